Source: an optimization exercise on an open RTL-to-GDS flow (aim: small area, a short achievable clock period and few clock cycles). Production flows keep margins and buffers that such runs may drop.
Only simulation tests tie the RTL to the original design; equivalence was not proved.
The runs stand in the order in which they began. Some may have run side by side, so a run need not build on the results above it, and the first need not be the original design.
Not every run is shown, and edits may drop behaviour that the tests do not exercise.
Power and IR drop assume default switching activity.

==> design.v <==
package dcache_pkg;
    typedef enum logic [2:0] {
        IDLE,            
        RESP,            
        MISS_WB,         
        MISS_RD,         
        FLUSH_SCAN,      
        FLUSH_WAIT       
    } dc_state_e;
    typedef logic [32-1:0]          word_t;
    typedef logic [128-1:0]     line_t;
    typedef logic [24-1:0]      tag_t;
    typedef logic [4-1:0]      idx_t;
    typedef logic [$clog2(2)-1:0]  way_t;
    typedef logic [32/8-1:0]        be_t;      
endpackage
`timescale 1ns/100ps
module dcache_word_merge (
    input  dcache_pkg::line_t         line_i,      
    input  logic                      fill_i,
    input  logic                      rw_i,
    input  logic [2-1:0]   offset_i,    
    input  dcache_pkg::word_t         wdata_i,
    input  dcache_pkg::be_t           be_i,
    output dcache_pkg::line_t         line_o
);
    always_comb
    begin
        for (int w = 0; w < 4; w++)
            for (int b = 0; b < 32/8; b++)
                line_o[w*32 + b*8 +: 8] =
                    (fill_i && !(rw_i && (offset_i == w[2-1:0]) && be_i[b])) ?
                    line_i[w*32 + b*8 +: 8] : wdata_i[b*8 +: 8];
    end
endmodule
`timescale 1ns/100ps
module dcache_ways (
    input  logic               clk_i,
    input  logic               rst_i,
    input  dcache_pkg::idx_t   ridx_i,
    output dcache_pkg::line_t  rd_line0_o,
    output dcache_pkg::line_t  rd_line1_o,
    output dcache_pkg::tag_t   rd_tag0_o,
    output dcache_pkg::tag_t   rd_tag1_o,
    output logic [1:0]         rd_valid_o,
    output logic [1:0]         rd_dirty_o,
    output logic [2*16-1:0] dirty_vec_o,
    input  dcache_pkg::idx_t   wr_set_i,
    input  dcache_pkg::way_t   wr_way_i,
    input  logic               fill_we_i,      
    input  dcache_pkg::tag_t   fill_tag_i,
    input  logic               fill_dirty_i,
    input  logic               word_we_i,      
    input  logic [2-1:0] wr_ofs_i,
    input  dcache_pkg::be_t    wr_be_i,
    input  dcache_pkg::line_t  wr_line_i,
    input  logic               clr_we_i,
    input  dcache_pkg::idx_t   clr_set_i,
    input  dcache_pkg::way_t   clr_way_i
);
    dcache_pkg::tag_t   tag0_q  [16];
    dcache_pkg::tag_t   tag1_q  [16];
    dcache_pkg::line_t  data0_q [16];
    dcache_pkg::line_t  data1_q [16];
    logic [16-1:0] valid0_q, valid1_q;
    logic [16-1:0] dirty0_q, dirty1_q;
    assign rd_line0_o  = data0_q[ridx_i];
    assign rd_line1_o  = data1_q[ridx_i];
    assign rd_tag0_o   = tag0_q[ridx_i];
    assign rd_tag1_o   = tag1_q[ridx_i];
    assign rd_valid_o  = {valid1_q[ridx_i], valid0_q[ridx_i]};
    assign rd_dirty_o  = {dirty1_q[ridx_i], dirty0_q[ridx_i]};
    assign dirty_vec_o = {dirty1_q, dirty0_q};
    logic [4*32/8-1:0] byte_en;
    always_comb
    begin
        for (int w = 0; w < 4; w++)
            for (int b = 0; b < 32/8; b++)
                byte_en[w*(32/8) + b] = fill_we_i ||
                    (word_we_i && (wr_ofs_i == w[2-1:0]) && wr_be_i[b]);
    end
    for (genvar s = 0; s < 16; s++)
    begin : g_set
        logic sel0, sel1;
        assign sel0 = (wr_set_i == s[4-1:0]) && (wr_way_i == 1'b0);
        assign sel1 = (wr_set_i == s[4-1:0]) && (wr_way_i == 1'b1);
        always_ff @(posedge clk_i)
        begin
            if (fill_we_i && sel0)
                tag0_q[s] <= fill_tag_i;
            if (fill_we_i && sel1)
                tag1_q[s] <= fill_tag_i;
            for (int k = 0; k < 4*32/8; k++)
            begin
                if (byte_en[k] && sel0)
                    data0_q[s][8*k +: 8] <= wr_line_i[8*k +: 8];
                if (byte_en[k] && sel1)
                    data1_q[s][8*k +: 8] <= wr_line_i[8*k +: 8];
            end
        end
    end
    always_ff @(posedge clk_i)
    begin
        if (rst_i)
        begin
            valid0_q <= '0;
            valid1_q <= '0;
            dirty0_q <= '0;
            dirty1_q <= '0;
        end
        else
        begin
            if (fill_we_i)
            begin
                if (wr_way_i == 1'b0)
                begin
                    valid0_q[wr_set_i] <= 1'b1;
                    dirty0_q[wr_set_i] <= fill_dirty_i;
                end
                else
                begin
                    valid1_q[wr_set_i] <= 1'b1;
                    dirty1_q[wr_set_i] <= fill_dirty_i;
                end
            end
            if (word_we_i)
            begin
                if (wr_way_i == 1'b0)
                    dirty0_q[wr_set_i] <= 1'b1;
                else
                    dirty1_q[wr_set_i] <= 1'b1;
            end
            if (clr_we_i)
            begin
                if (clr_way_i == 1'b0)
                    dirty0_q[clr_set_i] <= 1'b0;
                else
                    dirty1_q[clr_set_i] <= 1'b0;
            end
        end
    end
endmodule
`timescale 1ns/100ps
module dcache_fifo_repl (
    input  logic              clk_i,
    input  logic              rst_i,
    input  dcache_pkg::idx_t  ridx_i,          
    output dcache_pkg::way_t  victim_way_o,
    input  dcache_pkg::idx_t  fill_idx_i,
    input  logic              fill_i           
);
    logic [16-1:0] ptr_q;
    assign victim_way_o = ptr_q[ridx_i];
    always_ff @(posedge clk_i)
    begin
        if (rst_i)
            ptr_q <= '0;                         
        else if (fill_i)
            ptr_q[fill_idx_i] <= ~ptr_q[fill_idx_i];    
    end
endmodule
`timescale 1ns/100ps
module dcache_ctrl (
    input  logic               clk_i,
    input  logic               rst_i,
    input  logic               p_strobe_i,
    input  logic               p_rw_i,
    input  logic               p_flush_i,
    input  dcache_pkg::word_t  p_addr_i,
    input  dcache_pkg::word_t  p_data_i,
    input  dcache_pkg::be_t    p_be_i,
    output dcache_pkg::word_t  p_data_o,
    output logic               p_ready_o,
    output logic               busy_flushing_o,
    output logic               m_strobe_o,
    output logic               m_rw_o,
    output dcache_pkg::word_t  m_addr_o,
    output dcache_pkg::line_t  m_data_o,
    input  dcache_pkg::line_t  m_data_i,
    input  logic               m_ready_i,
    output dcache_pkg::idx_t   ridx_o,
    input  dcache_pkg::line_t  rd_line0_i,
    input  dcache_pkg::line_t  rd_line1_i,
    input  dcache_pkg::tag_t   rd_tag0_i,
    input  dcache_pkg::tag_t   rd_tag1_i,
    input  logic [1:0]         rd_valid_i,
    input  logic [1:0]         rd_dirty_i,
    input  logic [2*16-1:0] dirty_vec_i,
    input  dcache_pkg::way_t   victim_way_i,
    output dcache_pkg::idx_t   wr_set_o,
    output dcache_pkg::way_t   wr_way_o,
    output logic               fill_we_o,
    output dcache_pkg::tag_t   fill_tag_o,
    output logic               fill_dirty_o,
    output logic               word_we_o,
    output logic [2-1:0] wr_ofs_o,
    output dcache_pkg::be_t    wr_be_o,
    output dcache_pkg::line_t  wr_line_o,
    output logic               clr_we_o,
    output dcache_pkg::idx_t   clr_set_o,
    output dcache_pkg::way_t   clr_way_o
);
    dcache_pkg::dc_state_e state_q, state_d;
    logic                     rw_q;
    dcache_pkg::tag_t         tag_q;
    dcache_pkg::idx_t         idx_q;
    logic [2-1:0]  ofs_q;
    dcache_pkg::word_t        wdata_q;
    dcache_pkg::be_t          be_q;
    dcache_pkg::way_t         way_q;         
    logic                     wr_hit_q;      
    logic                     p_ready_q;
    dcache_pkg::word_t        p_data_q;
    logic                     busy_q;
    logic                     m_strobe_q;
    logic                     m_rw_q;
    dcache_pkg::word_t        m_addr_q;
    dcache_pkg::line_t        m_data_q;
    logic                     idle;
    logic                     req;
    logic                     hit0, hit1, hit;
    logic                     vdirty;
    dcache_pkg::tag_t         req_tag;
    dcache_pkg::idx_t         req_idx;
    logic [2-1:0]  req_ofs;
    dcache_pkg::word_t        rd_word0, rd_word1;
    logic                     fl_any;
    logic [4:0]    fl_ent;        
    dcache_pkg::line_t        sel_line;
    dcache_pkg::tag_t         sel_tag;
    logic                     fl_go;         
    assign idle    = (state_q == dcache_pkg::IDLE);
    assign req     = idle && p_strobe_i;
    assign req_tag = p_addr_i[32-1 -: 24];
    assign req_idx = p_addr_i[2+2 +: 4];
    assign req_ofs = p_addr_i[2 +: 2];
    always_comb
    begin
        fl_any = 1'b0;
        fl_ent = '0;
        for (int e = 2*16-1; e >= 0; e--)
            if (dirty_vec_i[e])
            begin
                fl_any = 1'b1;
                fl_ent = e[4:0];
            end
    end
    assign ridx_o = idle ? req_idx : fl_ent[4-1:0];
    assign hit0   = rd_valid_i[0] && (rd_tag0_i == req_tag);
    assign hit1   = rd_valid_i[1] && (rd_tag1_i == req_tag);
    assign hit    = hit0 || hit1;
    assign vdirty = victim_way_i ? rd_dirty_i[1] : rd_dirty_i[0];    
    assign rd_word0 = rd_line0_i[req_ofs*32 +: 32];
    assign rd_word1 = rd_line1_i[req_ofs*32 +: 32];
    always_comb
    begin
        if (idle ? victim_way_i : fl_ent[4])
        begin
            sel_line = rd_line1_i;
            sel_tag  = rd_tag1_i;
        end
        else
        begin
            sel_line = rd_line0_i;
            sel_tag  = rd_tag0_i;
        end
    end
    assign fl_go = (state_q == dcache_pkg::FLUSH_SCAN) ||
                   ((state_q == dcache_pkg::FLUSH_WAIT) && m_ready_i);
    always_comb
    begin
        state_d = state_q;
        case (state_q)
            dcache_pkg::IDLE:
                if (p_strobe_i)
                    state_d = hit ? dcache_pkg::RESP :
                              (vdirty ? dcache_pkg::MISS_WB : dcache_pkg::MISS_RD);
                else if (p_flush_i)
                    state_d = dcache_pkg::FLUSH_SCAN;
            dcache_pkg::RESP:
                state_d = dcache_pkg::IDLE;
            dcache_pkg::MISS_WB:
                if (m_ready_i)
                    state_d = dcache_pkg::MISS_RD;
            dcache_pkg::MISS_RD:
                if (m_ready_i)
                    state_d = dcache_pkg::RESP;
            dcache_pkg::FLUSH_SCAN:
                state_d = fl_any ? dcache_pkg::FLUSH_WAIT : dcache_pkg::RESP;
            dcache_pkg::FLUSH_WAIT:
                if (m_ready_i)
                    state_d = fl_any ? dcache_pkg::FLUSH_WAIT : dcache_pkg::RESP;
            default:
                state_d = dcache_pkg::IDLE;
        endcase
    end
    always_ff @(posedge clk_i)
    begin
        if (rst_i)
            state_q <= dcache_pkg::IDLE;
        else
            state_q <= state_d;
    end
    always_ff @(posedge clk_i)
    begin
        if (req)
        begin
            rw_q     <= p_rw_i;
            tag_q    <= req_tag;
            idx_q    <= req_idx;
            ofs_q    <= req_ofs;
            wdata_q  <= p_data_i;
            be_q     <= p_be_i;
            way_q    <= hit ? hit1 : victim_way_i;
        end
    end
    always_ff @(posedge clk_i)
    begin
        if (rst_i)
            wr_hit_q <= 1'b0;
        else
            wr_hit_q <= req && hit && p_rw_i;
    end
    always_ff @(posedge clk_i)
    begin
        if (rst_i)
            p_ready_q <= 1'b0;
        else
            p_ready_q <= (req && hit) ||
                         ((state_q == dcache_pkg::MISS_RD) && m_ready_i) ||
                         (fl_go && !fl_any);
    end
    always_ff @(posedge clk_i)
    begin
        if (idle)
            p_data_q <= hit1 ? rd_word1 : rd_word0;
        else if (state_q == dcache_pkg::MISS_RD)
            p_data_q <= m_data_i[ofs_q*32 +: 32];
    end
    always_ff @(posedge clk_i)
    begin
        if (rst_i)
            busy_q <= 1'b0;
        else if (idle && p_flush_i && !p_strobe_i)
            busy_q <= 1'b1;
        else if (state_q == dcache_pkg::RESP)
            busy_q <= 1'b0;
    end
    assign p_ready_o       = p_ready_q;
    assign p_data_o        = p_data_q;
    assign busy_flushing_o = busy_q;
    always_ff @(posedge clk_i)
    begin
        if (rst_i)
            m_strobe_q <= 1'b0;
        else
            m_strobe_q <= (req && !hit) ||
                          ((state_q == dcache_pkg::MISS_WB) && m_ready_i) ||
                          (fl_go && fl_any);
    end
    always_ff @(posedge clk_i)
    begin
        if (idle)
        begin
            m_rw_q   <= vdirty;
            m_addr_q <= {(vdirty ? sel_tag : req_tag), req_idx, {(2+2){1'b0}}};
            m_data_q <= sel_line;
        end
        else if (state_q == dcache_pkg::MISS_WB)
        begin
            m_rw_q   <= 1'b0;
            m_addr_q <= {tag_q, idx_q, {(2+2){1'b0}}};
        end
        else if (fl_go)
        begin
            m_rw_q   <= 1'b1;
            m_addr_q <= {sel_tag, fl_ent[4-1:0], {(2+2){1'b0}}};
            m_data_q <= sel_line;
        end
    end
    assign m_strobe_o = m_strobe_q;
    assign m_rw_o     = m_rw_q;
    assign m_addr_o   = m_addr_q;
    assign m_data_o   = m_data_q;
    assign fill_we_o    = (state_q == dcache_pkg::MISS_RD) && m_ready_i;
    assign word_we_o    = (state_q == dcache_pkg::RESP) && wr_hit_q;
    assign wr_set_o     = idx_q;
    assign wr_way_o     = way_q;
    assign fill_tag_o   = tag_q;
    assign fill_dirty_o = rw_q;
    assign wr_ofs_o     = ofs_q;
    assign wr_be_o      = be_q;
    assign clr_we_o     = fl_go && fl_any;
    assign clr_set_o    = fl_ent[4-1:0];
    assign clr_way_o    = fl_ent[4];
    dcache_word_merge u_merge (
        .line_i   (m_data_i),
        .fill_i   (state_q == dcache_pkg::MISS_RD),
        .rw_i     (rw_q),
        .offset_i (ofs_q),
        .wdata_i  (wdata_q),
        .be_i     (be_q),
        .line_o   (wr_line_o)
    );
endmodule
`timescale 1ns/100ps
module dcache_top (
    input  logic               clk_i,
    input  logic               rst_i,
    input  logic               p_strobe_i,
    input  logic               p_rw_i,           
    input  logic               p_flush_i,
    input  dcache_pkg::word_t  p_addr_i,
    input  dcache_pkg::word_t  p_data_i,
    input  dcache_pkg::be_t    p_be_i,
    output dcache_pkg::word_t  p_data_o,
    output logic               p_ready_o,
    output logic               busy_flushing_o,
    output logic               m_strobe_o,
    output logic               m_rw_o,           
    output dcache_pkg::word_t  m_addr_o,
    output dcache_pkg::line_t  m_data_o,
    input  dcache_pkg::line_t  m_data_i,
    input  logic               m_ready_i
);
    dcache_pkg::idx_t  ridx;
    dcache_pkg::line_t rd_line0, rd_line1;
    dcache_pkg::tag_t  rd_tag0, rd_tag1;
    logic [1:0]        rd_valid, rd_dirty;
    logic [2*16-1:0] dirty_vec;
    dcache_pkg::way_t  victim_way;
    dcache_pkg::idx_t  wr_set;
    dcache_pkg::way_t  wr_way;
    logic              fill_we;
    dcache_pkg::tag_t  fill_tag;
    logic              fill_dirty;
    logic              word_we;
    logic [2-1:0] wr_ofs;
    dcache_pkg::be_t   wr_be;
    dcache_pkg::line_t wr_line;
    logic              clr_we;
    dcache_pkg::idx_t  clr_set;
    dcache_pkg::way_t  clr_way;
    dcache_ctrl u_ctrl (
        .clk_i           (clk_i),
        .rst_i           (rst_i),
        .p_strobe_i      (p_strobe_i),
        .p_rw_i          (p_rw_i),
        .p_flush_i       (p_flush_i),
        .p_addr_i        (p_addr_i),
        .p_data_i        (p_data_i),
        .p_be_i          (p_be_i),
        .p_data_o        (p_data_o),
        .p_ready_o       (p_ready_o),
        .busy_flushing_o (busy_flushing_o),
        .m_strobe_o      (m_strobe_o),
        .m_rw_o          (m_rw_o),
        .m_addr_o        (m_addr_o),
        .m_data_o        (m_data_o),
        .m_data_i        (m_data_i),
        .m_ready_i       (m_ready_i),
        .ridx_o          (ridx),
        .rd_line0_i      (rd_line0),
        .rd_line1_i      (rd_line1),
        .rd_tag0_i       (rd_tag0),
        .rd_tag1_i       (rd_tag1),
        .rd_valid_i      (rd_valid),
        .rd_dirty_i      (rd_dirty),
        .dirty_vec_i     (dirty_vec),
        .victim_way_i    (victim_way),
        .wr_set_o        (wr_set),
        .wr_way_o        (wr_way),
        .fill_we_o       (fill_we),
        .fill_tag_o      (fill_tag),
        .fill_dirty_o    (fill_dirty),
        .word_we_o       (word_we),
        .wr_ofs_o        (wr_ofs),
        .wr_be_o         (wr_be),
        .wr_line_o       (wr_line),
        .clr_we_o        (clr_we),
        .clr_set_o       (clr_set),
        .clr_way_o       (clr_way)
    );
    dcache_ways u_ways (
        .clk_i        (clk_i),
        .rst_i        (rst_i),
        .ridx_i       (ridx),
        .rd_line0_o   (rd_line0),
        .rd_line1_o   (rd_line1),
        .rd_tag0_o    (rd_tag0),
        .rd_tag1_o    (rd_tag1),
        .rd_valid_o   (rd_valid),
        .rd_dirty_o   (rd_dirty),
        .dirty_vec_o  (dirty_vec),
        .wr_set_i     (wr_set),
        .wr_way_i     (wr_way),
        .fill_we_i    (fill_we),
        .fill_tag_i   (fill_tag),
        .fill_dirty_i (fill_dirty),
        .word_we_i    (word_we),
        .wr_ofs_i     (wr_ofs),
        .wr_be_i      (wr_be),
        .wr_line_i    (wr_line),
        .clr_we_i     (clr_we),
        .clr_set_i    (clr_set),
        .clr_way_i    (clr_way)
    );
    dcache_fifo_repl u_repl (
        .clk_i        (clk_i),
        .rst_i        (rst_i),
        .ridx_i       (ridx),
        .victim_way_o (victim_way),
        .fill_idx_i   (wr_set),
        .fill_i       (fill_we)
    );
endmodule
==> run.sh <==
#!/bin/bash
# synth_recipe.tcl (not shown) runs the flow's synth.tcl, then flattens the netlist and writes it again
# the make line also repeats each setting of config.mk as NAME=value (left out here)
make -C /OpenROAD-flow-scripts/flow DESIGN_CONFIG=/design/flow/config.mk WORK_HOME=/design/flow/orfs CLKGATE_MAP_FILE= SYNTH_SCRIPT=/design/flow/synth_recipe.tcl finish
==> config.mk <==
export PLATFORM = sky130hd
export DESIGN_NAME = dcache_top
export DESIGN_NICKNAME = dcache_top
export VERILOG_FILES = /design/flow/design.v
export SDC_FILE = /design/flow/constraint.sdc
export NUM_CORES = 4
export LEC_CHECK = 0
export CAP_MARGIN = 30
export CORE_MARGIN = 2
export CORE_UTILIZATION = 32
export SLEW_MARGIN = 40
==> constraint.sdc <==
create_clock -name core_clock -period 10.0 [get_ports {clk_i}]
set_input_delay 2.0000 -clock core_clock [delete_from_list [all_inputs] [get_ports {clk_i}]]
set_output_delay 2.0000 -clock core_clock [all_outputs]
set_load 0.01 [all_outputs]
==> qor.yml, run 1 <==
status: "complete, no violations"
final_common_cell: "edfxtp_1"
critPathSlowestCell: "nor4_4"
cp.depth: 17
instances_no_fill: 21186
placedCellCount: 20203
hold_violations: 0
clock_skew_ns: 0.122
yosysWarningCount: 8
crit_family: "simple AND/OR/NAND/NOR gates"
hold_path_depth: 2
cts_hold_buf: 0
pin_count: 398
grt_pass1_wl_um: 935000
setup_violations: 0
synth-seq-cells: 5208
synth_edf_count: 5121
route.met3.wl_um: 93000
post_cts_buffers: 0
async_reset_ff_share_pct: 0
vdd_drop_max_v: 0.000315
gp_congestion: 0.891
drc: 0
syn_inst: 12046
clock_latency_ns: 1.12
top_layer: "met5"
tritoncts: "done"
tightest_slew_ns: 1.01
post_cts_resize_count: 0
path_cells: "clkdlybuf4s50_1, mux2_2, nand2_8, mux2_1, a32oi_1, o311ai_1, or3_1, a2111o_1, a2111o_1, nor4_4, buf_4, nand2_8, buf_4, buf_12, and3_1, nor3_1, o211ai_1"
die_y_um: 793
p_leak_nw: 70.8
grt_pass1_vias: 115310
nets: 12659
dp_hpwl_um: 428000
start_util_pct: 32.1
slowest_delay_ns: 0.56
rsz0062_at_grt: "no"
cts_buffers: 532
met2_length_um: 301000
cp_data_arrival_time_ns: 8.32
cp_num_buf_inv: 4
cp-end-kind: "flop"
cts_root_buf: "clkbuf_16"
grt-ovfl-total: 0
area_growth_syn_to_layout_pct: 17.0
synth_top_area_share_pct: 77.2
grt_max_degree: 124
synth_cell_types: 100
cts.sinks: 5208
core_um2: 620000
vias: 123417
pre_cts_slack_ns: 1.45
syn_area_um2: 199000
synth_ff_type: "edfxtp_1"
cp-start-kind: "input port"
drt-total-wl_um: 688000
synth_area_leaders: "edfxtp_1 (77%), a222oi_1 (2.6%), a22oi_1 (2.5%)"
slew_violations: 0
power_density_nw_per_um2: 283
wl_per_cell_um: 32.5
drive_above_1_share_pct: 14.7
worstPathMaxFanout: 67
antenna_found_initial: 61
drt_first_pass_iters: 14
io_buffers: 391
final.setup.tns_ns: 0
r2r_cells: 21
synth_area_per_cell_um2: 16.5
yosysTopAreaCell: "edfxtp_1"
clkSlewWorstSetupHoldPaths_ns: 0.06
dieArea_um2: 629000
final_util_pct: 37.6
timing.hold.ws_ns: 0.453
fmax_ghz: 0.132
worstHoldPathType: "reg -> reg"
postRouteAntennaNets: 0
synth.yosys.seq_area_share_pct: 78.1
htree_num_levels: 6
cap_violations: 0
clockBufferDepth: 4
wl_met1_um: 268000
final_cell_mix: "edfxtp_1 (5,121), nor2_1 (817), nand2_1 (664)"
crit_type: "in -> reg"
period_minus_slack_ns: 7.59
fp.dieW_um: 793
viasPerCell: 5.83
setup_ws_ns: 2.41
slew_headroom_pct: 32.9
drtIter0Drc: 23056
crit_required_ns: 10.73
post-route-period-util_pct: 75.9
rows: 289
grt_use_total_pct: 20.9
## logic make-up after synthesis
group                    share of synthesized area, %
AO/OA/AOI/OAI                                    10.5
other                                         0.00188
AND/OR/NAND/NOR                                  5.95
adder cells (fa/ha/maj)                        0.0565
XOR/XNOR                                        0.141
flip-flops                                       78.1
buffers and inverters                            1.82
multiplexers                                     3.45
## layer usage
layer / vias up / GRT usage [%]
li1: 50011 / -
met1: 63783 / 29.3
met2: 8485 / 31.2
met3: 1104 / 5.67
met4: 34 / 7.48
met5: - / 0
## stage by stage
step                area, µm²  power (mW)
floorplan              199000        36.2
global placement       213000        45.9
detailed placement     216000        46.1
CTS                    232000        65.5
global route           233000        67.3
finish                 233000        65.8
## synth_stat cells, types with 21 or more instances
cell type,count
mux4_2,51
clkbuf_1,531
edfxtp_1,5121
o21ai_0,119
o211ai_1,25
a211oi_1,236
o22ai_1,22
a22oi_1,656
mux2_2,274
and3_1,94
nor3_1,49
mux2i_1,262
a21oi_1,456
a22o_1,52
a222oi_1,520
xnor2_1,29
a221oi_1,266
buf_1,155
a21o_1,22
nand4_1,85
buf_2,149
nor4_1,21
inv_1,49
o31ai_1,37
and4_1,207
nor2_1,1194
and2_1,39
o22a_1,40
nand3_1,127
nand2_1,686
dfxtp_1,87
a31oi_1,118
## power by group
part / internal, mW / leakage, nW / switching, mW
Clock: 11.0 / 8.21 / 8.61
Sequential: 25.9 / 47.0 / 0.474
Combinational: 5.78 / 15.6 / 14.1
Total: 42.7 / 70.8 / 23.1
## worst paths after layout
check / startpoint / end / slack (ns)
hold reg to reg: u_ways.valid1_q[2] / u_ways.valid1_q[2] / 0.45
setup reg to reg: u_ctrl.state_q[0] / u_ctrl.p_data_q[2] / 2.54
hold / removal: u_ways.valid1_q[2] / u_ways.valid1_q[2] / 0.45
setup / recovery: p_addr_i[6] / u_ctrl.p_data_q[2] / 2.41
## area by class of cell
cell class | count | area, µm²
well taps | 8293 | 10400
flip-flops and latches | 5208 | 156000
inverters | 51 | 201
repair buffers | 713 | 7770
multi-input cells | 5942 | 42100
clock inverters | 276 | 2860
clock buffers | 668 | 14000
fillers | 56983 | 387000
diodes | 35 | 87.6
## sequential cells by signal, indices dropped and copies added (netlist names), 24 cells and up
signal and cells:
u_ways.data0_q 2048, u_ctrl.m_addr_q 28, u_ctrl.p_data_q 32, u_ctrl.m_data_q 128, u_ways.data1_q 2048, u_ways.tag1_q 384, u_ctrl.tag_q 24, u_ctrl.wdata_q 32
u_ways.tag0_q 384
## worst register-to-register path, delay by kind of cell, from the launching register on
family,cells,cell delay (ns)
AND/OR/NAND/NOR,9,3.22
buffers and inverters,6,1.79
AO/OA/AOI/OAI,6,1.53
flip-flops,1,0.66
Testbench counts, summed over its fixed seeds: cycles 66,847.
==> run 2: changes to the inputs <==
--- a/config.mk
+++ b/config.mk
@@ -8,4 +8,6 @@
 export CAP_MARGIN = 30
 export CORE_MARGIN = 2
 export CORE_UTILIZATION = 32
+export SETUP_SLACK_MARGIN = 5
 export SLEW_MARGIN = 40
+export TNS_END_PERCENT = 100
==> run 2 against run 1 <==
Effect of this change:
- still clean on timing, DRC and antenna
- critical path depth unchanged
- synthesized area unchanged
- core utilization increased by 0.71 points
- power up 3.6%
- design area increased by 1.9%
- first-iteration DRC count grew 4.4%
- clock-buffer cell count is 25 lower
- setup slack improved by 1.5 ns
- via count is 1.8% higher
==> qor.yml, run 2 <==
status: "complete, no violations"
clkPwrFrac_pct: 27.7
rows: 289
io_buffers: 391
p_comb_share_pct: 33.2
tritoncts: "done"
cp_data_arrival_time_ns: 6.89
nets: 12881
synth_cell_types: 100
synth_ff_type: "edfxtp_1"
synth.yosys.seq_area_share_pct: 78.1
slew_headroom_pct: 32.8
crit_type: "reg -> reg"
worstHoldPathType: "reg -> reg"
drt_first_pass_iters: 10
drt-total-wl_um: 725000
post-route-period-util_pct: 60.6
core_um2: 620000
grt_pass1_vias: 116164
yosysWarningCount: 8
cap_violations: 0
die_y_um: 793
htree_num_levels: 6
intPower_mw: 43.6
fp.dieW_um: 793
synth_area_per_cell_um2: 16.5
top_regs: "u_ways.data0_q x2048, u_ways.data1_q x2048"
cp-end-kind: "flop"
clockBufferDepth: 4
grt_pass1_wl_um: 964000
dp_hpwl_um: 433000
cts_hold_buf: 0
p_seq_share_pct: 39.1
fmax_ghz: 0.165
total_power_mw: 68.2
n_fill_cell: 56550
timing.hold.ws_ns: 0.456
final_common_cell: "edfxtp_1"
vias: 125670
clock_latency_ns: 1.09
power.switching_mw: 24.6
cts_root_buf: "clkbuf_16"
grt_max_degree: 124
rsz0062_at_grt: "yes"
met2_length_um: 311000
syn_inst: 12046
wl_met1_um: 270000
synth_top_area_share_pct: 77.2
crit_required_ns: 10.83
setup_violations: 0
p_leak_nw: 72.8
antenna_found_initial: 79
grt_use_total_pct: 21.7
clock_skew_ns: 0.152
hold_violations: 0
placed_area_um2: 216000
tightest_slew_ns: 1.01
period_minus_slack_ns: 6.06
slew_violations: 0
yosysTopAreaCell: "edfxtp_1"
clkSlewWorstSetupHoldPaths_ns: 0.06
syn_area_um2: 199000
top_layer: "met5"
worstPathMaxFanout: 29
area_growth_syn_to_layout_pct: 19.2
cp-start-kind: "flop"
power_density_nw_per_um2: 287
gp_congestion: 0.904
drive_above_1_share_pct: 17.6
drc: 0
route.met3.wl_um: 109000
final_util_pct: 38.3
cts_buffers: 521
postRouteAntennaNets: 0
final.setup.tns_ns: 0
design_area_um2: 237000
final_cell_mix: "edfxtp_1 (5,121), nor2_1 (814), nand2_1 (655), a22oi_1 (655), clkbuf_16 (548)"
dieArea_um2: 629000
start_util_pct: 32.1
drtIter0Drc: 24068
synth_most_common_cell: "edfxtp_1"
synth-seq-cells: 5208
grt-ovfl-total: 0
synth_edf_count: 5121
wl_per_cell_um: 33.8
synth_area_leaders: "edfxtp_1 (77%), a222oi_1 (2.6%), a22oi_1 (2.5%)"
cts.sinks: 5208
async_reset_ff_share_pct: 0
vdd_drop_max_v: 0.000208
viasPerCell: 5.87
yosys-top-cells-count: "edfxtp_1 (5,121), nor2_1 (1,194), nand2_1 (686)"
pin_count: 398
switching_share_pct: 36.1
[run 2: power groups by stage]
stage | combinational (mW) | sequential [mW] | clock (mW)
global route | 23.1 | 26.6 | 19.8
detailed placement | 19.5 | 27.1 | 0
finish | 22.6 | 26.6 | 18.9
global placement | 19.2 | 27.2 | 0
floorplan | 9.68 | 26.8 | 0
CTS | 21.0 | 26.6 | 19.0
[run 2: kinds of logic (layout without fill, tap and decap cells)]
family | count (synthesis) | count (layout) | share of synthesized area (%)
buf+inv | 899 | 1892 | 1.82
simple gates | 2582 | 2591 | 5.95
mux | 588 | 588 | 3.45
flops | 5208 | 5208 | 78.1
other cells | 1 | 79 | 0.00188
xor+xnor | 32 | 32 | 0.141
compound gates | 2727 | 2730 | 10.5
fa+ha+maj | 9 | 9 | 0.0565
[run 2: final cells by class]
cell class              instances  area [µm²]  area share, %
inverters                      51         208         0.0875
well taps                    8293       10400           4.37
multi-input cells            5954       43700           18.4
clock inverters               264        2260          0.950
diodes                         75         188         0.0791
clock buffers                 643       13800           5.80
flip-flops and latches       5208      156000           65.5
repair buffers                934       11300           4.75
[run 2: through the flow]
step,std cells,setup slack [ns]
finish,21422,3.94
global route,21380,3.96
global placement,20142,1.27
CTS,21279,4.15
floorplan,12049,4.41
detailed placement,20223,1.33
[run 2: worst paths after layout]
kind                                    startpoint             endpoint  slack, ns  cells past startpoint
worst max-delay path            u_ways.dirty1_q[0]  u_ctrl.p_data_q[17]       3.94                     17
worst min-delay path            u_ways.valid1_q[2]   u_ways.valid1_q[2]       0.46                      2
worst max register to register  u_ways.dirty1_q[0]  u_ctrl.p_data_q[17]       3.94                     17
worst min register to register  u_ways.valid1_q[2]   u_ways.valid1_q[2]       0.46                      2
[run 2: timing repair]
action | 4_1_cts | 5_1_grt
resized for setup | 294 | 192
setup endpoints to repair | 561 | 187
pin swaps | 59 | 53
setup buffers | 124 | 36
cloned | 25 | 19
[run 2: layer usage]
layer,track usage (%),vias to the layer above
li1,-,50530
met4,9.28,37
met2,31.8,9565
met5,0,-
met3,7.12,1365
met1,29.6,64173
[run 2: worst max-delay path: stages, from the launching register on]
cell and delay (ns):
dfxtp_4 0.38, or4_4 0.54, a211oi_4 0.38, o22a_4 0.39, a21oi_2 0.09, buf_6 0.24
nand2_8 0.27, o311ai_4 0.20, or3_4 0.38, a2111o_1 0.37, a2111o_1 0.44, nor4_4 0.53
buf_6 0.30, buf_4 0.20, nand2_4 0.24, nand3_1 0.24, a31oi_4 0.19, a211o_1 0.36
==> run 3: changes to the inputs <==
--- a/design.v
+++ b/design.v
@@ -45,6 +45,9 @@
     output logic [1:0]         rd_valid_o,
     output logic [1:0]         rd_dirty_o,
     output logic [2*16-1:0] dirty_vec_o,
+    input  dcache_pkg::tag_t   cmp_tag_i,
+    output logic [16-1:0] match0_o,
+    output logic [16-1:0] match1_o,
     input  dcache_pkg::idx_t   wr_set_i,
     input  dcache_pkg::way_t   wr_way_i,
     input  logic               fill_we_i,      
@@ -71,6 +74,14 @@
     assign rd_valid_o  = {valid1_q[ridx_i], valid0_q[ridx_i]};
     assign rd_dirty_o  = {dirty1_q[ridx_i], dirty0_q[ridx_i]};
     assign dirty_vec_o = {dirty1_q, dirty0_q};
+    always_comb
+    begin
+        for (int s = 0; s < 16; s++)
+        begin
+            match0_o[s] = valid0_q[s] && (tag0_q[s] == cmp_tag_i);
+            match1_o[s] = valid1_q[s] && (tag1_q[s] == cmp_tag_i);
+        end
+    end
     logic [4*32/8-1:0] byte_en;
     always_comb
     begin
@@ -186,6 +197,8 @@
     input  logic [1:0]         rd_valid_i,
     input  logic [1:0]         rd_dirty_i,
     input  logic [2*16-1:0] dirty_vec_i,
+    input  logic [16-1:0] match0_i,
+    input  logic [16-1:0] match1_i,
     input  dcache_pkg::way_t   victim_way_i,
     output dcache_pkg::idx_t   wr_set_o,
     output dcache_pkg::way_t   wr_way_o,
@@ -224,8 +237,8 @@
     dcache_pkg::idx_t         req_idx;
     logic [2-1:0]  req_ofs;
     dcache_pkg::word_t        rd_word0, rd_word1;
-    logic                     fl_any;
-    logic [4:0]    fl_ent;        
+    logic                     fl_any, fl_any_q;
+    logic [4:0]    fl_ent, fl_ent_q;    
     dcache_pkg::line_t        sel_line;
     dcache_pkg::tag_t         sel_tag;
     logic                     fl_go;         
@@ -245,16 +258,21 @@
                 fl_ent = e[4:0];
             end
     end
-    assign ridx_o = idle ? req_idx : fl_ent[4-1:0];
-    assign hit0   = rd_valid_i[0] && (rd_tag0_i == req_tag);
-    assign hit1   = rd_valid_i[1] && (rd_tag1_i == req_tag);
+    always_ff @(posedge clk_i)
+    begin
+        fl_any_q <= fl_any;
+        fl_ent_q <= fl_ent;
+    end
+    assign ridx_o = idle ? req_idx : fl_ent_q[4-1:0];
+    assign hit0   = |(match0_i & (16'(1) << req_idx));
+    assign hit1   = |(match1_i & (16'(1) << req_idx));
     assign hit    = hit0 || hit1;
     assign vdirty = victim_way_i ? rd_dirty_i[1] : rd_dirty_i[0];    
     assign rd_word0 = rd_line0_i[req_ofs*32 +: 32];
     assign rd_word1 = rd_line1_i[req_ofs*32 +: 32];
     always_comb
     begin
-        if (idle ? victim_way_i : fl_ent[4])
+        if (idle ? victim_way_i : fl_ent_q[4])
         begin
             sel_line = rd_line1_i;
             sel_tag  = rd_tag1_i;
@@ -286,10 +304,10 @@
                 if (m_ready_i)
                     state_d = dcache_pkg::RESP;
             dcache_pkg::FLUSH_SCAN:
-                state_d = fl_any ? dcache_pkg::FLUSH_WAIT : dcache_pkg::RESP;
+                state_d = fl_any_q ? dcache_pkg::FLUSH_WAIT : dcache_pkg::RESP;
             dcache_pkg::FLUSH_WAIT:
                 if (m_ready_i)
-                    state_d = fl_any ? dcache_pkg::FLUSH_WAIT : dcache_pkg::RESP;
+                    state_d = fl_any_q ? dcache_pkg::FLUSH_WAIT : dcache_pkg::RESP;
             default:
                 state_d = dcache_pkg::IDLE;
         endcase
@@ -328,14 +346,14 @@
         else
             p_ready_q <= (req && hit) ||
                          ((state_q == dcache_pkg::MISS_RD) && m_ready_i) ||
-                         (fl_go && !fl_any);
+                         (fl_go && !fl_any_q);
     end
     always_ff @(posedge clk_i)
     begin
-        if (idle)
-            p_data_q <= hit1 ? rd_word1 : rd_word0;
-        else if (state_q == dcache_pkg::MISS_RD)
+        if (state_q == dcache_pkg::MISS_RD)
             p_data_q <= m_data_i[ofs_q*32 +: 32];
+        else
+            p_data_q <= hit1 ? rd_word1 : rd_word0;      
     end
     always_ff @(posedge clk_i)
     begin
@@ -356,7 +374,7 @@
         else
             m_strobe_q <= (req && !hit) ||
                           ((state_q == dcache_pkg::MISS_WB) && m_ready_i) ||
-                          (fl_go && fl_any);
+                          (fl_go && fl_any_q);
     end
     always_ff @(posedge clk_i)
     begin
@@ -374,7 +392,7 @@
         else if (fl_go)
         begin
             m_rw_q   <= 1'b1;
-            m_addr_q <= {sel_tag, fl_ent[4-1:0], {(2+2){1'b0}}};
+            m_addr_q <= {sel_tag, fl_ent_q[4-1:0], {(2+2){1'b0}}};
             m_data_q <= sel_line;
         end
     end
@@ -390,9 +408,9 @@
     assign fill_dirty_o = rw_q;
     assign wr_ofs_o     = ofs_q;
     assign wr_be_o      = be_q;
-    assign clr_we_o     = fl_go && fl_any;
-    assign clr_set_o    = fl_ent[4-1:0];
-    assign clr_way_o    = fl_ent[4];
+    assign clr_we_o     = fl_go && fl_any_q;
+    assign clr_set_o    = fl_ent_q[4-1:0];
+    assign clr_way_o    = fl_ent_q[4];
     dcache_word_merge u_merge (
         .line_i   (m_data_i),
         .fill_i   (state_q == dcache_pkg::MISS_RD),
@@ -429,6 +447,7 @@
     logic [1:0]        rd_valid, rd_dirty;
     logic [2*16-1:0] dirty_vec;
     dcache_pkg::way_t  victim_way;
+    logic [16-1:0] match0, match1;
     dcache_pkg::idx_t  wr_set;
     dcache_pkg::way_t  wr_way;
     logic              fill_we;
@@ -467,6 +486,8 @@
         .rd_valid_i      (rd_valid),
         .rd_dirty_i      (rd_dirty),
         .dirty_vec_i     (dirty_vec),
+        .match0_i        (match0),
+        .match1_i        (match1),
         .victim_way_i    (victim_way),
         .wr_set_o        (wr_set),
         .wr_way_o        (wr_way),
@@ -492,6 +513,9 @@
         .rd_valid_o   (rd_valid),
         .rd_dirty_o   (rd_dirty),
         .dirty_vec_o  (dirty_vec),
+        .cmp_tag_i    (p_addr_i[32-1 -: 24]),
+        .match0_o     (match0),
+        .match1_o     (match1),
         .wr_set_i     (wr_set),
         .wr_way_i     (wr_way),
         .fill_we_i    (fill_we),
==> flow/run.sh (new file) <==
#!/bin/bash
set -euo pipefail
MARGIN=6.5
sed -E "s/SETUP_SLACK_MARGIN=[0-9.]+/SETUP_SLACK_MARGIN=${MARGIN}/" standard.sh > standard_tight.sh
grep -q "SETUP_SLACK_MARGIN=${MARGIN}" standard_tight.sh
bash standard_tight.sh > make_flow.log 2>&1
test -f out/final.def
==> standard.sh (new file) <==
#!/bin/bash
# synth_recipe.tcl (not shown) runs the flow's synth.tcl, then flattens the netlist and writes it again
# the make line also repeats each setting of config.mk as NAME=value (left out here)
make -C /OpenROAD-flow-scripts/flow DESIGN_CONFIG=/design/flow/config.mk WORK_HOME=/design/flow/orfs CLKGATE_MAP_FILE= SYNTH_SCRIPT=/design/flow/synth_recipe.tcl "${@:-finish}"
removed: run.sh
==> run 3 against run 2 <==
Effect of this change:
- still clean on timing, DRC and antenna
- clock power up 4%
- flip-flop and latch count up 6
- synthesized cell count up 3.6%
- synthesized area up 2.9%
- power down 19%
- via count up 10%
- critical path type is now in -> reg
- largest cell class unchanged
- highest routed layer unchanged
==> qor.yml, run 3 <==
grt_max_degree: 88
htree_num_levels: 6
period_minus_slack_ns: 4.62
cts_root_buf: "clkbuf_16"
grt_use_total_pct: 25.7
synth-seq-cells: 5214
worstPathMaxFanout: 48
design_area_um2: 257000
drive_above_1_share_pct: 25.7
synth_area_leaders: "edfxtp_1 (75%), a22oi_1 (3.2%), xnor2_1 (2.5%)"
synth_ff_type: "edfxtp_1"
syn_inst: 12479
post-route-period-util_pct: 46.2
cp-end-kind: "flop"
yosysTopAreaCell: "edfxtp_1"
viasPerCell: 6.23
setup_violations: 0
power_density_nw_per_um2: 216
synth_cell_types: 79
drtIter0Drc: 29308
slowest_delay_ns: 0.81
syn_area_um2: 205000
r2r_start: "u_ctrl.state_q[2]"
clock_latency_ns: 1.12
yosysWarningCount: 8
yosys-top-cells-count: "edfxtp_1 (5,089), nor2_1 (907), a22oi_1 (879)"
synth_most_common_cell: "edfxtp_1"
rr_endpoint: "u_ctrl.p_data_q[31]"
cts_hold_buf: 0
crit_start: "p_addr_i[4]"
slew_headroom_pct: 26.5
final.setup.tns_ns: 0
crit_end: "u_ctrl.m_addr_q[30]"
placed_area_um2: 223000
hold_violations: 0
rrSetupSlack_ns: 5.49
clkSlewWorstSetupHoldPaths_ns: 0.06
tightest_slew_ns: 1.10
critPathSlowestCell: "a22oi_1"
drt_first_pass_iters: 10
die_y_um: 804
top_regs: "u_ways.data0_q x2048, u_ways.data1_q x2048"
async_reset_ff_share_pct: 0
slew_violations: 0
cts.sinks: 5214
antenna_found_initial: 74
pin_count: 398
drc: 0
crit_family: "simple AND/OR/NAND/NOR gates"
synth_area_per_cell_um2: 16.4
dp_hpwl_um: 500000
io_buffers: 391
final_common_cell: "edfxtp_1"
cap_violations: 0
final_cell_mix: "edfxtp_1 (5,089), a22oi_1 (872), clkbuf_16 (575)"
vias: 138865
area_growth_syn_to_layout_pct: 25.3
p_leak_nw: 78.6
hold_start: "u_ways.valid0_q[3]"
nets: 13618
wl_per_cell_um: 39.8
path_cells: "buf_12, buf_12, clkbuf_16, nand4b_1, mux2i_4, buf_4, buf_12, a22oi_1, nand4_1, nor3_1, a211oi_1, nor3_1, nor3_4"
crit_type: "in -> reg"
instances_no_fill: 22274
grt-ovfl-total: 0
grt_pass1_vias: 126082
cp_num_buf_inv: 5
cp_data_arrival_time_ns: 5.42
worstHoldPathType: "reg -> reg"
clockBufferDepth: 4
gp_congestion: 0.976
synth_top_area_share_pct: 74.6
cp.depth: 13
dieArea_um2: 647000
clock_skew_ns: 0.0723
placedCellCount: 20732
synth_edf_count: 5089
drt-total-wl_um: 886000
total_power_mw: 55.4
rsz0062_at_grt: "yes"
grt_pass1_wl_um: 1150000
fp.dieW_um: 804
vdd_drop_max_v: 0.000188
fmax_ghz: 0.216
r2r_cells: 18
postRouteAntennaNets: 0
cts_buffers: 529
rows: 293
start_util_pct: 32.2
status: "complete, no violations"
cp-start-kind: "input port"
cp_common_cell: "buf_12"
synth.yosys.seq_area_share_pct: 75.8
tritoncts: "done"
final_util_pct: 40.3
crit_required_ns: 10.80
core_um2: 637000
## run 3: cell types whose count changed after synthesis, moves of 158 or more
cell      previous run  this run
a22oi_1            656       879
a221oi_1           266       431
nand4_1             85       255
xor2_1               3       190
a21oi_1            456       109
a22o_1              52       427
xnor2_1             29       583
and4_1             207         0
a222oi_1           520       352
a211oi_1           236        52
nor2_1            1194       907
a41oi_1              2       170
mux2i_1            262       104
## run 3: worst reg2reg max path: stages (launching register included)
cell       delay, ns
dfxtp_2         0.35
buf_12          0.15
or3_4           0.43
buf_12          0.16
buf_8           0.15
mux2i_4         0.20
buf_12          0.15
buf_6           0.12
buf_12          0.12
buf_16          0.17
buf_12          0.17
buf_16          0.16
buf_12          0.16
a22oi_1         0.23
o2111ai_2       0.23
o22a_1          0.32
mux4_2          0.67
mux2i_4         0.35
o21ai_1         0.11
## run 3: cells by family (layout without fill, tap and decap cells)
family | after synthesis | count (layout) | synth area share (%)
mux | 353 | 353 | 2.43
compound gates | 2621 | 2622 | 10.5
other cells | 1 | 55 | 0.00183
flops | 5214 | 5214 | 75.8
fa+ha+maj | 9 | 9 | 0.0550
xor+xnor | 773 | 773 | 3.30
buf+inv | 936 | 2265 | 1.89
simple gates | 2572 | 2576 | 6.03
## run 3: through the flow
stage | hold slack, ns | setup WS (ns)
after floorplan | 0.426 | 4.95
after global placement | 0.475 | 2.08
after detailed placement | 0.479 | 2.43
after CTS | 0.492 | 5.57
after global routing | 0.527 | 5.43
final | 0.495 | 5.38
## run 3: area by class of cell
type	count	area (µm²)
clock inverters	284	2730
clock buffers	656	14000
well taps	8407	10500
fillers	56689	380000
repair buffers	1299	18000
diodes	51	128
multi-input cells	6337	55900
inverters	26	97.6
flip-flops and latches	5214	155000
## run 3: how the worst min path moves through the flow
stage,end,slack (ns),cells after the start
after floorplan,u_ways.valid0_q[10],0.43,2
after global placement,u_ways.valid1_q[4],0.47,2
after detailed placement,u_ways.valid0_q[3],0.48,2
after CTS,u_ways.valid0_q[3],0.49,2
after global routing,u_ways.valid1_q[4],0.53,2
final,u_ways.valid0_q[3],0.49,2
## run 3: metal layers
metal / track usage (%) / vias up / share of wire, %
met5: 0 / - / 0.016
met3: 7.96 / 2244 / 15
met1: 33.9 / 70982 / 35
met2: 36.9 / 12574 / 42
met4: 16.0 / 22 / 7.5
li1: - / 53043 / -
## run 3: power breakdown
| group | internal, mW | total [mW] | switching, mW | leakage, nW |
|---|---|---|---|---|
| sequential | 25.1 | 25.6 | 0.439 | 47.0 |
| clock | 10.9 | 19.7 | 8.84 | 8.15 |
| combinational | 3.24 | 10.1 | 6.87 | 23.5 |
| total | 39.3 | 55.4 | 16.1 | 78.6 |
## run 3: repair_timing
| item | in CTS | in global routing |
|---|---|---|
| gates cloned | 134 | 33 |
| setup endpoints to repair | 7872 | 4819 |
| resized for setup | 2081 | 732 |
| setup buffers | 241 | 140 |
| pin swaps | 196 | 188 |
Testbench counts for the RTL of run 3, summed over its fixed seeds: cycles 66,847.
==> run 4: changes to the inputs <==
--- a/design.v
+++ b/design.v
@@ -378,22 +378,21 @@
     end
     always_ff @(posedge clk_i)
     begin
+        m_data_q <= sel_line;
         if (idle)
         begin
             m_rw_q   <= vdirty;
             m_addr_q <= {(vdirty ? sel_tag : req_tag), req_idx, {(2+2){1'b0}}};
-            m_data_q <= sel_line;
         end
         else if (state_q == dcache_pkg::MISS_WB)
         begin
             m_rw_q   <= 1'b0;
             m_addr_q <= {tag_q, idx_q, {(2+2){1'b0}}};
         end
-        else if (fl_go)
+        else
         begin
             m_rw_q   <= 1'b1;
             m_addr_q <= {sel_tag, fl_ent_q[4-1:0], {(2+2){1'b0}}};
-            m_data_q <= sel_line;
         end
     end
     assign m_strobe_o = m_strobe_q;
==> run 4 against run 3 <==
Effect of this change:
- first-iteration DRC count decreased by 9.9%
- critical path depth increased by 2
- synthesized area shrank 0.75%
- still clean
- critical endpoint is now u_ctrl.p_data_q[8]
- highest routed layer unchanged
- largest power group unchanged
==> qor.yml, run 4 <==
ff_latch_area_um2: 154000
setup_violations: 0
grt_use_total_pct: 25.4
area_growth_syn_to_layout_pct: 27.1
r2r_cells: 13
synth_ff_type: "edfxtp_1"
placed_area_um2: 222000
critPathSlowestCell: "mux4_2"
clkSlewWorstSetupHoldPaths_ns: 0.06
nets: 13673
cp_common_cell: "buf_12"
cp-start-kind: "input port"
grt_pass1_wl_um: 1130000
postRouteAntennaNets: 0
synth-seq-cells: 5214
met2_length_um: 374000
syn_inst: 12406
cp_num_buf_inv: 6
yosys-top-cells-count: "edfxtp_1 (4,932), nor2_1 (847), a221oi_1 (735)"
min_to: "u_ways.tag0_q[5][5]"
p_leak_nw: 80.7
synth_most_common_cell: "edfxtp_1"
cp.depth: 15
path_cells: "buf_12, buf_12, buf_4, nand4bb_4, mux2i_4, buf_12, buf_8, bufbuf_16, a22o_1, a221oi_1, nand4_1, nor2_1, mux4_2, mux2_4, a21oi_2"
gp_congestion: 0.945
fmax_ghz: 0.224
wl_per_cell_um: 39.1
synth_top_area_share_pct: 72.8
cap_violations: 0
period_minus_slack_ns: 4.46
rrSetupSlack_ns: 5.73
cts.sinks: 5214
drt_first_pass_iters: 9
drt-total-wl_um: 872000
syn_area_um2: 203000
dp_hpwl_um: 475000
drtIter0Drc: 26392
crit_required_ns: 10.97
viasPerCell: 6.19
grt_pass1_vias: 125908
rr_endpoint: "u_ctrl.m_addr_q[21]"
status: "complete, no violations"
drc: 0
synth_edf_count: 4932
yosysWarningCount: 8
crit_family: "buffers and inverters"
grt-ovfl-total: 0
instances_no_fill: 22292
wl_met1_um: 303000
hold_path_depth: 0
final_cell_mix: "edfxtp_1 (4,932), a22o_1 (635), a22oi_1 (579)"
clockBufferDepth: 4
placedCellCount: 20619
worstPathMaxFanout: 9
dieArea_um2: 642000
clock_skew_ns: 0.132
synth_area_leaders: "edfxtp_1 (73%), a221oi_1 (3.2%), dfxtp_1 (2.8%)"
top_regs: "u_ways.data0_q x2048, u_ways.data1_q x2048"
async_reset_ff_share_pct: 0
final.setup.tns_ns: 0
power_density_nw_per_um2: 245
pin_count: 398
grt_max_degree: 92
antenna_found_initial: 62
crit_type: "in -> reg"
core_um2: 633000
route.met3.wl_um: 122000
slew_headroom_pct: 32.6
synth_area_per_cell_um2: 16.4
vias: 137888
cp-end-kind: "flop"
n_fill_cell: 55850
cts_root_buf: "clkbuf_16"
io_buffers: 391
synth_cell_types: 84
start_util_pct: 32.1
tightest_slew_ns: 1.01
rsz0062_at_grt: "yes"
cts_buffers: 520
hold_start: "u_ctrl.tag_q[5]"
synth.yosys.seq_area_share_pct: 75.6
fp.dieW_um: 801
top_layer: "met5"
tritoncts: "done"
worstHoldPathType: "reg -> reg"
yosysTopAreaCell: "edfxtp_1"
r2r_start: "u_ctrl.state_q[0]"
slowest_delay_ns: 0.53
final_common_cell: "edfxtp_1"
vdd_drop_max_v: 0.000233
design_area_um2: 258000
rows: 292
multi_input_area_um2: 55900
die_y_um: 801
htree_num_levels: 6
slew_violations: 0
cp_data_arrival_time_ns: 5.43
post-route-period-util_pct: 44.6
drive_above_1_share_pct: 28.0
hold_violations: 0
clock_latency_ns: 1.14
run 4: cell count changes in the layout (fill, tap and decap cells not counted), moves of 104 or more:
cell	delta
a221oi_1	+197
a222oi_1	-212
a22o_1	+209
a22oi_1	-293
buf_2	-129
buf_6	+146
edfxtp_1	-157
nand2_1	+218
nand2_4	-113
nand4_1	+115
nor2_1	-104
run 4: logic make-up after synthesis:
kind of cell | share of synthesized area (%)
AO/OA/AOI/OAI | 10.8
XOR/XNOR | 3.34
adder cells (fa/ha/maj) | 0.0554
buffers and inverters | 1.91
flip-flops | 75.6
multiplexers | 2.49
other | 0.00184
AND/OR/NAND/NOR | 5.79
run 4: per-layer routing:
| layer | track usage (%) | vias to the layer above |
|---|---|---|
| met4 | 17.0 | 14 |
| met1 | 32.6 | 70603 |
| li1 | - | 52842 |
| met2 | 37.4 | 12027 |
| met3 | 7.19 | 2402 |
| met5 | 0 | - |
run 4: power breakdown:
group,internal [mW],switching [mW]
logic,6.31,11.0
registers,25.8,0.869
clock network,10.6,8.84
total,42.6,20.7
run 4: cell type report:
type,instances,share of cell area (%)
flip-flops and latches,5214,59.7
multi-input cells,6282,21.6
repair buffers,1419,8.19
clock buffers,685,5.38
well taps,8379,4.06
clock inverters,251,1.02
inverters,25,0.0411
diodes,37,0.0358
run 4: how the worst max path moves through the flow:
stage	start	to	slack (ns)
after floorplan	p_addr_i[5]	u_ctrl.m_addr_q[22]	5.14
after global placement	p_addr_i[4]	u_ctrl.p_data_q[18]	2.24
after detailed placement	p_addr_i[4]	u_ctrl.m_addr_q[14]	2.42
after CTS	p_addr_i[4]	u_ctrl.m_addr_q[30]	5.71
after global routing	p_addr_i[5]	u_ctrl.m_addr_q[30]	5.62
final	p_addr_i[7]	u_ctrl.p_data_q[8]	5.54
run 4: what timing repair did:
item / 4_1_cts / 5_1_grt
hold buffers: 0 / 0
setup buffers: 362 / 138
setup endpoints to repair: 7561 / 2738
pin swaps: 232 / 226
resized for setup: 2625 / 572
gates cloned: 161 / 36
run 4: per-stage QoR:
step | util, % | hold slack [ns] | worst slack, ns | power [mW]
after global routing | 40.8 | 0.474 | 5.62 | 64.0
after global placement | 34.8 | 0.429 | 2.24 | 38.2
after detailed placement | 35.0 | 0.438 | 2.42 | 38.3
after CTS | 40.1 | 0.453 | 5.71 | 61.1
after floorplan | - | 0.429 | 5.14 | 32.3
final | 40.8 | 0.453 | 5.54 | 63.3
Testbench counts for the RTL of run 4, summed over its fixed seeds: cycles 66,847.
==> run 5: changes to the inputs <==
--- a/design.v
+++ b/design.v
@@ -40,8 +40,8 @@
     input  dcache_pkg::idx_t   ridx_i,
     output dcache_pkg::line_t  rd_line0_o,
     output dcache_pkg::line_t  rd_line1_o,
-    output dcache_pkg::tag_t   rd_tag0_o,
-    output dcache_pkg::tag_t   rd_tag1_o,
+    input  logic [2*16-1:0] tsel_i,
+    output dcache_pkg::tag_t   sel_tag_o,
     output logic [1:0]         rd_valid_o,
     output logic [1:0]         rd_dirty_o,
     output logic [2*16-1:0] dirty_vec_o,
@@ -69,8 +69,13 @@
     logic [16-1:0] dirty0_q, dirty1_q;
     assign rd_line0_o  = data0_q[ridx_i];
     assign rd_line1_o  = data1_q[ridx_i];
-    assign rd_tag0_o   = tag0_q[ridx_i];
-    assign rd_tag1_o   = tag1_q[ridx_i];
+    always_comb
+    begin
+        sel_tag_o = '0;
+        for (int s = 0; s < 16; s++)
+            sel_tag_o = sel_tag_o | ({24{tsel_i[s]}} & tag0_q[s])
+                                  | ({24{tsel_i[16+s]}} & tag1_q[s]);
+    end
     assign rd_valid_o  = {valid1_q[ridx_i], valid0_q[ridx_i]};
     assign rd_dirty_o  = {dirty1_q[ridx_i], dirty0_q[ridx_i]};
     assign dirty_vec_o = {dirty1_q, dirty0_q};
@@ -157,11 +162,13 @@
     input  logic              rst_i,
     input  dcache_pkg::idx_t  ridx_i,          
     output dcache_pkg::way_t  victim_way_o,
+    output logic [16-1:0] ptr_o,         
     input  dcache_pkg::idx_t  fill_idx_i,
     input  logic              fill_i           
 );
     logic [16-1:0] ptr_q;
     assign victim_way_o = ptr_q[ridx_i];
+    assign ptr_o        = ptr_q;
     always_ff @(posedge clk_i)
     begin
         if (rst_i)
@@ -192,8 +199,9 @@
     output dcache_pkg::idx_t   ridx_o,
     input  dcache_pkg::line_t  rd_line0_i,
     input  dcache_pkg::line_t  rd_line1_i,
-    input  dcache_pkg::tag_t   rd_tag0_i,
-    input  dcache_pkg::tag_t   rd_tag1_i,
+    output logic [2*16-1:0] tsel_o,
+    input  dcache_pkg::tag_t   sel_tag_i,
+    input  logic [16-1:0] ptr_i,
     input  logic [1:0]         rd_valid_i,
     input  logic [1:0]         rd_dirty_i,
     input  logic [2*16-1:0] dirty_vec_i,
@@ -239,6 +247,9 @@
     dcache_pkg::word_t        rd_word0, rd_word1;
     logic                     fl_any, fl_any_q;
     logic [4:0]    fl_ent, fl_ent_q;    
+    logic [2*16-1:0]    fl_hot, fl_hot_q;    
+    logic [16-1:0]      req_dec;             
+    logic [2*16-1:0]    vd_mask;             
     dcache_pkg::line_t        sel_line;
     dcache_pkg::tag_t         sel_tag;
     logic                     fl_go;         
@@ -262,27 +273,21 @@
     begin
         fl_any_q <= fl_any;
         fl_ent_q <= fl_ent;
+        fl_hot_q <= fl_hot;
     end
+    assign fl_hot = dirty_vec_i & ~(dirty_vec_i - 1'b1);    
+    assign req_dec = 16'(1) << req_idx;
+    assign vd_mask = {ptr_i, ~ptr_i} & dirty_vec_i;
+    assign tsel_o  = idle ? ({req_dec, req_dec} & vd_mask) : fl_hot_q;
     assign ridx_o = idle ? req_idx : fl_ent_q[4-1:0];
     assign hit0   = |(match0_i & (16'(1) << req_idx));
     assign hit1   = |(match1_i & (16'(1) << req_idx));
     assign hit    = hit0 || hit1;
-    assign vdirty = victim_way_i ? rd_dirty_i[1] : rd_dirty_i[0];    
+    assign vdirty = |({req_dec, req_dec} & vd_mask);      
     assign rd_word0 = rd_line0_i[req_ofs*32 +: 32];
     assign rd_word1 = rd_line1_i[req_ofs*32 +: 32];
-    always_comb
-    begin
-        if (idle ? victim_way_i : fl_ent_q[4])
-        begin
-            sel_line = rd_line1_i;
-            sel_tag  = rd_tag1_i;
-        end
-        else
-        begin
-            sel_line = rd_line0_i;
-            sel_tag  = rd_tag0_i;
-        end
-    end
+    assign sel_line = (idle ? victim_way_i : fl_ent_q[4]) ? rd_line1_i : rd_line0_i;
+    assign sel_tag  = sel_tag_i;
     assign fl_go = (state_q == dcache_pkg::FLUSH_SCAN) ||
                    ((state_q == dcache_pkg::FLUSH_WAIT) && m_ready_i);
     always_comb
@@ -382,7 +387,7 @@
         if (idle)
         begin
             m_rw_q   <= vdirty;
-            m_addr_q <= {(vdirty ? sel_tag : req_tag), req_idx, {(2+2){1'b0}}};
+            m_addr_q <= {sel_tag | ({24{!vdirty}} & req_tag), req_idx, {(2+2){1'b0}}};
         end
         else if (state_q == dcache_pkg::MISS_WB)
         begin
@@ -442,7 +447,9 @@
 );
     dcache_pkg::idx_t  ridx;
     dcache_pkg::line_t rd_line0, rd_line1;
-    dcache_pkg::tag_t  rd_tag0, rd_tag1;
+    logic [2*16-1:0] tsel;
+    dcache_pkg::tag_t  sel_tag;
+    logic [16-1:0] ptr;
     logic [1:0]        rd_valid, rd_dirty;
     logic [2*16-1:0] dirty_vec;
     dcache_pkg::way_t  victim_way;
@@ -480,8 +487,9 @@
         .ridx_o          (ridx),
         .rd_line0_i      (rd_line0),
         .rd_line1_i      (rd_line1),
-        .rd_tag0_i       (rd_tag0),
-        .rd_tag1_i       (rd_tag1),
+        .tsel_o          (tsel),
+        .sel_tag_i       (sel_tag),
+        .ptr_i           (ptr),
         .rd_valid_i      (rd_valid),
         .rd_dirty_i      (rd_dirty),
         .dirty_vec_i     (dirty_vec),
@@ -507,8 +515,8 @@
         .ridx_i       (ridx),
         .rd_line0_o   (rd_line0),
         .rd_line1_o   (rd_line1),
-        .rd_tag0_o    (rd_tag0),
-        .rd_tag1_o    (rd_tag1),
+        .tsel_i       (tsel),
+        .sel_tag_o    (sel_tag),
         .rd_valid_o   (rd_valid),
         .rd_dirty_o   (rd_dirty),
         .dirty_vec_o  (dirty_vec),
@@ -533,6 +541,7 @@
         .rst_i        (rst_i),
         .ridx_i       (ridx),
         .victim_way_o (victim_way),
+        .ptr_o        (ptr),
         .fill_idx_i   (wr_set),
         .fill_i       (fill_we)
     );
==> run 5 against run 4 <==
Effect of this change:
- non-clock buffer count increased by 13
- core utilization increased by 0.25 points
- flip-flop and latch count up 32
- via count increased by 3.4%
- register-to-register slack worse by 0.21 ns
- die area increased by 0.49%
- synthesized cell count increased by 0.51%
- largest power group unchanged
==> qor.yml, run 5 <==
status: "complete, no violations"
cp_data_arrival_time_ns: 5.92
ff_latch_area_um2: 155000
synth-compound-area-share_pct: 10.9
crit_end: "u_ctrl.p_data_q[7]"
clock_latency_ns: 1.17
wl_per_cell_um: 42.8
synth_comb_area_leader: "compound AO/OA/AOI/OAI gates"
fmax_ghz: 0.202
async_reset_ff_share_pct: 0
cp.depth: 15
final_common_cell: "edfxtp_1"
multi_input_area_um2: 59000
final_util_pct: 41.1
syn_inst: 12469
power_density_nw_per_um2: 236
slew_headroom_pct: 25.8
nets: 13851
period_minus_slack_ns: 4.95
drive_above_1_share_pct: 28.1
synth_edf_count: 4932
clkSlewWorstSetupHoldPaths_ns: 0.06
dieArea_um2: 645000
placedCellCount: 20803
tightest_slew_ns: 1.10
grt_max_degree: 93
synth-seq-cells: 5246
start_util_pct: 32.1
clockBufferDepth: 4
n_fill_cell: 56298
top_regs: "u_ways.data0_q x2048, u_ways.data1_q x2048"
slowest_delay_ns: 0.88
crit_family: "buffers and inverters"
yosys-top-cells-count: "edfxtp_1 (4,932), a22oi_1 (1,468), nor2_1 (685)"
rrSetupSlack_ns: 5.52
worstPathMaxFanout: 17
dp_hpwl_um: 571000
synth.yosys.seq_area_share_pct: 75.5
synth_top_area_share_pct: 72.5
vias: 142552
cp_num_buf_inv: 7
hold_violations: 0
postRouteAntennaNets: 0
core_um2: 636000
synth_fa_ha_area_share_pct: 0.0490
synth_cell_types: 71
drt-total-wl_um: 967000
pin_count: 398
muxShareOfSynthArea_pct: 2.79
critPathSlowestCell: "xnor2_1"
grt-ovfl-total: 0
htree_num_levels: 6
r2r_start: "u_ctrl.fl_ent_q[2]"
crit_type: "in -> reg"
fp.dieW_um: 803
setup_violations: 0
cp_common_cell: "buf_12"
area_growth_syn_to_layout_pct: 28.0
cts.sinks: 5246
vdd_drop_max_v: 0.000191
final.setup.tns_ns: 0
rr_endpoint: "u_ctrl.p_data_q[13]"
cp-end-kind: "flop"
synthSimpleGateAreaFrac_pct: 5.39
rsz0062_at_grt: "yes"
grt_pass1_vias: 128353
synth_most_common_cell: "edfxtp_1"
synth_area_per_cell_um2: 16.4
syn_area_um2: 204000
synth_area_leaders: "edfxtp_1 (72%), a22oi_1 (5.4%), dfxtp_1 (3.1%)"
slew_violations: 0
die_y_um: 803
drt_first_pass_iters: 8
drtIter0Drc: 29280
yosysWarningCount: 8
path_cells: "buf_8, xnor2_1, nand4_1, nor4_4, buf_4, nor4_2, nand4_1, buf_6, buf_8, buf_12, buf_12, buf_12, mux4_2, o22ai_1, a21o_1"
grt_use_total_pct: 28.2
drc: 0
tritoncts: "done"
clock_skew_ns: 0.133
post-route-period-util_pct: 49.5
crit_required_ns: 10.97
antenna_found_initial: 95
io_buffers: 391
crit_start: "p_addr_i[22]"
rows: 293
instances_no_fill: 22576
cts_root_buf: "clkbuf_16"
gp_congestion: 1.06
p_leak_nw: 80.9
final_cell_mix: "edfxtp_1 (4,932), a22oi_1 (1,434), clkbuf_16 (579)"
grt_pass1_wl_um: 1230000
cap_violations: 0
viasPerCell: 6.31
cp-start-kind: "input port"
synth_ff_type: "edfxtp_1"
worstHoldPathType: "reg -> reg"
r2r_cells: 12
cts_buffers: 557
synth_xor_area_share_pct: 3.33
yosysTopAreaCell: "edfxtp_1"
==> run 5: cell types whose count changed in the layout (fill, tap and decap cells not counted), moves of 128 or more <==
cell and change:
a22oi_1 +855, nand4_1 +181, buf_16 -128, a221oi_1 -270, a22o_1 -268, a21oi_1 +214, xor2_1 +161, nor2_4 +164
nand2_1 -314, nor2_2 -221, xnor2_1 -203
==> run 5: worst reg2reg max path, delay by kind of cell (launching register included) <==
kind / cells / cell delay (ns)
mux: 4 / 1.10
buf+inv: 3 / 1.20
compound gates: 3 / 0.55
simple gates: 2 / 1.07
flops: 1 / 0.44
==> run 5: worst min-delay path by stage <==
stage	startpoint	to	depth (start not counted)
floorplan	u_ways.dirty0_q[0]	u_ctrl.fl_hot_q[0]	0
global placement	u_ways.valid0_q[7]	u_ways.valid0_q[7]	2
detailed placement	u_ways.valid0_q[7]	u_ways.valid0_q[7]	2
CTS	u_ways.valid0_q[7]	u_ways.valid0_q[7]	2
global route	u_ways.valid0_q[7]	u_ways.valid0_q[7]	2
finish	u_ways.valid1_q[13]	u_ways.valid1_q[13]	2
==> run 5: final cells by class <==
| cell class | instances | area share [%] |
|---|---|---|
| multi-input cells | 6373 | 22.6 |
| inverters | 31 | 0.0445 |
| clock inverters | 309 | 1.25 |
| repair buffers | 1432 | 7.26 |
| well taps | 8407 | 4.02 |
| flip-flops and latches | 5246 | 59.2 |
| diodes | 75 | 0.0717 |
| clock buffers | 703 | 5.63 |
==> run 5: layer usage <==
layer | share of wire [%] | vias to the layer above | GRT usage [%]
met4 | 8.1 | 40 | 18.1
met3 | 16 | 2694 | 10.3
met1 | 34 | 72669 | 36.0
met5 | 0.046 | - | 0.162
li1 | - | 53582 | -
met2 | 42 | 13567 | 40.4
==> run 5: repair_timing <==
| action | 4_1_cts | 5_1_grt |
|---|---|---|
| pin swaps | 184 | 307 |
| setup buffers | 287 | 285 |
| cloned | 91 | 19 |
| resized for setup | 2901 | 657 |
| hold buffers | 0 | 0 |
| endpoints found under the setup margin | 9175 | 3693 |
==> run 5: through the flow <==
step	area (µm²)	power (mW)	hold slack (ns)	setup slack (ns)
after global placement	220000	37.2	0.502	2.03
after CTS	254000	60.4	0.513	5.23
final	262000	61.9	0.527	5.05
after floorplan	207000	30.9	0.412	5.43
after detailed placement	222000	37.4	0.496	2.30
after global routing	261000	62.6	0.545	5.23
==> run 5: cells by family after synthesis <==
| family | count (synthesis) |
|---|---|
| adders and majority gates | 8 |
| other | 1 |
| AOI/OAI and AO/OA | 2980 |
| DFF | 5246 |
| xor gates and xnor gates | 776 |
| buffers and inverters | 881 |
| muxes | 442 |
| and+or+nand+nor | 2135 |
==> run 5: power by group <==
| part | switching (mW) | total, mW | internal, mW |
|---|---|---|---|
| logic | 9.83 | 14.6 | 4.73 |
| registers | 0.671 | 26.5 | 25.8 |
| clock network | 9.21 | 20.8 | 11.6 |
Testbench counts for the RTL of run 5, summed over its fixed seeds: cycles 66,847.
==> run 6: changes to the inputs <==
--- a/config.mk
+++ b/config.mk
@@ -8,6 +8,8 @@
 export CAP_MARGIN = 30
 export CORE_MARGIN = 2
 export CORE_UTILIZATION = 32
+export CTS_BUF_LIST = sky130_fd_sc_hd__clkbuf_8
+export CTS_CLUSTER_SIZE = 24
 export SETUP_SLACK_MARGIN = 5
 export SLEW_MARGIN = 40
 export TNS_END_PERCENT = 100
==> run 6 against run 5 <==
Effect of this change:
- still clean on timing, DRC and antenna
- clock skew grew 0.052 ns
- global-route usage grew 0.12 points
- critical path depth grew 1
- final cell count grew 1.5%
- critical endpoint unchanged
- largest cell class unchanged
- largest power group unchanged
==> qor.yml, run 6 <==
hold_path_depth: 2
cts_root_buf: "clkbuf_8"
grt_use_total_pct: 28.3
fmax_ghz: 0.211
cp_data_arrival_time_ns: 5.95
viasPerCell: 6.22
cp-start-kind: "input port"
grt_pass1_wl_um: 1240000
antenna_found_initial: 82
dieArea_um2: 645000
post-route-period-util_pct: 47.3
crit_required_ns: 11.22
grt-ovfl-total: 0
multi_input_area_um2: 56600
cp-end-kind: "flop"
start_util_pct: 32.1
nets: 13947
async_reset_ff_share_pct: 0
drive_above_1_share_pct: 27.5
drt-total-wl_um: 961000
setup_violations: 0
drc: 0
die_y_um: 803
ff_latch_area_um2: 155000
power_density_nw_per_um2: 231
cts.sinks: 5246
r2r_cells: 15
clockBufferDepth: 4
final_common_cell: "edfxtp_1"
final_util_pct: 39.9
worstHoldPathType: "reg -> reg"
fp.dieW_um: 803
setup_ws_ns: 5.27
yosysTopAreaCell: "edfxtp_1"
cts_buffers: 837
final.setup.tns_ns: 0
io_buffers: 391
top_regs: "u_ways.data0_q x2048, u_ways.data1_q x2048"
slew_headroom_pct: 33.3
tritoncts: "done"
vias: 142482
synth_top_area_share_pct: 72.5
slew_violations: 0
clkSlewWorstSetupHoldPaths_ns: 0.06
grt_pass1_vias: 130304
rows: 293
clock_latency_ns: 1.42
syn_inst: 12469
synth.yosys.seq_area_share_pct: 75.5
crit_type: "in -> reg"
pre_cts_slack_ns: 2.30
grt_max_degree: 93
drt_first_pass_iters: 9
htree_num_levels: 6
cap_violations: 0
yosysWarningCount: 8
clock_skew_ns: 0.185
synth_ff_type: "edfxtp_1"
wl_per_cell_um: 41.9
area_growth_syn_to_layout_pct: 24.3
rsz0062_at_grt: "yes"
postRouteAntennaNets: 0
yosys-top-cells-count: "edfxtp_1 (4,932), a22oi_1 (1,468), nor2_1 (685)"
tightest_slew_ns: 0.994
synth_area_leaders: "edfxtp_1 (72%), a22oi_1 (5.4%), dfxtp_1 (3.1%)"
synth_area_per_cell_um2: 16.4
status: "complete, no violations"
synth-seq-cells: 5246
dp_hpwl_um: 571000
synth_cell_types: 71
core_um2: 636000
final_cell_mix: "edfxtp_1 (4,932), a22oi_1 (1,449), clkbuf_8 (895)"
gp_congestion: 1.06
n_fill_cell: 57519
hold_violations: 0
cts_hold_buf: 0
vdd_drop_max_v: 0.000183
drtIter0Drc: 28119
synth_most_common_cell: "edfxtp_1"
period_minus_slack_ns: 4.73
pin_count: 398
p_leak_nw: 79.8
worstPathMaxFanout: 8
synth_edf_count: 4932
syn_area_um2: 204000
run 6: report_power, final:
group | total, mW | internal, mW | switching [mW]
registers | 26.5 | 25.8 | 0.674
logic | 14.2 | 4.59 | 9.65
clock network | 17.9 | 8.83 | 9.09
run 6: per-layer routing:
metal | GRT usage (%) | wire (µm) | vias up
met5 | 0 | 359 | -
met4 | 17.7 | 74000 | 36
met3 | 10.5 | 148000 | 2594
met2 | 40.8 | 405000 | 13326
met1 | 36.1 | 334000 | 72711
li1 | - | - | 53815
run 6: path summary, 6_finish.rpt:
| check | startpoint | to | slack (ns) |
|---|---|---|---|
| max | p_addr_i[6] | u_ctrl.p_data_q[7] | 5.27 |
| max reg2reg | u_ways.tag1_q[9][20] | u_ctrl.p_data_q[7] | 5.50 |
| min reg2reg | u_ways.dirty1_q[2] | u_ctrl.fl_hot_q[18] | 0.49 |
| min | u_ways.dirty1_q[2] | u_ctrl.fl_hot_q[18] | 0.49 |
run 6: critical path, cell delays in order:
cell and delay, ns:
buf_12 0.12, buf_12 0.12, and4bb_4 0.45, nand4_1 0.14, or4_4 0.45, nor4_4 0.75, nor4_2 0.15, nand4_1 0.13
buf_6 0.18, buf_8 0.15, buf_12 0.13, buf_4 0.15, buf_12 0.14, mux4_2 0.41, o22ai_1 0.17, a21o_1 0.24
run 6: layout make-up:
type	instances	share of cell area [%]
clock inverters	643	1.39
multi-input cells	6369	22.3
inverters	31	0.0458
diodes	70	0.0690
clock buffers	894	4.84
flip-flops and latches	5246	60.9
repair buffers	1252	6.30
well taps	8407	4.14
run 6: kinds of logic (layout without fill, tap and decap cells):
| logic type | count (synthesis) | after routing | synth area share [%] |
|---|---|---|---|
| other cells | 1 | 74 | 0.00184 |
| simple gates | 2135 | 2136 | 5.39 |
| compound gates | 2980 | 2980 | 10.9 |
| xor+xnor | 776 | 776 | 3.33 |
| mux | 442 | 465 | 2.79 |
| buf+inv | 881 | 2820 | 2.04 |
| fa+ha+maj | 8 | 8 | 0.0490 |
| flops | 5246 | 5246 | 75.5 |
run 6: repair_timing:
action | in CTS | in global routing
pin swaps | 169 | 112
gates cloned | 100 | 13
setup buffers | 288 | 101
gates resized for setup | 2601 | 457
endpoints found under the hold margin | 0 | 0
setup endpoints to repair | 9212 | 2344
run 6: per-stage QoR:
step	cells	total power [mW]	cell area [µm²]	hold slack [ns]
2_1_floorplan	12472	30.9	207000	0.412
3_3_place_gp	20774	37.2	220000	0.502
3_5_place_dp	20803	37.4	222000	0.496
4_1_cts	22728	57.2	250000	0.512
5_1_grt	22871	59.5	254000	0.539
6_report	22912	58.6	254000	0.488
==> run 7: changes to the inputs <==
--- a/design.v
+++ b/design.v
@@ -232,6 +232,8 @@
     logic                     wr_hit_q;      
     logic                     p_ready_q;
     dcache_pkg::word_t        p_data_q;
+    dcache_pkg::word_t        p_word0_q, p_word1_q;
+    logic                     p_way_q;
     logic                     busy_q;
     logic                     m_strobe_q;
     logic                     m_rw_q;
@@ -356,10 +358,21 @@
     always_ff @(posedge clk_i)
     begin
         if (state_q == dcache_pkg::MISS_RD)
-            p_data_q <= m_data_i[ofs_q*32 +: 32];
+        begin
+            p_word0_q <= m_data_i[ofs_q*32 +: 32];
+            p_word1_q <= m_data_i[ofs_q*32 +: 32];
+        end
         else
-            p_data_q <= hit1 ? rd_word1 : rd_word0;      
+        begin
+            p_word0_q <= rd_word0;                   
+            p_word1_q <= rd_word1;
+        end
+    end
+    always_ff @(posedge clk_i)
+    begin
+        p_way_q <= hit1;
     end
+    assign p_data_q = p_way_q ? p_word1_q : p_word0_q;
     always_ff @(posedge clk_i)
     begin
         if (rst_i)
--- a/config.mk
+++ b/config.mk
@@ -7,9 +7,7 @@
 export LEC_CHECK = 0
 export CAP_MARGIN = 30
 export CORE_MARGIN = 2
-export CORE_UTILIZATION = 32
-export CTS_BUF_LIST = sky130_fd_sc_hd__clkbuf_8
-export CTS_CLUSTER_SIZE = 24
+export CORE_UTILIZATION = 40
 export SETUP_SLACK_MARGIN = 5
 export SLEW_MARGIN = 40
 export TNS_END_PERCENT = 100
==> run 7 against run 6 <==
Effect of this change:
- still clean on timing, DRC and antenna
- global-route usage rose by 8.4 points
- wire length up 3.9%
- power down 11%
- design area is 6.0% higher
- critical path depth fell by 3
- hold slack got worse by 0.013 ns
- register-to-register slack gained 0.28 ns
- sequential power down 6%
- combinational power fell by 52%
- flip-flop and latch count is 33 higher
- core utilization is 13 points higher
- critical endpoint is now u_ctrl.m_addr_q[17]
==> qor.yml, run 7 <==
area_growth_syn_to_layout_pct: 32.1
cts_buffers: 557
top_regs: "u_ways.data0_q x2048, u_ways.data1_q x2048"
syn_area_um2: 204000
synth_fa_ha_area_share_pct: 0.0491
total_power_mw: 52.5
cp-start-kind: "input port"
cp_num_buf_inv: 5
clockBufferDepth: 4
tightest_slew_ns: 1.15
ff_latch_area_um2: 155000
hold_violations: 0
fmax_ghz: 0.223
slowest_delay_ns: 0.64
async_reset_ff_share_pct: 0
grt_pass1_vias: 131640
synth_comb_area_leader: "compound AO/OA/AOI/OAI gates"
fp.dieW_um: 718
dieArea_um2: 515000
wl_per_cell_um: 46.7
yosys-top-cells-count: "edfxtp_1 (4,932), a22oi_1 (1,243), nor2_1 (746)"
synth-compound-area-share_pct: 11.1
synth_area_leaders: "edfxtp_1 (73%), a22oi_1 (4.6%), dfxtp_1 (3.4%)"
io_buffers: 391
power_density_nw_per_um2: 195
vias: 147388
pre_cts_slack_ns: 2.90
placed_area_um2: 220000
n_fill_cell: 39634
design_area_um2: 269000
final_cell_mix: "edfxtp_1 (4,932), a22oi_1 (1,073), xnor2_1 (683)"
period_minus_slack_ns: 4.49
gp_congestion: 1.06
rows: 262
crit_type: "in -> reg"
drtIter0Drc: 30349
vdd_drop_max_v: 0.000170
htree_num_levels: 6
synth-seq-cells: 5279
clkSlewWorstSetupHoldPaths_ns: 0.06
synth_cell_types: 76
start_util_pct: 40.1
crit_required_ns: 10.92
tritoncts: "done"
slew_headroom_pct: 22.9
postRouteAntennaNets: 0
cts.sinks: 5279
grt_pass1_wl_um: 1270000
viasPerCell: 6.90
yosysTopAreaCell: "edfxtp_1"
worstPathMaxFanout: 5
synth_xor_area_share_pct: 3.32
cts_hold_buf: 0
post-route-period-util_pct: 44.9
rsz0062_at_grt: "yes"
grt-ovfl-total: 0
cp-end-kind: "flop"
synth_edf_count: 4932
synth_ff_type: "edfxtp_1"
drt_first_pass_iters: 7
synth_top_area_share_pct: 72.7
cts_root_buf: "clkbuf_16"
path_cells: "buf_16, buf_8, buf_16, nand4b_1, buf_6, nor2_4, a32o_4, buf_6, a22o_1, a221oi_4, nand4_1, a2111oi_4, a21oi_4"
final_util_pct: 52.9
clock_latency_ns: 1.15
critPathSlowestCell: "a2111oi_4"
crit_family: "compound AO/OA/AOI/OAI gates"
cap_violations: 0
syn_inst: 12384
drive_above_1_share_pct: 33.5
multi_input_area_um2: 60200
dp_hpwl_um: 546000
final_common_cell: "edfxtp_1"
grt_max_degree: 76
synth.yosys.seq_area_share_pct: 76.1
setup_ws_ns: 5.51
grt_use_total_pct: 36.7
yosysWarningCount: 8
core_um2: 508000
clock_skew_ns: 0.117
synth_area_per_cell_um2: 16.5
nets: 14292
synth_most_common_cell: "edfxtp_1"
setup_violations: 0
drt-total-wl_um: 999000
pin_count: 398
antenna_found_initial: 106
worstHoldPathType: "reg -> reg"
synthSimpleGateAreaFrac_pct: 5.08
final.setup.tns_ns: 0
muxShareOfSynthArea_pct: 2.47
cp_data_arrival_time_ns: 5.41
drc: 0
status: "complete, no violations"
die_y_um: 718
p_leak_nw: 85.5
slew_violations: 0
run 7: changes by cell type after synthesis, sizes merged, moves of 82 or more:
cell / before / now
a221oi: 383 / 539
a22oi: 1468 / 1243
mux2: 152 / 234
xnor2: 440 / 716
a21oi: 351 / 239
nor4: 164 / 63
xor2: 336 / 57
a22o: 381 / 528
nand4: 552 / 468
run 7: final cells by class:
type | count | area share (%)
antenna | 101 | 0.0939
clock buffer | 729 | 5.54
clock inverter | 289 | 1.19
inverter | 18 | 0.0251
multi-input combinational | 6267 | 22.4
sequential | 5279 | 57.7
tap | 6732 | 3.13
timing repair buffer | 1959 | 10.0
run 7: what timing repair did:
action | 4_1_cts | 5_1_grt
setup endpoints to repair | 5904 | 1766
gates cloned | 217 | 31
setup buffers | 657 | 338
resized for setup | 3233 | 699
pin swaps | 540 | 473
run 7: final timing paths:
path	slack, ns	endpoint	start	cells past startpoint
max reg2reg	5.78	u_ctrl.m_addr_q[17]	u_ctrl.state_q[2]	10
min reg2reg	0.48	u_ways.valid1_q[3]	u_ways.valid1_q[3]	2
min	0.48	u_ways.valid1_q[3]	u_ways.valid1_q[3]	2
max	5.51	u_ctrl.m_addr_q[17]	p_addr_i[4]	13
run 7: layer usage:
layer | GRT usage (%) | part of all wire, % | vias to the layer above | wire [µm]
met5 | 0.481 | 0.082 | - | 818
met4 | 29.0 | 10 | 48 | 101000
met3 | 15.0 | 16 | 3508 | 161000
met2 | 51.6 | 41 | 15093 | 410000
met1 | 44.6 | 33 | 74489 | 325000
li1 | - | - | 54250 | -
run 7: worst min-delay path, delay by kind of cell, from the launching register on:
kind | cells | cell delay, ns
compound gates | 1 | 0.04
simple gates | 1 | 0.07
flops | 1 | 0.32
run 7: stage by stage:
stage	cells	hold WS (ns)
detailed placement	19000	0.462
global route	21307	0.507
floorplan	12387	0.329
finish	21374	0.476
global placement	18963	0.457
CTS	20892	0.482
run 7: power breakdown:
part	switching [mW]	internal [mW]	leakage, nW	total [mW]
Clock	9.33	11.5	8.76	20.8
Combinational	4.31	2.46	29.5	6.76
Sequential	0.186	24.7	47.2	24.9
Total	13.8	38.6	85.5	52.5
run 7: cell families (layout without fill, tap and decap cells):
| logic type | count (synthesis) | count (layout) |
|---|---|---|
| adders and majority gates | 8 | 8 |
| buffers and inverters | 876 | 2995 |
| xor gates and xnor gates | 773 | 773 |
| AOI/OAI and AO/OA | 2964 | 2965 |
| other | 1 | 105 |
| muxes | 419 | 451 |
| DFF | 5279 | 5279 |
| and+or+nand+nor | 2064 | 2066 |
Testbench counts for the RTL of run 7, summed over its fixed seeds: cycles 66,847.
==> run 8: changes to the inputs <==
--- a/design.v
+++ b/design.v
@@ -233,7 +233,7 @@
     logic                     p_ready_q;
     dcache_pkg::word_t        p_data_q;
     dcache_pkg::word_t        p_word0_q, p_word1_q;
-    logic                     p_way_q;
+    logic [32/8-1:0]    p_way_q;
     logic                     busy_q;
     logic                     m_strobe_q;
     logic                     m_rw_q;
@@ -370,9 +370,16 @@
     end
     always_ff @(posedge clk_i)
     begin
-        p_way_q <= hit1;
+        p_way_q[0] <= hit1;
+        p_way_q[1] <= !hit0;
+        p_way_q[2] <= hit1 && !hit0;
+        p_way_q[3] <= hit1 || !hit0;
+    end
+    always_comb
+    begin
+        for (int b = 0; b < 32/8; b++)
+            p_data_q[8*b +: 8] = p_way_q[b] ? p_word1_q[8*b +: 8] : p_word0_q[8*b +: 8];
     end
-    assign p_data_q = p_way_q ? p_word1_q : p_word0_q;
     always_ff @(posedge clk_i)
     begin
         if (rst_i)
==> run 8 against run 7 <==
Effect of this change:
- wire length is 1.2% lower
- synthesized area is 0.11% lower
- synthesized cell count is 0.59% higher
- first-iteration DRC count is 4.2% lower
- sequential share of layout area is 0.78 points higher
- power is 2.5% higher
- sequential power hardly changed
- critical path depth is 10 lower
- hold slack worse by 0.019 ns
- maximum frequency is 5.1% higher
- clock skew is 0.024 ns higher
- global-route usage is 0.22 points lower
- critical path type is now reg -> out
- critical endpoint is now p_data_o[14]
- largest power group unchanged
==> qor.yml, run 8 <==
yosysTopAreaCell: "edfxtp_1"
instances_no_fill: 21119
grt_use_met1_pct: 44.2
vdd_drop_max_v: 0.000194
top_regs: "u_ways.data0_q x2048, u_ways.data1_q x2048"
tightest_slew_ns: 1.11
final_util_pct: 52.3
path_cells: "buf_12, mux2_4, buf_6"
critPathSlowestCell: "mux2_4"
dieArea_um2: 515000
crit_required_ns: 8.00
cp_num_buf_inv: 2
wl_per_cell_um: 46.7
synth-seq-cells: 5282
worstPathMaxFanout: 7
drt_first_pass_iters: 14
cp_data_arrival_time_ns: 2.27
area_growth_syn_to_layout_pct: 30.6
synth_area_per_cell_um2: 16.3
grt_pass1_wl_um: 1250000
p_leak_nw: 83.1
grt_use_total_pct: 36.5
crit_family: "multiplexers"
synth_edf_count: 4932
yosysWarningCount: 8
synth_cell_types: 71
synth.yosys.seq_area_share_pct: 76.2
post-route-period-util_pct: 42.7
io_buffers: 391
htree_num_levels: 6
vias: 145537
drc: 0
start_util_pct: 40.1
cp-start-kind: "flop"
power_density_nw_per_um2: 202
placedCellCount: 19068
clkSlewWorstSetupHoldPaths_ns: 0.06
nets: 14094
drive_above_1_share_pct: 30.3
timing.hold.ws_ns: 0.457
synth_top_area_share_pct: 72.7
crit_type: "reg -> out"
hold_violations: 0
grt.met3_usage_pct: 15.8
viasPerCell: 6.89
clock_skew_ns: 0.141
antenna_found_initial: 87
gp_congestion: 1.04
core_um2: 508000
grt_max_degree: 67
clock_latency_ns: 1.14
fp.dieW_um: 717
cts_buffers: 558
fmax_ghz: 0.234
drtIter0Drc: 29087
period_minus_slack_ns: 4.27
dp_hpwl_um: 550000
die_y_um: 717
grt_pass1_vias: 130750
rows: 262
slew_violations: 0
slew_headroom_pct: 25.5
rsz0062_at_grt: "yes"
final.setup.tns_ns: 0
yosys-top-cells-count: "edfxtp_1 (4,932), a22oi_1 (1,662), nor2_1 (697)"
pin_count: 398
cap_violations: 0
clockBufferDepth: 4
worstHoldPathType: "reg -> reg"
final_cell_mix: "edfxtp_1 (4,932), a22oi_1 (1,593), clkbuf_16 (597)"
cts_root_buf: "clkbuf_16"
final_common_cell: "edfxtp_1"
use_met2_pct: 51.3
syn_area_um2: 204000
cts_hold_buf: 0
postRouteAntennaNets: 0
tritoncts: "done"
cp-end-kind: "output pin"
synth_most_common_cell: "edfxtp_1"
syn_inst: 12457
cts.sinks: 5282
synth_ff_type: "edfxtp_1"
grt-ovfl-total: 0
grt_busiest_layer: "met2"
slowest_delay_ns: 0.42
setup_violations: 0
synth_area_leaders: "edfxtp_1 (73%), a22oi_1 (6.1%), dfxtp_1 (3.4%)"
status: "complete, no violations"
async_reset_ff_share_pct: 0
drt-total-wl_um: 987000
[run 8: changes by cell type after synthesis, sizes merged, moves of 79 or more]
cell and delta:
a21oi +107, a221oi -278, a22o -266, a22oi +419, and4 -79, nand2 -119, nand4 +122, o21ai -83
o22ai +108, xnor2 -119, xor2 +119
[run 8: power breakdown]
group	total [mW]	internal [mW]	switching (mW)
registers	25.1	24.8	0.308
logic	7.98	2.87	5.11
clock network	20.7	11.5	9.26
total	53.8	39.1	14.7
[run 8: area by class of cell]
class / count / area (µm²)
fill: 40006 / 242000
sequential: 5282 / 155000
multi-input combinational: 6275 / 59200
timing repair buffer: 1733 / 24600
clock buffer: 722 / 14800
tap: 6732 / 8420
clock inverter: 295 / 3160
inverter: 34 / 135
antenna: 46 / 115
[run 8: cells by family after synthesis]
family	share of synthesized area, %
AOI/OAI and AO/OA	11.1
buffers and inverters	1.95
adders and majority gates	0.0492
DFF	76.2
muxes	2.44
other	0.00184
and+or+nand+nor	4.92
xor gates and xnor gates	3.33
[run 8: repair_timing]
item / in CTS / in global routing
setup buffers: 489 / 261
pin swaps: 532 / 349
gates cloned: 187 / 40
gates resized for setup: 3159 / 529
endpoints found under the hold margin: 0 / 0
setup endpoints to repair: 8255 / 2063
[run 8: worst reg2reg max path, stage by stage, from the launching register on]
cell and delay [ns]:
dfxtp_2 0.32, buf_12 0.18, or3_4 0.45, buf_4 0.20, buf_12 0.21, nand2_1 0.21, o31ai_4 0.10, buf_8 0.24
a221oi_4 0.45, nand4_1 0.73, a2111oi_4 0.55, a21oi_4 0.16
[run 8: metrics by stage]
stage	worst slack, ns	total power [mW]	cell area (µm²)
floorplan	5.99	27.5	208000
global placement	2.93	30.4	219000
detailed placement	3.12	30.5	220000
CTS	5.71	52.7	260000
global route	5.76	54.4	266000
finish	5.73	53.8	266000
[run 8: layer usage]
metal / share of wire [%] / vias up
met1: 32 / 73556
met5: 0.079 / -
li1: - / 53917
met4: 10 / 68
met3: 17 / 3374
met2: 41 / 14622
[run 8: worst paths after layout]
kind / from / end / slack, ns / cells after the start
worst max-delay path: u_ctrl.p_way_q[1] / p_data_o[14] / 5.73 / 3
worst min register to register: u_ctrl.tag_q[2] / u_ways.tag1_q[13][2] / 0.46 / 0
worst min-delay path: u_ctrl.tag_q[2] / u_ways.tag1_q[13][2] / 0.46 / 0
worst max register to register: u_ctrl.state_q[1] / u_ctrl.m_addr_q[23] / 6.14 / 11
Testbench counts for the RTL of run 8, summed over its fixed seeds: cycles 66,847.
==> run 9: changes to the inputs <==
--- a/config.mk
+++ b/config.mk
@@ -8,6 +8,8 @@
 export CAP_MARGIN = 30
 export CORE_MARGIN = 2
 export CORE_UTILIZATION = 40
+export CTS_BUF_LIST = sky130_fd_sc_hd__clkbuf_8
+export CTS_CLUSTER_SIZE = 24
 export SETUP_SLACK_MARGIN = 5
 export SLEW_MARGIN = 40
 export TNS_END_PERCENT = 100
==> run 9 against run 8 <==
Effect of this change:
- still clean on timing, DRC and antenna
- power shrank 7.3%
- synthesized cell count is the same
- first-iteration DRC count shrank 3.2%
==> qor.yml, run 9 <==
p_leak_nw: 81.3
start_util_pct: 40.1
area_growth_syn_to_layout_pct: 26.5
hold_path_depth: 0
crit_type: "reg -> out"
viasPerCell: 6.75
slew_violations: 0
grt_pass1_vias: 130513
tightest_slew_ns: 1.19
crit_required_ns: 8.00
gp_congestion: 1.04
wl_per_cell_um: 44.9
dp_hpwl_um: 550000
cp_data_arrival_time_ns: 2.55
critPathSlowestCell: "mux2_4"
setup_violations: 0
hold_violations: 0
clock_skew_ns: 0.250
async_reset_ff_share_pct: 0
path_cells: "buf_12, mux2_4, buf_6"
r2r_cells: 12
rsz0062_at_grt: "yes"
antenna_found_initial: 98
worstHoldPathType: "reg -> reg"
cp_num_buf_inv: 2
rr_endpoint: "u_ctrl.m_addr_q[27]"
slew_headroom_pct: 20.7
synth_cell_types: 71
status: "complete, no violations"
slowest_delay_ns: 0.42
cts_buffers: 833
cp-start-kind: "flop"
r2r_start: "u_ctrl.state_q[0]"
period_minus_slack_ns: 4.55
syn_area_um2: 204000
hold_start: "u_ctrl.tag_q[2]"
worstPathMaxFanout: 8
postRouteAntennaNets: 0
final.setup.tns_ns: 0
vdd_drop_max_v: 0.000179
synth_edf_count: 4932
io_buffers: 391
die_y_um: 717
power_density_nw_per_um2: 194
syn_inst: 12457
drt_first_pass_iters: 7
n_fill_cell: 41270
drtIter0Drc: 28162
drive_above_1_share_pct: 29.2
post-route-period-util_pct: 45.5
synth-seq-cells: 5282
final_util_pct: 50.7
cts.sinks: 5282
vias: 144329
grt_max_degree: 64
clkSlewWorstSetupHoldPaths_ns: 0.06
rrSetupSlack_ns: 6.11
rows: 262
fmax_ghz: 0.220
min_to: "u_ways.tag1_q[13][2]"
drt-total-wl_um: 960000
pin_count: 398
clock_latency_ns: 1.44
top_regs: "u_ways.data0_q x2048, u_ways.data1_q x2048"
synth_area_leaders: "edfxtp_1 (73%), a22oi_1 (6.1%), dfxtp_1 (3.4%)"
synth_area_per_cell_um2: 16.3
cts_root_buf: "clkbuf_8"
crit_family: "multiplexers"
final_cell_mix: "edfxtp_1 (4,932), a22oi_1 (1,567), clkbuf_8 (893)"
clockBufferDepth: 4
htree_num_levels: 6
grt.met3_usage_pct: 15.3
synth_ff_type: "edfxtp_1"
grt-ovfl-total: 0
grt_pass1_wl_um: 1230000
grt_busiest_layer: "met2"
cp-end-kind: "output pin"
synth_most_common_cell: "edfxtp_1"
use_met2_pct: 50.7
drc: 0
dieArea_um2: 515000
fp.dieW_um: 717
cap_violations: 0
core_um2: 508000
final_common_cell: "edfxtp_1"
synth.yosys.seq_area_share_pct: 76.2
yosysTopAreaCell: "edfxtp_1"
timing.hold.ws_ns: 0.459
yosysWarningCount: 8
grt_use_total_pct: 35.8
tritoncts: "done"
nets: 14116
grt_use_met1_pct: 43.5
yosys-top-cells-count: "edfxtp_1 (4,932), a22oi_1 (1,662), nor2_1 (697)"
synth_top_area_share_pct: 72.7
==> run 9: worst max path at each step <==
| stage | startpoint | to | depth (start not counted) | slack [ns] |
|---|---|---|---|---|
| finish | u_ctrl.p_way_q[1] | p_data_o[14] | 3 | 5.45 |
| global route | u_ctrl.p_way_q[0] | p_data_o[2] | 3 | 5.49 |
| floorplan | p_addr_i[7] | u_ctrl.p_word1_q[27] | 11 | 5.99 |
| detailed placement | p_addr_i[5] | u_ctrl.p_word0_q[10] | 12 | 3.12 |
| CTS | u_ctrl.p_way_q[0] | p_data_o[2] | 3 | 5.42 |
| global placement | p_addr_i[5] | u_ctrl.m_data_q[90] | 10 | 2.93 |
==> run 9: what timing repair did <==
item	CTS	global route
hold buffers	0	0
gates cloned	139	15
setup endpoints to repair	6506	1023
setup buffers	377	193
pin swaps	329	432
resized for setup	2603	591
hold endpoints to repair	0	0
==> run 9: cells by family after synthesis <==
logic type,after synthesis,synth area share [%]
flip-flops,5282,76.2
AO/OA/AOI/OAI,3077,11.1
AND/OR/NAND/NOR,1987,4.92
buffers and inverters,907,1.95
XOR/XNOR,773,3.33
multiplexers,422,2.44
adder cells (fa/ha/maj),8,0.0492
other,1,0.00184
==> run 9: power by group <==
group / switching (mW) / leakage [nW] / internal [mW]
logic: 4.69 / 24.9 / 2.27
clock network: 9.18 / 9.12 / 8.64
registers: 0.307 / 47.3 / 24.8
total: 14.2 / 81.3 / 35.7
==> run 9: layer usage <==
layer	wire (µm)	share of wire [%]	vias to the layer above
met3	155000	16	3154
met2	396000	41	14058
met4	91400	9.5	62
met5	427	0.044	-
li1	-	-	53997
met1	316000	33	73058
==> run 9: per-stage QoR <==
| stage | power, mW | instances | worst slack [ns] | instance area, µm² |
|---|---|---|---|---|
| after floorplan | 27.5 | 12460 | 5.99 | 208000 |
| after global placement | 30.4 | 19056 | 2.93 | 219000 |
| after detailed placement | 30.5 | 19068 | 3.12 | 220000 |
| after CTS | 49.0 | 21088 | 5.42 | 252000 |
| after global routing | 50.6 | 21315 | 5.49 | 257000 |
| final | 49.9 | 21373 | 5.45 | 258000 |
==> run 9: layout make-up <==
| cell class | count | area [µm²] | share of cell area, % |
|---|---|---|---|
| Tap cell | 6732 | 8420 | 3.27 |
| Antenna cell | 66 | 165 | 0.0641 |
| Clock buffer | 892 | 12300 | 4.77 |
| Timing Repair Buffer | 1480 | 20200 | 7.84 |
| Multi-Input combinational cell | 6275 | 57500 | 22.3 |
| Clock inverter | 612 | 3420 | 1.33 |
| Inverter | 34 | 135 | 0.0525 |
| Sequential cell | 5282 | 155000 | 60.4 |
==> run 9: worst reg2reg max path: cells and delay by family, from the launching register on <==
kind                   cells  cell delay (ns)
DFF                        1             0.52
buffers and inverters      5             1.05
and+or+nand+nor            2             0.72
AOI/OAI and AO/OA          5             1.62
==> run 10: changes to the inputs <==
--- a/config.mk
+++ b/config.mk
@@ -7,9 +7,9 @@
 export LEC_CHECK = 0
 export CAP_MARGIN = 30
 export CORE_MARGIN = 2
-export CORE_UTILIZATION = 40
+export CORE_UTILIZATION = 32
 export CTS_BUF_LIST = sky130_fd_sc_hd__clkbuf_8
 export CTS_CLUSTER_SIZE = 24
 export SETUP_SLACK_MARGIN = 5
 export SLEW_MARGIN = 40
-export TNS_END_PERCENT = 100
+export TNS_END_PERCENT = 30
==> run 10 against run 9 <==
Effect of this change:
- non-clock buffer count decreased by 315
- global-route usage decreased by 9.0 points
- combinational power decreased by 14%
- flip-flop and latch count unchanged
- clock-buffer cell count increased by 6
- final cell count increased by 6.6%
- clock skew decreased by 0.083 ns
- clock power about the same
- critical path type unchanged
==> qor.yml, run 10 <==
yosysTopAreaCell: "edfxtp_1"
synth.yosys.seq_area_share_pct: 76.2
dieArea_um2: 643000
cp-start-kind: "flop"
clock_latency_ns: 1.43
hold_violations: 0
die_y_um: 802
final_common_cell: "edfxtp_1"
nets: 13794
grt.met3_usage_pct: 10.8
clockBufferDepth: 4
intPower_mw: 35.4
syn_inst: 12457
grt_busiest_layer: "met2"
clkSlewWorstSetupHoldPaths_ns: 0.06
r2r_start: "u_ctrl.state_q[2]"
cap_violations: 0
grt_pass1_wl_um: 1180000
grt_max_degree: 88
synth_ff_type: "edfxtp_1"
dp_hpwl_um: 557000
setup_violations: 0
tritoncts: "done"
final_cell_mix: "edfxtp_1 (4,932), a22oi_1 (1,653), clkbuf_8 (898)"
vias: 140782
crit_start: "u_ctrl.p_way_q[2]"
postRouteAntennaNets: 0
yosys-top-cells-count: "edfxtp_1 (4,932), a22oi_1 (1,662), nor2_1 (697)"
grt_use_total_pct: 26.9
slew_violations: 0
slew_headroom_pct: 8.03
yosysWarningCount: 8
synth_cell_types: 71
p_seq_share_pct: 51.2
core_um2: 633000
vdd_drop_max_v: 0.000152
fp.dieW_um: 802
synth_edf_count: 4932
cts.sinks: 5282
final.setup.tns_ns: 0
cts_buffers: 825
use_met2_pct: 38.3
crit_type: "reg -> out"
synth_top_area_share_pct: 72.7
switching_share_pct: 28.1
rsz0062_at_grt: "yes"
tightest_slew_ns: 1.37
pin_count: 398
clock_skew_ns: 0.167
status: "complete, no violations"
drc: 0
p_leak_nw: 78.1
crit_required_ns: 8.00
synth_area_leaders: "edfxtp_1 (73%), a22oi_1 (6.1%), dfxtp_1 (3.4%)"
grt-ovfl-total: 0
cts_root_buf: "clkbuf_8"
power.switching_mw: 13.8
wl_per_cell_um: 40.3
top_regs: "u_ways.data0_q x2048, u_ways.data1_q x2048"
gp_congestion: 1.07
synth_area_per_cell_um2: 16.3
async_reset_ff_share_pct: 0
start_util_pct: 32.2
clkPwrFrac_pct: 36.6
drtIter0Drc: 27035
grt_use_met1_pct: 33.0
period_minus_slack_ns: 4.56
final_util_pct: 39.5
p_comb_share_pct: 12.1
antenna_found_initial: 81
drt-total-wl_um: 918000
area_growth_syn_to_layout_pct: 22.8
grt_pass1_vias: 128064
worstPathMaxFanout: 6
hold_start: "u_ctrl.tag_q[2]"
post-route-period-util_pct: 45.6
drt_first_pass_iters: 7
worstHoldPathType: "reg -> reg"
cts_hold_buf: 0
power_density_nw_per_um2: 197
cp_data_arrival_time_ns: 2.56
syn_area_um2: 204000
cp-end-kind: "output pin"
viasPerCell: 6.18
synth_most_common_cell: "edfxtp_1"
synth-seq-cells: 5282
htree_num_levels: 6
fmax_ghz: 0.219
io_buffers: 391
rows: 292
drive_above_1_share_pct: 25.2
run 10: layer usage:
layer	share of wire, %	vias to the layer above
met3	16	2770
li1	-	53345
met5	0.067	-
met1	34	71421
met2	42	13205
met4	8.9	41
run 10: cell families after synthesis:
group           Yosys count  share of synthesized area (%)
flops                  5282                           76.2
compound gates         3077                           11.1
simple gates           1987                           4.92
buf+inv                 907                           1.95
xor+xnor                773                           3.33
mux                     422                           2.44
fa+ha+maj                 8                         0.0492
other cells               1                        0.00184
run 10: area by class of cell:
cell class              instances  area [µm²]
diodes                        153         383
clock buffers                 898       12400
clock inverters               607        3700
fillers                     57285      383000
inverters                      34         134
multi-input cells            6276       52700
flip-flops and latches       5282      155000
well taps                    8379       10500
repair buffers               1165       14700
run 10: timing repair:
item                                   4_1_cts  5_1_grt
pin swaps                                  142       93
endpoints found under the hold margin        0        0
setup buffers                              193      143
cloned                                      59       23
setup endpoints to repair                 8827     5106
resized for setup                         2210      304
run 10: critical path, stage by stage, from the launching register on:
cell and delay (ns):
dfxtp_4 0.38, buf_12 0.15, buf_6 0.11, mux2_4 0.41
buf_6 0.17
run 10: power by group through the flow:
stage | clock (mW) | sequential (mW) | combinational, mW
after floorplan | 0 | 25.4 | 2.01
final | 18.1 | 25.2 | 5.97
after CTS | 18.0 | 25.2 | 5.57
after detailed placement | 0 | 25.6 | 4.91
after global routing | 18.9 | 25.2 | 5.94
after global placement | 0 | 25.6 | 4.82
run 10: path summary, 6_finish.rpt:
path / to / slack (ns) / cells after the start
worst max-delay path: p_data_o[21] / 5.44 / 4
worst min-delay path: u_ways.tag1_q[14][2] / 0.46 / 0
worst max register to register: u_ways.data0_q[2][8] / 6.24 / 6
worst min register to register: u_ways.tag1_q[14][2] / 0.46 / 0
run 10: stage by stage:
stage                     worst slack, ns  total power [mW]  instances  cell area (µm²)  hold WS [ns]
after floorplan                      5.99              27.4      12460           206000         0.420
after global placement               2.77              30.4      20657           219000         0.431
after detailed placement             3.02              30.5      20714           221000         0.438
after CTS                            5.36              48.8      22471           246000         0.455
after global routing                 5.44              50.1      22728           250000         0.478
final                                5.44              49.3      22794           250000         0.458

## what the ideal ports hide
No port has a modelled driver above. Below, the same layouts with a new extraction and two added sets of constraints.
Step 1 (the two cells are an assumption about what drives the block):
set clk [get_ports {clk_i}]
set_driving_cell -lib_cell sky130_fd_sc_hd__clkbuf_16 $clk
set_driving_cell -lib_cell sky130_fd_sc_hd__buf_2 [delete_from_list [all_inputs] $clk]
Step 2 moves the port delays by t, midway between the first and last clock arrival at a register: inputs arrive t later, outputs are due t later. That takes back most of the time a late clock gives input paths.
Slacks: ideal ports / drivers / drivers and shift; pairs: ideal ports / drivers.
| run | t (ns) | slack for setup (ns) | pins driven straight from the clock port |
|---|---|---|---|
| run 1 | 1.171 | 2.410 / 2.364 / 1.193 | 1 |
| run 2 | 1.125 | 3.936 / 3.936 / 2.859 | 1 |
| run 3 | 1.194 | 5.376 / 5.287 / 4.093 | 1 |
| run 4 | 1.188 | 5.535 / 5.514 / 4.325 | 1 |
| run 5 | 1.224 | 5.051 / 5.055 / 3.830 | 1 |
| run 6 | 1.460 | 5.269 / 5.215 / 3.755 | 1 |
| run 7 | 1.222 | 5.508 / 5.417 / 4.334 | 1 |
| run 8 | 1.185 | 5.725 / 5.611 / 4.706 | 1 |
| run 9 | 1.430 | 5.453 / 5.327 / 4.527 | 1 |
| run 10 | 1.454 | 5.437 / 5.312 / 4.511 | 1 |
After both steps every run listed still meets setup and hold. For run 6, which loses most, drivers alone change the setup slack by -0.054 ns; drivers and shift together by -1.514 ns.
